Context: an optimization exercise on an open-source flow, tuned for small area. The choices shown serve that exercise and are no tape-out recipe. RTL that was checked went through simulation tests only; none was proved equivalent to the original. Runs are listed by start time; runs that overlapped did not see each other's results, and the first one shown may already differ from the original design. Not every run is shown, and edits may drop behaviour that the tests do not exercise. The RTL of run 7 was laid out without a check of its function. Power figures rest on the tool's default switching activity, not on a simulated workload.

### config.mk
export PLATFORM = sky130hd
export DESIGN_NAME = mipsPipe
export DESIGN_NICKNAME = mipsPipe
export VERILOG_FILES = /design/flow/design.v
export SDC_FILE = /design/flow/constraint.sdc
export NUM_CORES = 4
export LEC_CHECK = 0
export CAP_MARGIN = 20
export CORE_MARGIN = 2
export CORE_UTILIZATION = 40
export SLEW_MARGIN = 20
### constraint.sdc
create_clock -name core_clock -period 7.0 [get_ports {clk}]
set_input_delay 1.4000 -clock core_clock [delete_from_list [all_inputs] [get_ports {clk}]]
set_output_delay 1.4000 -clock core_clock [all_outputs]
set_load 0.01 [all_outputs]
### design.v
`timescale 1ns/10ps
module mipsPipe (
	input  logic clk,
	input  logic reset,
	output logic [32-1:0] imemAddr,
	input  logic [32-1:0] imemData,
	output logic [32-1:0] dmemAddr,
	output logic [32-1:0] dmemWdata,
	output logic dmemWe,
	input  logic [32-1:0] dmemRdata
);
	logic [2:0] ph;        
	logic rot;             
	logic [31:2] pc;
	logic [31:0] addrQ;    
	logic [31:0] dataQ;    
	logic carry;           
	logic pcCarry;         
	logic flag;            
	logic [5:0] op, fn;
	logic [4:0] rs, rt, rd;
	assign op = imemData[31:26];
	assign rs = imemData[25:21];
	assign rt = imemData[20:16];
	assign rd = imemData[15:11];
	assign fn = imemData[5:0];
	logic isR, fAdd, fSub, fAnd, fOr, fSlt, isAddi, isLw, isSw, isBeq, isJ;
	assign isR = (op == 6'b000000);
	assign fAdd = isR && (fn == 6'b100000);
	assign fSub = isR && (fn == 6'b100010);
	assign fAnd = isR && (fn == 6'b100100);
	assign fOr = isR && (fn == 6'b100101);
	assign fSlt = isR && (fn == 6'b101010);
	assign isAddi = (op == 6'b001000);
	assign isLw = (op == 6'b100011);
	assign isSw = (op == 6'b101011);
	assign isBeq = (op == 6'b000100);
	assign isJ = (op == 6'b000010);
	logic twoTurns, lastTurn;
	assign twoTurns = fSlt || isBeq || isLw || isSw;
	assign lastTurn = rot || !twoTurns;
	logic [3:0] ringOut [32];
	logic [3:0] wd;
	logic [4:0] dest;
	logic wen;
	assign ringOut[0] = 4'd0;
	genvar gi;
	generate
		for (gi = 1; gi < 32; gi++) begin : gReg
			logic [31:0] ring;
			always_ff @(posedge clk) begin
				ring <= {(wen && dest == gi) ? wd : ring[3:0], ring[31:4]};
			end
			assign ringOut[gi] = ring[3:0];
		end
	endgenerate
	logic [3:0] a, b;
	assign a = ringOut[rs];
	assign b = ringOut[rt];
	logic [3:0] insD, immD;
	always_comb begin
		case (ph)
			3'd0: insD = imemData[3:0];
			3'd1: insD = imemData[7:4];
			3'd2: insD = imemData[11:8];
			3'd3: insD = imemData[15:12];
			3'd4: insD = imemData[19:16];
			3'd5: insD = imemData[23:20];
			default: insD = imemData[27:24];
		endcase
	end
	assign immD = ph[2] ? {4{imemData[15]}} : insD;
	logic useImm, sub;
	logic [3:0] bOp, sum, res;
	logic cOut;
	assign useImm = isAddi || isLw || isSw;
	assign sub = fSub || fSlt;
	assign bOp = useImm ? immD : b;
	assign {cOut, sum} = {1'b0, a} + {1'b0, sub ? ~bOp : bOp} + {4'd0, (ph == 3'd0) ? sub : carry};
	assign res = fAnd ? (a & b) : fOr ? (a | b) : sum;
	assign dest = isR ? rd : rt;
	assign wen = rot ? (fSlt || isLw) : (fAdd || fSub || fAnd || fOr || isAddi);
	always_comb begin
		if (!rot) begin
			wd = res;
		end else if (isLw) begin
			case (ph)
				3'd0: wd = dmemRdata[3:0];
				3'd1: wd = dmemRdata[7:4];
				3'd2: wd = dmemRdata[11:8];
				3'd3: wd = dmemRdata[15:12];
				3'd4: wd = dmemRdata[19:16];
				3'd5: wd = dmemRdata[23:20];
				3'd6: wd = dmemRdata[27:24];
				default: wd = dmemRdata[31:28];
			endcase
		end else begin
			wd = {3'd0, flag && ph == 3'd0};
		end
	end
	logic [3:0] pcD, pcSum, nextD;
	logic pcCOut;
	always_comb begin
		case (ph)
			3'd0: pcD = pc[5:2];
			3'd1: pcD = pc[9:6];
			3'd2: pcD = pc[13:10];
			3'd3: pcD = pc[17:14];
			3'd4: pcD = pc[21:18];
			3'd5: pcD = pc[25:22];
			3'd6: pcD = pc[29:26];
			default: pcD = {2'b00, pc[31:30]};
		endcase
	end
	assign {pcCOut, pcSum} = {1'b0, pcD} + {1'b0, (isBeq && !flag) ? immD : 4'd0} +
		{4'd0, (ph == 3'd0) ? 1'b1 : pcCarry};
	always_comb begin
		if (!isJ || ph == 3'd7) begin
			nextD = pcSum;
		end else if (ph == 3'd6) begin
			nextD = {pcSum[3:2], insD[1:0]};
		end else begin
			nextD = insD;
		end
	end
	always_ff @(posedge clk) begin
		carry <= cOut;
		pcCarry <= pcCOut;
		if (!rot) begin
			addrQ <= {res, addrQ[31:4]};
			if (isBeq) begin
				flag <= (flag && ph != 3'd0) || (a != b);
			end else if (ph == 3'd7) begin
				flag <= (a[3] != b[3]) ? a[3] : sum[3];
			end
		end
		dataQ <= {(!rot && isSw) ? b : nextD, dataQ[31:4]};
	end
	always_ff @(posedge clk) begin
		if (reset) begin
			ph <= 3'd0;
			rot <= 1'b0;
			pc <= '0;
		end else begin
			ph <= ph + 3'd1;
			if (ph == 3'd7) begin
				rot <= !lastTurn;
				if (lastTurn) begin
					pc <= {nextD[1:0], dataQ[31:4]};
				end
			end
		end
	end
	assign imemAddr = {pc, 2'b00};
	assign dmemAddr = addrQ;
	assign dmemWdata = dataQ;
	assign dmemWe = isSw && rot && ph == 3'd0;
endmodule
### run.sh
#!/bin/bash
# synth_recipe.tcl (not shown) runs the flow's synth.tcl, then flattens the netlist and writes it again
# the make line also repeats each setting of config.mk as NAME=value (left out here)
make -C /OpenROAD-flow-scripts/flow DESIGN_CONFIG=/design/flow/config.mk WORK_HOME=/design/flow/orfs CLKGATE_MAP_FILE= SYNTH_SCRIPT=/design/flow/synth_recipe.tcl finish
==> results of run 1 <==
routing by layer:
| layer | global-route usage, % | wire, um | part of all wire (%) |
|---|---|---|---|
| met1 | 26.52 | 33950 | 44 |
| met2 | 33.16 | 35350 | 46 |
| met3 | 3.573 | 4239 | 5.5 |
| met4 | 9.883 | 3449 | 4.5 |
| met5 | 0 | 17 | 0.022 |
cell usage after synthesis (9+ instances only):
cell / number / area, um^2
nand2b_1: 15 / 93.84
a22o_1: 11 / 96.34
nand3_1: 33 / 165.2
ha_1: 20 / 250.2
nand2_1: 67 / 251.5
and3_1: 12 / 75.07
mux2_1: 12 / 135.1
a22oi_1: 23 / 172.7
a32oi_1: 9 / 78.83
o21ai_0: 25 / 125.1
a222oi_1: 13 / 130.1
buf_2: 22 / 110.1
dfxtp_1: 1060 / 21220
nor2b_1: 24 / 150.1
nor2_1: 67 / 251.5
nand3b_1: 12 / 90.09
mux2i_1: 70 / 700.7
clkbuf_1: 50 / 187.7
a31oi_1: 12 / 75.07
edfxtp_1: 33 / 991.0
mux2_2: 132 / 1486
a21oi_1: 28 / 140.1
nor4_1: 11 / 68.82
nor3_1: 17 / 85.08
inv_1: 26 / 97.59
nand4_1: 12 / 75.07
how the worst max path moves through the flow:
stage          cells past startpoint  slack, ps    startpoint           endpoint
6_report                          16        880  imemData[21]  gReg[20].ring[30]
5_1_grt                           16        750  imemData[21]  gReg[20].ring[30]
4_1_cts                           16       1090  imemData[21]  gReg[25].ring[30]
3_5_place_dp                      16        410  imemData[21]  gReg[25].ring[30]
3_3_place_gp                      16        450  imemData[21]   gReg[8].ring[30]
2_1_floorplan                     15       2030  imemData[16]   gReg[1].ring[31]
registers in the layout, summed over array words and instances (netlist names):
name / count
ph: 3
flag: 1
carry: 1
rot: 1
gReg.ring: 992
addrQ: 32
pcCarry: 1
pc: 30
dataQ: 32
logic make-up (layout without fill, tap and decap cells):
| logic type | Yosys count | count (layout) |
|---|---|---|
| AO/OA/AOI/OAI | 229 | 229 |
| XOR/XNOR | 7 | 7 |
| adder cells (fa/ha/maj) | 24 | 24 |
| buffers and inverters | 113 | 410 |
| flip-flops | 1093 | 1093 |
| multiplexers | 218 | 218 |
| other | 1 | 2 |
| AND/OR/NAND/NOR | 335 | 335 |
through the flow:
stage	instances	instance area, um^2
6_report	3268	35310
5_1_grt	3268	35310
4_1_cts	3268	35310
3_5_place_dp	3088	31930
3_3_place_gp	3088	31930
2_1_floorplan	2021	29140
report_power, final:
| part | switching [mW] | internal [mW] | leakage (nW) |
|---|---|---|---|
| sequential | 0.0499 | 6.32 | 8.91 |
| combinational | 0.290 | 0.220 | 3.54 |
| clock | 2.24 | 3.16 | 1.66 |
| total | 2.57 | 9.70 | 14.1 |
worst max-delay path: cells and delay by family:
| kind | cells | cell delay, ps |
|---|---|---|
| buf+inv | 5 | 2180 |
| compound gates | 4 | 1360 |
| fa+ha+maj | 2 | 680 |
| simple gates | 2 | 490 |
| mux | 2 | 370 |
| xor+xnor | 1 | 140 |
area by class of cell:
type / instances / area (um^2) / share of cell area (%)
Clock buffer: 142 / 2900 / 8.213
Clock inverter: 38 / 480.5 / 1.361
Inverter: 28 / 105.1 / 0.2976
Multi-Input combinational cell: 815 / 6502 / 18.41
Sequential cell: 1093 / 22210 / 62.90
Tap cell: 950 / 1189 / 3.366
Timing Repair Buffer: 202 / 1924 / 5.449
==> impl_metrics.json, run 1 <==
{
  "fp.dieW_um": 273.9,
  "synthDistinctLibCells": 85,
  "endpoint_kind": "register",
  "dr.pass1.iters": 7,
  "irDropWorstVdd_mv": 0.2296,
  "io_buffer_count": 160,
  "tns_ps": 0,
  "timing.rr.end": "gReg[1].ring[31]",
  "yosysWarningCount": 2,
  "finalCritPeriodShare_pct": 87.38,
  "final_core_util_pct": 49.15,
  "setup_viol": 0,
  "rr_worst_depth": 17,
  "htreeDepth": 3,
  "path_cells": "clkdlybuf4s50_1, clkinv_1, a31oi_1, o221ai_1, nor4_1, buf_4, o211a_1, fa_1, inv_1, fa_1, xnor2_1, mux2i_1, nand2_1, o21ai_2, buf_4, mux2_2",
  "maxClockFrequency_mhz": 163.5,
  "synth_area_um2": 29140,
  "drc": 0,
  "ys_seq_area_share_pct": 76.23,
  "clockRootBuffer": "clkbuf_16",
  "leakagePower_nw": 14.11,
  "relSlewSlack_pct": 25.22,
  "critPathKind": "in -> reg",
  "hold_path_class": "reg -> reg",
  "synth_async_sr_flop_share_pct": 0,
  "coreArea_um2": 71850,
  "post-cts-setup-buffer-count": 0,
  "wl_per_cell_um": 23.57,
  "insertion_delay_ps": 670,
  "finalMaxSlewViolations": 0,
  "hp-start": "gReg[26].ring[10]",
  "fin_worst_skew_ps": 25.40,
  "worst_pin_slew_ps": 1118,
  "cp_max_fo": 19,
  "r2r_slack_ps": 1460,
  "num_io_pins": 163,
  "synth_mux_area_share_pct": 8.280,
  "cts_made_buffers": 98,
  "powerDensity_nw_per_um2": 347.7,
  "clock_path_buffers": 3,
  "drive_gt1_share_pct": 16.52,
  "grt_start_max_net_pins": 49,
  "fillers": 6133,
  "synth-edff-count": 33,
  "fin_ws_ps": 883.7,
  "syn2layout_area_growth_pct": 21.20,
  "synth_area_per_cell_um2": 14.42,
  "cts_tree": "built",
  "postCtsResizedCells": 0,
  "start_util_pct": 40.55,
  "vias": 15833,
  "track_usage_pct": 20.45,
  "die_y_um": 273.9,
  "holdPathStages": 0,
  "drt_iter0_drc": 1042,
  "hpwl_um": 55240,
  "synth-adder-area-share_pct": 1.134,
  "cts_hold_buf": 0,
  "ant_nets": 0,
  "final_common_cell": "dfxtp_1",
  "synth_comb_area_leader": "multiplexers",
  "nets": 2328,
  "pre_cts_ws_ps": 412.4,
  "place.gp.congestion": 0.9590,
  "outcome": "timing/DRC/antenna clean",
  "cp.arrival_ps": 6710,
  "grt_pass1_vias": 15850,
  "min_to": "gReg[26].ring[6]",
  "synth_cells": 2020,
  "synth-compound-area-share_pct": 6.055,
  "grt_overflow": 0,
  "clk_pin_slew_ps": 60,
  "rr_startpoint": "ph[2]",
  "via_per_inst": 4.845,
  "wirelength_um": 77010,
  "antenna_found_initial": 2,
  "synth_seq_cells": 1093,
  "maxCapViolCount": 0,
  "synthSimpleGateAreaFrac_pct": 6.455,
  "rows": 98,
  "start_kind": "input port",
  "rsz0062_at_grt": "no",
  "cts_sinks": 1093,
  "fin_crit_ps": 6116,
  "dieArea_um2": 75010,
  "power.total_mw": 12.28,
  "whs_ps": 308.1,
  "antenna_cells": 0,
  "slowest_stage": "clkdlybuf4s50_1",
  "hold_viol_final": 0,
  "mostFrequentLayoutCells": "dfxtp_1, clkdlybuf4s50_1, mux2_2, clkbuf_16, mux2i_1",
  "synth_xor_area_share_pct": 0.2104,
  "dominantRegCellSynth": "dfxtp_1",
  "grt_pass1_wl_um": 110300,
  "critical_path.max_stage_delay_ps": 990,
  "crit_required_ps": 7590
}
==> run 2: changes to the inputs <==
--- a/design.v
+++ b/design.v
@@ -85,14 +85,5 @@
 			wd = res;
 		end else if (isLw) begin
-			case (ph)
-				3'd0: wd = dmemRdata[3:0];
-				3'd1: wd = dmemRdata[7:4];
-				3'd2: wd = dmemRdata[11:8];
-				3'd3: wd = dmemRdata[15:12];
-				3'd4: wd = dmemRdata[19:16];
-				3'd5: wd = dmemRdata[23:20];
-				3'd6: wd = dmemRdata[27:24];
-				default: wd = dmemRdata[31:28];
-			endcase
+			wd = (ph == 3'd0) ? dmemRdata[3:0] : dataQ[3:0];
 		end else begin
 			wd = {3'd0, flag && ph == 3'd0};
@@ -127,6 +118,6 @@
 		carry <= cOut;
 		pcCarry <= pcCOut;
+		addrQ <= {res, addrQ[31:4]};
 		if (!rot) begin
-			addrQ <= {res, addrQ[31:4]};
 			if (isBeq) begin
 				flag <= (flag && ph != 3'd0) || (a != b);
@@ -135,5 +126,9 @@
 			end
 		end
-		dataQ <= {(!rot && isSw) ? b : nextD, dataQ[31:4]};
+		if (rot && isLw && ph == 3'd0) begin
+			dataQ <= {nextD, dmemRdata[31:4]};
+		end else begin
+			dataQ <= {(!rot && isSw) ? b : nextD, dataQ[31:4]};
+		end
 	end
 	always_ff @(posedge clk) begin
--- a/config.mk
+++ b/config.mk
@@ -9,3 +9,4 @@
 export CORE_MARGIN = 2
 export CORE_UTILIZATION = 40
+export CTS_BUF_LIST = sky130_fd_sc_hd__clkbuf_4
 export SLEW_MARGIN = 20
==> run 2 against run 1 <==
  * Critical endpoint is now gReg[6].ring[31]
  * Clock skew increased by 84 ps
  * Sequential power decreased by 0.8%
  * Worst hold slack got worse by 84 ps
  * Clock power down 9.3%
  * Non-clock buffer count increased by 3
  * Global-route usage is 1.5 points higher
  * Total power fell by 5.0%
  * Still clean
  * Register-to-register slack gained 220 ps
  * Via count increased by 11%
  * Worst setup slack better by 350 ps
  * Flip-flop and latch count did not move
  * Cell count grew 11%
==> impl_metrics.json, run 2 <==
{
  "wl_per_cell_um": 22.47,
  "grt_overflow": 0,
  "clockRootBuffer": "clkbuf_4",
  "synth_async_sr_flop_share_pct": 0,
  "num_io_pins": 163,
  "place.gp.congestion": 0.9326,
  "synth_top_area_share_pct": 75.53,
  "vias": 17635,
  "post-cts-setup-buffer-count": 0,
  "insertion_delay_ps": 1030,
  "nets": 2592,
  "synth_area_um2": 28940,
  "drc": 0,
  "outcome": "timing/DRC/antenna clean",
  "synth_comb_area_leader": "multiplexers",
  "synth_area_per_cell_um2": 13.82,
  "ys_seq_area_share_pct": 75.63,
  "dr.pass1.iters": 5,
  "leakagePower_nw": 14.23,
  "mostFrequentLayoutCells": "dfxtp_1, clkbuf_4, clkdlybuf4s50_1, mux2_2, nand2_1",
  "cp.arrival_ps": 6600,
  "cts_made_buffers": 283,
  "crit_required_ps": 7840,
  "powerDensity_nw_per_um2": 333.4,
  "clock_path_buffers": 4,
  "ant_nets": 0,
  "cts_hold_buf": 0,
  "setup_viol": 0,
  "grt_start_max_net_pins": 36,
  "via_per_inst": 4.866,
  "irDropWorstVdd_mv": 0.1462,
  "grt_pass1_wl_um": 118300,
  "synthTopCellsByArea": "dfxtp_1, mux2_2, nand2_1, mux2i_1, a21oi_1",
  "synth_cells": 2095,
  "track_usage_pct": 21.95,
  "start_kind": "input port",
  "tns_ps": 0,
  "postCtsResizedCells": 0,
  "cts_sinks": 1093,
  "hold_path_class": "reg -> reg",
  "synth_xor_area_share_pct": 0.1210,
  "cp_max_fo": 31,
  "whs_ps": 223.6,
  "clk_pin_slew_ps": 60,
  "fp.dieW_um": 273,
  "regMostFlops": "gReg.ring",
  "fin_cells": 3624,
  "synthDistinctLibCells": 83,
  "dominantRegCellSynth": "dfxtp_1",
  "synth-compound-area-share_pct": 7.124,
  "hpwl_um": 58370,
  "synth_top_area_cell": "dfxtp_1",
  "synth_seq_cells": 1093,
  "relSlewSlack_pct": 25.66,
  "yosysWarningCount": 2,
  "power.total_mw": 11.66,
  "rows": 98,
  "finalCritPeriodShare_pct": 82.33,
  "htreeDepth": 5,
  "maxClockFrequency_mhz": 173.5,
  "finalMaxSlewViolations": 0,
  "start_util_pct": 40.42,
  "path_buf_inv": 3,
  "worst_pin_slew_ps": 1115,
  "antenna_found_initial": 10,
  "largest_register_ffs": 992,
  "final_common_cell": "dfxtp_1",
  "syn2layout_area_growth_pct": 20.84,
  "maxCapViolCount": 0,
  "cts_tree": "built",
  "wirelength_um": 81440,
  "synth-adder-area-share_pct": 1.141,
  "synth-edff-count": 1,
  "path_cells": "clkdlybuf4s50_1, or3b_2, nor2_1, a2111oi_0, o221ai_1, or2_2, inv_1, a221o_1, ha_1, nor2b_1, o21a_1, or3_1, a21boi_0, o31ai_4, buf_4, mux2_2",
  "grt_pass1_vias": 18224,
  "hold_viol_final": 0,
  "io_buffer_count": 160,
  "synth_mux_area_share_pct": 7.223,
  "coreArea_um2": 71610,
  "netlist_top_cells_count": "dfxtp_1, mux2_2, nand2_1",
  "critical_path.max_stage_delay_ps": 870,
  "drive_gt1_share_pct": 23.74,
  "drt_iter0_drc": 1223,
  "die_y_um": 273,
  "synth_most_common_cell": "dfxtp_1",
  "final_core_util_pct": 48.84,
  "fin_worst_skew_ps": 109.1,
  "fin_crit_ps": 5763,
  "reg_top3": "gReg.ring x992, addrQ x32, dataQ x32",
  "cp_top_family": "compound AO/OA/AOI/OAI gates",
  "synthSimpleGateAreaFrac_pct": 7.202,
  "slowest_stage": "clkdlybuf4s50_1",
  "endpoint_kind": "register",
  "fillers": 6377,
  "dp_cells": 3167,
  "rsz0062_at_grt": "no",
  "critPathKind": "in -> reg",
  "dieArea_um2": 74530
}
run 2: metrics by stage:
| stage | setup slack, ps | area [um^2] |
|---|---|---|
| after global placement | 432.0 | 31720 |
| after floorplan | 2063 | 28950 |
| final | 1237 | 34970 |
| after detailed placement | 378.0 | 31730 |
| after CTS | 1559 | 34960 |
| after global routing | 1070 | 34970 |
run 2: final cells by class:
cell class / count / area [um^2] / share of cell area, %
Tap cell: 950 / 1189 / 3.399
Clock buffer: 390 / 2928 / 8.371
Clock inverter: 64 / 300.3 / 0.8586
Inverter: 25 / 93.84 / 0.2683
Multi-Input combinational cell: 894 / 6631 / 18.96
Timing Repair Buffer: 205 / 1934 / 5.531
Sequential cell: 1093 / 21890 / 62.59
Antenna cell: 3 / 7.507 / 0.02146
run 2: path summary, 6_finish.rpt:
kind                                        start                end  slack (ps)  cells after the start
worst max-delay path                 imemData[20]   gReg[6].ring[31]        1240                     16
worst min-delay path            gReg[17].ring[22]  gReg[17].ring[18]         220                      0
worst max register to register              ph[2]   gReg[6].ring[31]        1680                     15
worst min register to register  gReg[17].ring[22]  gReg[17].ring[18]         220                      0
run 2: power breakdown:
group | switching, mW | internal [mW] | leakage [nW]
combinational | 0.262 | 0.182 | 3.46
sequential | 0.0412 | 6.28 | 8.82
clock | 2.27 | 2.63 | 1.96
total | 2.57 | 9.09 | 14.2
run 2: cell families after synthesis:
| group | after synthesis |
|---|---|
| multiplexers | 187 |
| AND/OR/NAND/NOR | 395 |
| AO/OA/AOI/OAI | 282 |
| other | 1 |
| buffers and inverters | 109 |
| XOR/XNOR | 4 |
| adder cells (fa/ha/maj) | 24 |
| flip-flops | 1093 |
run 2: worst reg2reg max path, delay by kind of cell, from the launching register on:
family	cells	cell delay (ps)
and+or+nand+nor	4	1110
muxes	1	390
adders and majority gates	2	700
DFF	1	870
AOI/OAI and AO/OA	6	1570
buffers and inverters	2	520
run 2: metal layers:
metal / track usage, % / share of wire (%) / routed length, um
met5: 0 / 0.082 / 67
met3: 6.511 / 6.6 / 5348
met4: 10.56 / 3.2 / 2628
met1: 26.75 / 43 / 34900
met2: 35.59 / 47 / 38490
==> run 3: changes to the inputs <==
--- a/config.mk
+++ b/config.mk
@@ -9,4 +9,5 @@
 export CORE_MARGIN = 2
 export CORE_UTILIZATION = 40
-export CTS_BUF_LIST = sky130_fd_sc_hd__clkbuf_4
+export CTS_BUF_LIST = sky130_fd_sc_hd__clkbuf_2 sky130_fd_sc_hd__clkbuf_4
+export CTS_CLUSTER_SIZE = 10
 export SLEW_MARGIN = 20
==> run 3 against run 2 <==
  * Total power stayed put
  * Clock skew stayed put
  * Cell count stayed put
  * Critical path type unchanged
==> impl_metrics.json, run 3 <==
{
  "powerDensity_nw_per_um2": 333.4,
  "yosysWarningCount": 2,
  "grt_start_max_net_pins": 36,
  "start_util_pct": 40.42,
  "dieArea_um2": 74530,
  "final_core_util_pct": 48.84,
  "cts_tree": "built",
  "synth_most_common_cell": "dfxtp_1",
  "synth_area_per_cell_um2": 13.82,
  "post_dp_cell_area_um2": 31730,
  "grt_overflow": 0,
  "wl_per_cell_um": 22.47,
  "seqCellArea_um2": 21890,
  "critPathKind": "in -> reg",
  "relSlewSlack_pct": 25.66,
  "cts_sinks": 1093,
  "fin_cells": 3624,
  "nets": 2592,
  "ant_nets": 0,
  "dominantRegCellSynth": "dfxtp_1",
  "wirelength_um": 81440,
  "setup_viol": 0,
  "endpoint_kind": "register",
  "io_buffer_count": 160,
  "grt_pass1_vias": 18224,
  "finalMaxSlewViolations": 0,
  "maxCapViolCount": 0,
  "synth_seq_cells": 1093,
  "cp_max_fo": 31,
  "vias": 17635,
  "clkPwrFrac_pct": 42.0,
  "final_common_cell": "dfxtp_1",
  "outcome": "timing/DRC/antenna clean",
  "drc": 0,
  "drive_gt1_share_pct": 23.74,
  "start_kind": "input port",
  "clock_path_buffers": 4,
  "synth_top_area_cell": "dfxtp_1",
  "reg_top3": "gReg.ring x992, addrQ x32, dataQ x32",
  "synth_cells": 2095,
  "ys_seq_area_share_pct": 75.63,
  "rr_startpoint": "ph[2]",
  "maxClockFrequency_mhz": 173.5,
  "pwr-share-seq_pct": 54.2,
  "place.gp.congestion": 0.9326,
  "antenna_found_initial": 10,
  "clockRootBuffer": "clkbuf_4",
  "regMostFlops": "gReg.ring",
  "cts_made_buffers": 283,
  "netlist_top_cells_count": "dfxtp_1, mux2_2, nand2_1",
  "coreArea_um2": 71610,
  "irDropWorstVdd_mv": 0.1462,
  "p_int_mw": 9.089,
  "power.total_mw": 11.66,
  "leakagePower_nw": 14.23,
  "drt_iter0_drc": 1223,
  "crit_start": "imemData[20]",
  "synthTopCellsByArea": "dfxtp_1, mux2_2, nand2_1, mux2i_1, a21oi_1",
  "hold_viol_final": 0,
  "fin_crit_ps": 5763,
  "finalInstanceArea_um2": 34970,
  "multi_input_area_um2": 6631,
  "syn2layout_area_growth_pct": 20.84,
  "hp-start": "gReg[17].ring[22]",
  "hold_path_class": "reg -> reg",
  "crit_required_ps": 7840,
  "power.switching_mw": 2.572,
  "synth_async_sr_flop_share_pct": 0,
  "rsz0062_at_grt": "no",
  "synth_top_area_share_pct": 75.53,
  "rows": 98,
  "insertion_delay_ps": 1030,
  "p_comb_share_pct": 3.8,
  "tns_ps": 0,
  "via_per_inst": 4.866,
  "grt_pass1_wl_um": 118300,
  "die_y_um": 273,
  "largest_register_ffs": 992,
  "finalCritPeriodShare_pct": 82.33,
  "num_io_pins": 163,
  "synth_area_um2": 28940,
  "worst_pin_slew_ps": 1115,
  "synthDistinctLibCells": 83,
  "fin_worst_skew_ps": 109.1,
  "mostFrequentLayoutCells": "dfxtp_1, clkbuf_4, clkdlybuf4s50_1, mux2_2, nand2_1",
  "hpwl_um": 58370,
  "dr.pass1.iters": 5,
  "cts_hold_buf": 0,
  "synth-edff-count": 1,
  "htreeDepth": 5,
  "fp.dieW_um": 273,
  "postCtsResizedCells": 0,
  "cp.arrival_ps": 6600,
  "clk_pin_slew_ps": 60,
  "post-cts-setup-buffer-count": 0,
  "fillers": 6377,
  "dp_cells": 3167,
  "swShare_pct": 22.05,
  "track_usage_pct": 21.95
}
==> run 3: cell counts in the layout (fill, tap and decap cells not counted) <==
Identical to the previous run, type by type.
==> run 3: worst paths after layout <==
check / cells after the start / to / slack [ps]
max: 16 / gReg[6].ring[31] / 1240
min: 0 / gReg[17].ring[18] / 220
max reg2reg: 15 / gReg[6].ring[31] / 1680
min reg2reg: 0 / gReg[17].ring[18] / 220
==> run 3: metal layers <==
layer	GRT usage [%]	part of all wire (%)	up-vias
met5	0	0.082	-
li1	-	-	8235
met3	6.511	6.6	134
met2	35.59	47	718
met1	26.75	43	8538
met4	10.56	3.2	10
==> run 3: per-stage QoR <==
stage,hold WS [ps],setup WS (ps)
floorplan,309.6,2063
global placement,309.7,432.0
detailed placement,312.1,378.0
CTS,206.5,1559
global route,199.3,1070
finish,223.6,1237
==> run 3: area by class of cell <==
type                       instances  area share [%]
sequential                      1093           62.59
multi-input combinational        894           18.96
clock buffer                     390           8.371
timing repair buffer             205           5.531
tap                              950           3.399
clock inverter                    64          0.8586
inverter                          25          0.2683
antenna                            3         0.02146
==> run 3: cell families (layout without fill, tap and decap cells) <==
| family | after synthesis | in the layout | synth area share, % |
|---|---|---|---|
| buffers and inverters | 109 | 684 | 1.543 |
| multiplexers | 187 | 187 | 7.223 |
| adder cells (fa/ha/maj) | 24 | 24 | 1.141 |
| AO/OA/AOI/OAI | 282 | 282 | 7.124 |
| flip-flops | 1093 | 1093 | 75.63 |
| AND/OR/NAND/NOR | 395 | 395 | 7.202 |
| other | 1 | 5 | 0.01296 |
| XOR/XNOR | 4 | 4 | 0.1211 |
==> run 3: critical path: stages <==
cell and delay, ps:
clkdlybuf4s50_1 870, or3b_2 290, nor2_1 80, a2111oi_0 750, o221ai_1 390, or2_2 390
inv_1 120, a221o_1 230, ha_1 240, nor2b_1 130, o21a_1 180, or3_1 310
a21boi_0 410, o31ai_4 110, buf_4 300, mux2_2 340
==> run 3: power by group through the flow <==
stage | registers (mW) | logic, mW | clock network [mW]
finish | 6.32 | 0.445 | 4.90
detailed placement | 6.46 | 0.438 | 0
global placement | 6.46 | 0.438 | 0
floorplan | 6.46 | 0.183 | 0
global route | 6.32 | 0.468 | 5.46
CTS | 6.32 | 0.439 | 5.12
==> run 4: changes to the inputs <==
==> flow/run.sh (new file) <==
#!/bin/bash
# The standard layout, with each port buffered by the smallest buffer cell
# instead of the default choice. Everything else is the standard flow's own flow.
set -euo pipefail
export BUFFER_PORTS_ARGS="-buffer_cell sky130_fd_sc_hd__buf_1"
bash standard.sh > standard_flow.log 2>&1
==> standard.sh (new file) <==
#!/bin/bash
# synth_recipe.tcl (not shown) runs the flow's synth.tcl, then flattens the netlist and writes it again
# the make line also repeats each setting of config.mk as NAME=value (left out here)
make -C /OpenROAD-flow-scripts/flow DESIGN_CONFIG=/design/flow/config.mk WORK_HOME=/design/flow/orfs CLKGATE_MAP_FILE= SYNTH_SCRIPT=/design/flow/synth_recipe.tcl "${@:-finish}"
--- a/config.mk
+++ b/config.mk
@@ -8,6 +8,7 @@
 export CAP_MARGIN = 20
 export CORE_MARGIN = 2
-export CORE_UTILIZATION = 40
-export CTS_BUF_LIST = sky130_fd_sc_hd__clkbuf_2 sky130_fd_sc_hd__clkbuf_4
-export CTS_CLUSTER_SIZE = 10
+export CORE_UTILIZATION = 65
+export CTS_BUF_LIST = sky130_fd_sc_hd__clkbuf_8
+export CTS_CLUSTER_DIAMETER = 60
+export CTS_CLUSTER_SIZE = 20
 export SLEW_MARGIN = 20
removed: run.sh
==> run 4 against run 3 <==
  * Cell area fell by 11%
  * Via count fell by 4.5%
  * Still clean
  * Core utilization rose by 22 points
  * Critical path type unchanged
  * Non-clock buffer count fell by 11
==> impl_metrics.json, run 4 <==
{
  "rr_startpoint": "ph[0]",
  "cts_sinks": 1093,
  "timing.rr.end": "gReg[22].ring[31]",
  "nets": 2365,
  "worst_pin_slew_ps": 1132,
  "dp_cells": 2798,
  "cts_tree": "built",
  "tns_ps": 0,
  "min_to": "gReg[20].ring[10]",
  "relSlewSlack_pct": 24.25,
  "synth_async_sr_flop_share_pct": 0,
  "holdPathStages": 0,
  "mostFrequentLayoutCells": "dfxtp_1, buf_1, mux2_2, nand2_1, nor2_1",
  "finalMaxSlewViolations": 0,
  "setup_viol": 0,
  "die_y_um": 215.0,
  "hpwl_um": 55140,
  "antenna_found_initial": 1,
  "hp-start": "gReg[20].ring[14]",
  "cp_max_fo": 31,
  "post-cts-setup-buffer-count": 0,
  "fin_worst_skew_ps": 32.11,
  "ant_nets": 0,
  "via_per_inst": 5.853,
  "seqCellArea_um2": 21890,
  "critical_path.max_stage_delay_ps": 560,
  "dieArea_um2": 46230,
  "cp_top_family": "compound AO/OA/AOI/OAI gates",
  "endpoint_kind": "register",
  "grt_pass1_wl_um": 110200,
  "synthDistinctLibCells": 83,
  "ys_seq_area_share_pct": 75.63,
  "reg_top3": "gReg.ring x992, addrQ x32, dataQ x32",
  "synthTopCellsByArea": "dfxtp_1, mux2_2, nand2_1, mux2i_1, a21oi_1",
  "outcome": "timing/DRC/antenna clean",
  "power.switching_mw": 2.069,
  "pwr-share-seq_pct": 67.5,
  "largest_register_ffs": 992,
  "vias": 16844,
  "critPathKind": "in -> reg",
  "synth_seq_cells": 1093,
  "cts_made_buffers": 67,
  "synth_top_area_share_pct": 75.53,
  "final_common_cell": "dfxtp_1",
  "crit_required_ps": 7580,
  "maxClockFrequency_mhz": 181.7,
  "rows": 77,
  "io_buffer_count": 160,
  "whs_ps": 315.9,
  "irDropWorstVdd_mv": 0.3283,
  "clock_path_buffers": 3,
  "start_kind": "input port",
  "syn2layout_area_growth_pct": 8.071,
  "grt_start_max_net_pins": 35,
  "clkPwrFrac_pct": 28.6,
  "powerDensity_nw_per_um2": 299.3,
  "leakagePower_nw": 12.36,
  "synth_top_area_cell": "dfxtp_1",
  "synth_area_per_cell_um2": 13.82,
  "coreArea_um2": 44120,
  "p_int_mw": 7.292,
  "wl_per_cell_um": 26.36,
  "rsz0062_at_grt": "no",
  "drive_gt1_share_pct": 12.97,
  "dr.pass1.iters": 6,
  "insertion_delay_ps": 710,
  "multi_input_area_um2": 6640,
  "hold_path_class": "reg -> reg",
  "hold_viol_final": 0,
  "dominantRegCellSynth": "dfxtp_1",
  "fin_cells": 2878,
  "synth_cells": 2095,
  "start_util_pct": 65.60,
  "rr_worst_depth": 16,
  "grt_overflow": 0,
  "fillers": 2812,
  "track_usage_pct": 32.82,
  "synth_area_um2": 28940,
  "synth_most_common_cell": "dfxtp_1",
  "clockRootBuffer": "clkbuf_8",
  "finalCritPeriodShare_pct": 78.61,
  "clk_pin_slew_ps": 110,
  "grt_pass1_vias": 16842,
  "fp.dieW_um": 215.0,
  "maxCapViolCount": 0,
  "swShare_pct": 22.10,
  "cts_hold_buf": 0,
  "slowest_stage": "a2111oi_0",
  "synth-edff-count": 1,
  "htreeDepth": 3,
  "netlist_top_cells_count": "dfxtp_1, mux2_2, nand2_1",
  "p_comb_share_pct": 4.0,
  "r2r_slack_ps": 2240,
  "path_buf_inv": 3,
  "yosysWarningCount": 2,
  "regMostFlops": "gReg.ring",
  "power.total_mw": 9.362,
  "num_io_pins": 163,
  "drt_iter0_drc": 1928,
  "postCtsResizedCells": 0,
  "cp.arrival_ps": 6080,
  "path_cells": "clkbuf_2, nand2b_1, nor4_1, a2111oi_0, o221ai_1, or2_2, inv_1, a221o_1, ha_1, nor2b_1, o21a_1, or3_1, a21boi_0, o31ai_4, buf_4, mux2_2",
  "drc": 0,
  "wirelength_um": 75870,
  "place.gp.congestion": 1.017,
  "fin_crit_ps": 5502
}
[run 4: cell counts after synthesis]
No cell type changed its count.
[run 4: area by class of cell]
cell class	instances	share of cell area, %
tap	592	2.368
clock inverter	10	0.3440
inverter	25	0.3000
clock buffer	67	2.948
timing repair buffer	194	2.804
multi-input combinational	894	21.23
sequential	1093	69.98
antenna	3	0.02400
[run 4: power by group through the flow]
stage | clock network (mW) | registers (mW) | logic, mW
5_1_grt | 2.91 | 6.32 | 0.387
2_1_floorplan | 0 | 6.46 | 0.183
3_3_place_gp | 0 | 6.45 | 0.352
6_report | 2.68 | 6.32 | 0.371
3_5_place_dp | 0 | 6.46 | 0.356
4_1_cts | 2.71 | 6.31 | 0.358
[run 4: per-layer routing]
metal  share of wire [%]  track usage, %  vias up
met4                 5.6           17.38        0
met3                 8.0           7.969      248
met1                  41           42.81     8199
met2                  45           51.12      872
li1                    -               -     7525
met5                   0               0        -
[run 4: kinds of logic (layout without fill, tap and decap cells)]
family,Yosys count,in the layout,synth area share [%]
compound gates,282,282,7.124
xor+xnor,4,4,0.1211
fa+ha+maj,24,24,1.141
buf+inv,109,296,1.543
flops,1093,1093,75.63
mux,187,187,7.223
other cells,1,5,0.01296
simple gates,395,395,7.202
[run 4: how the worst max path moves through the flow]
stage | depth (start not counted) | end | from
2_1_floorplan | 14 | gReg[1].ring[31] | imemData[26]
3_3_place_gp | 17 | gReg[1].ring[31] | imemData[19]
3_5_place_dp | 17 | gReg[1].ring[31] | imemData[19]
4_1_cts | 17 | gReg[1].ring[31] | imemData[19]
5_1_grt | 16 | gReg[1].ring[31] | imemData[16]
6_report | 16 | gReg[22].ring[31] | imemData[16]
[run 4: worst register-to-register path: stages (launching register included)]
cell and delay (ps):
dfxtp_1 360, inv_1 90, ha_1 150, buf_4 260, nor2b_1 740, buf_4 280, a22oi_1 100, a31oi_1 340
a221o_1 250, ha_1 240, nor2b_1 130, o21a_1 180, or3_1 310, a21boi_0 420, o31ai_4 120, buf_4 280
mux2_2 400
[run 4: through the flow]
step	area (um^2)	utilization, %	setup WS, ps
floorplan	28950	-	2063
finish	31280	70.89	1498
detailed placement	30230	68.51	908.5
global route	31270	70.87	1328
CTS	31260	70.84	1643
global placement	30220	68.49	969.1
==> run 5: changes to the inputs <==
==> run.sh (new file) <==
#!/bin/bash
# synth_recipe.tcl (not shown) runs the flow's synth.tcl, then flattens the netlist and writes it again
# the make line also repeats each setting of config.mk as NAME=value (left out here)
make -C /OpenROAD-flow-scripts/flow DESIGN_CONFIG=/design/flow/config.mk WORK_HOME=/design/flow/orfs CLKGATE_MAP_FILE= SYNTH_SCRIPT=/design/flow/synth_recipe.tcl finish
removed: flow/run.sh
removed: standard.sh
==> run 5 against run 4 <==
  * Synthesized cell count did not move
  * First-iteration DRC count is 0.88% higher
  * Core utilization rose by 2.3 points
  * Flip-flop and latch count is the same
  * Via count about the same
  * Register-to-register slack lost 660 ps
  * Die area unchanged
  * Combinational power grew 19%
  * Area after synthesis did not move
  * Largest power group unchanged
  * Cell count grew 0.17%
  * Total power grew 1.7%
==> impl_metrics.json, run 5 <==
{
  "post_dp_cell_area_um2": 31200,
  "synth_most_common_cell": "dfxtp_1",
  "synth_seq_cells": 1093,
  "synth_cells": 2095,
  "start_kind": "input port",
  "io_buffer_count": 160,
  "rows": 77,
  "synth_xor_area_share_pct": 0.1210,
  "clock_path_buffers": 3,
  "synth_comb_area_leader": "multiplexers",
  "start_util_pct": 65.60,
  "outcome": "timing/DRC/antenna clean",
  "wirelength_um": 76380,
  "synth_top_area_cell": "dfxtp_1",
  "netlist_top_cells_count": "dfxtp_1, mux2_2, nand2_1",
  "crit_required_ps": 7580,
  "postCtsResizedCells": 0,
  "post-cts-setup-buffer-count": 0,
  "drive_gt1_share_pct": 13.10,
  "finalMaxSlewViolations": 0,
  "via_per_inst": 5.843,
  "hold_viol_final": 0,
  "die_y_um": 215.0,
  "num_io_pins": 163,
  "drc": 0,
  "fp.dieW_um": 215.0,
  "fin_worst_skew_ps": 40.61,
  "maxCapViolCount": 0,
  "rsz0062_at_grt": "no",
  "path_cells": "clkdlybuf4s50_1, nand2b_1, nor2_1, a222oi_1, mux4_2, nand3_1, ha_1, nor2b_1, o21a_1, or3_1, a21boi_0, o31ai_4, buf_4, mux2_1",
  "cp.arrival_ps": 6430,
  "critPathKind": "in -> reg",
  "met1_length_um": 32520,
  "mostFrequentLayoutCells": "dfxtp_1, clkdlybuf4s50_1, mux2_2, nand2_1, nor2_1",
  "cts_sinks": 1093,
  "dr_wl_met3_um": 6404,
  "synthDistinctLibCells": 83,
  "synthTopCellsByArea": "dfxtp_1, mux2_2, nand2_1, mux2i_1, a21oi_1",
  "cts_hold_buf": 0,
  "dieArea_um2": 46230,
  "clockRootBuffer": "clkbuf_8",
  "power.total_mw": 9.516,
  "tns_ps": 0,
  "cp_max_fo": 31,
  "htreeDepth": 3,
  "dr.pass1.iters": 9,
  "dominantRegCellSynth": "dfxtp_1",
  "fin_crit_ps": 5853,
  "clk_pin_slew_ps": 110,
  "synth_area_per_cell_um2": 13.82,
  "largest_register_ffs": 992,
  "nets": 2367,
  "grt_pass1_wl_um": 110100,
  "synth_async_sr_flop_share_pct": 0,
  "synth_mux_area_share_pct": 7.223,
  "irDropWorstVdd_mv": 0.2685,
  "finalCritPeriodShare_pct": 83.61,
  "relSlewSlack_pct": 19.40,
  "synth-compound-area-share_pct": 7.124,
  "cts_made_buffers": 67,
  "met2_length_um": 33370,
  "final_common_cell": "dfxtp_1",
  "grt_overflow": 0,
  "coreArea_um2": 44120,
  "cts_tree": "built",
  "syn2layout_area_growth_pct": 11.59,
  "hpwl_um": 56000,
  "powerDensity_nw_per_um2": 294.6,
  "synth-edff-count": 1,
  "hold_path_class": "reg -> reg",
  "final_core_util_pct": 73.20,
  "yosysWarningCount": 2,
  "antenna_found_initial": 2,
  "worst_pin_slew_ps": 1209,
  "leakagePower_nw": 12.79,
  "synth_top_area_share_pct": 75.53,
  "grt_pass1_vias": 16560,
  "synth-adder-area-share_pct": 1.141,
  "wl_per_cell_um": 26.49,
  "track_usage_pct": 32.92,
  "slowest_stage": "clkdlybuf4s50_1",
  "ys_seq_area_share_pct": 75.63,
  "insertion_delay_ps": 710,
  "place.gp.congestion": 0.9908,
  "whs_ps": 304.8,
  "synthSimpleGateAreaFrac_pct": 7.202,
  "drt_iter0_drc": 1945,
  "endpoint_kind": "register",
  "regMostFlops": "gReg.ring",
  "finalInstanceArea_um2": 32300,
  "synth_area_um2": 28940,
  "grt_start_max_net_pins": 38,
  "setup_viol": 0,
  "critical_path.max_stage_delay_ps": 840,
  "highest_layer": "met5",
  "maxClockFrequency_mhz": 170.9,
  "vias": 16846,
  "reg_top3": "gReg.ring x992, addrQ x32, dataQ x32",
  "ant_nets": 0
}
==> run 5: cell counts after synthesis <==
Identical to the previous run, type by type.
==> run 5: worst max-delay path: cells and delay by family <==
family / cells / cell delay (ps)
AO/OA/AOI/OAI: 4 / 1450
adder cells (fa/ha/maj): 1 / 370
buffers and inverters: 2 / 1110
multiplexers: 2 / 750
AND/OR/NAND/NOR: 5 / 1280
==> run 5: cell families after synthesis <==
family,count (synthesis)
flip-flops,1093
XOR/XNOR,4
AND/OR/NAND/NOR,395
AO/OA/AOI/OAI,282
buffers and inverters,109
other,1
adder cells (fa/ha/maj),24
multiplexers,187
==> run 5: layout make-up <==
type                            instances  area, um^2
Clock inverter                         13       142.6
Timing Repair Buffer                  196        1847
Tap cell                              592       740.7
Clock buffer                           69       949.7
Multi-Input combinational cell        894        6633
Inverter                               25       93.84
Fill cell                            2737       11830
Antenna cell                            1       2.502
Sequential cell                      1093       21890
==> run 5: per-stage QoR <==
stage,std cells,setup slack (ps)
after floorplan,2096,2063
after global placement,2800,798.6
after detailed placement,2800,702.4
after CTS,2882,1431
after global routing,2882,1178
final,2883,1147
==> run 5: path summary, 6_finish.rpt <==
check | start | to | slack [ps] | cells after the start
max | imemData[24] | gReg[1].ring[31] | 1150 | 14
max reg2reg | ph[2] | gReg[1].ring[31] | 1580 | 15
min | gReg[11].ring[5] | gReg[11].ring[1] | 300 | 0
min reg2reg | gReg[11].ring[5] | gReg[11].ring[1] | 300 | 0
==> run 5: per-layer routing <==
layer,vias to the layer above,GRT usage [%]
met5,-,0
met4,2,16.02
met3,229,7.473
met2,901,50.39
met1,8185,44.66
li1,7529,-
==> run 5: report_power, final <==
part | internal (mW) | leakage [nW] | switching, mW | total (mW)
logic | 0.181 | 3.41 | 0.261 | 0.442
clock network | 0.969 | 0.567 | 1.79 | 2.75
registers | 6.28 | 8.82 | 0.0434 | 6.32
==> run 6: changes to the inputs <==
--- a/design.v
+++ b/design.v
@@ -40,9 +40,12 @@
 	assign twoTurns = fSlt || isBeq || isLw || isSw;
 	assign lastTurn = rot || !twoTurns;
-	logic [3:0] ringOut [32];
 	logic [3:0] wd;
 	logic [4:0] dest;
 	logic wen;
-	assign ringOut[0] = 4'd0;
+	logic [31:1] selA, selB, selW;
+	logic [123:0] ringOuts;
+	oneHot5 decA (.code(rs), .en(1'b1), .hot(selA));
+	oneHot5 decB (.code(rt), .en(1'b1), .hot(selB));
+	oneHot5 decW (.code(dest), .en(wen), .hot(selW));
 	genvar gi;
 	generate
@@ -50,12 +53,12 @@
 			logic [31:0] ring;
 			always_ff @(posedge clk) begin
-				ring <= {(wen && dest == gi) ? wd : ring[3:0], ring[31:4]};
+				ring <= {selW[gi] ? wd : ring[3:0], ring[31:4]};
 			end
-			assign ringOut[gi] = ring[3:0];
+			assign ringOuts[4*gi-4 +: 4] = ring[3:0];
 		end
 	endgenerate
 	logic [3:0] a, b;
-	assign a = ringOut[rs];
-	assign b = ringOut[rt];
+	andOrMux rdA (.d(ringOuts), .sel(selA), .y(a));
+	andOrMux rdB (.d(ringOuts), .sel(selB), .y(b));
 	logic [3:0] insD, immD;
 	always_comb begin
@@ -71,4 +74,14 @@
 	end
 	assign immD = ph[2] ? {4{imemData[15]}} : insD;
+	function automatic logic [4:0] addDigit(input logic [3:0] x, input logic [3:0] y,
+		input logic cIn);
+		logic c;
+		c = cIn;
+		for (int i = 0; i < 4; i++) begin
+			addDigit[i] = x[i] ^ y[i] ^ c;
+			c = (x[i] & y[i]) | (c & (x[i] ^ y[i]));
+		end
+		addDigit[4] = c;
+	endfunction
 	logic useImm, sub;
 	logic [3:0] bOp, sum, res;
@@ -77,5 +90,5 @@
 	assign sub = fSub || fSlt;
 	assign bOp = useImm ? immD : b;
-	assign {cOut, sum} = {1'b0, a} + {1'b0, sub ? ~bOp : bOp} + {4'd0, (ph == 3'd0) ? sub : carry};
+	assign {cOut, sum} = addDigit(a, sub ? ~bOp : bOp, (ph == 3'd0) ? sub : carry);
 	assign res = fAnd ? (a & b) : fOr ? (a | b) : sum;
 	assign dest = isR ? rd : rt;
@@ -104,6 +117,6 @@
 		endcase
 	end
-	assign {pcCOut, pcSum} = {1'b0, pcD} + {1'b0, (isBeq && !flag) ? immD : 4'd0} +
-		{4'd0, (ph == 3'd0) ? 1'b1 : pcCarry};
+	assign {pcCOut, pcSum} = addDigit(pcD, (isBeq && !flag) ? immD : 4'd0,
+		(ph == 3'd0) || pcCarry);
 	always_comb begin
 		if (!isJ || ph == 3'd7) begin
@@ -152,2 +165,26 @@
 	assign dmemWe = isSw && rot && ph == 3'd0;
 endmodule
+module oneHot5 (
+	input  logic [4:0] code,
+	input  logic en,
+	output logic [31:1] hot
+);
+	genvar gi;
+	generate
+		for (gi = 1; gi < 32; gi++) begin : gHot
+			assign hot[gi] = en && code == gi;
+		end
+	endgenerate
+endmodule
+module andOrMux (
+	input  logic [123:0] d,
+	input  logic [31:1] sel,
+	output logic [3:0] y
+);
+	always_comb begin
+		y = 4'd0;
+		for (int i = 1; i < 32; i++) begin
+			y = y | (d[4*i-4 +: 4] & {4{sel[i]}});
+		end
+	end
+endmodule
==> flow/run.sh (new file) <==
#!/bin/bash
# The standard layout, with each port buffered by the smallest buffer cell
# instead of the default choice. Everything else is the standard flow's own flow.
set -euo pipefail
export BUFFER_PORTS_ARGS="-buffer_cell sky130_fd_sc_hd__buf_1"
bash standard.sh > standard_flow.log 2>&1
==> standard.sh (new file) <==
#!/bin/bash
# synth_recipe.tcl (not shown) runs the flow's synth.tcl, then flattens the netlist and writes it again
# the make line also repeats each setting of config.mk as NAME=value (left out here)
make -C /OpenROAD-flow-scripts/flow DESIGN_CONFIG=/design/flow/config.mk WORK_HOME=/design/flow/orfs CLKGATE_MAP_FILE= SYNTH_SCRIPT=/design/flow/synth_recipe.tcl "${@:-finish}"
--- a/config.mk
+++ b/config.mk
@@ -13,2 +13,4 @@
 export CTS_CLUSTER_SIZE = 20
 export SLEW_MARGIN = 20
+export SYNTH_HIERARCHICAL = 1
+export SYNTH_MINIMUM_KEEP_SIZE = 0
removed: run.sh
==> run 6 against run 5 <==
  * Worst hold slack gained 19 ps
  * Total power shrank 3.1%
  * Non-clock buffer count shrank 27
  * Clock-buffer cell count grew 2
  * Clock power is essentially flat
  * Wire length shrank 21%
  * First-iteration DRC count shrank 29%
  * Cell area shrank 7.0%
  * Largest cell class unchanged
  * Sequential power shrank 0.6%
  * Clock skew shrank 18 ps
==> impl_metrics.json, run 6 <==
{
  "largest_register_ffs": 992,
  "clk_pin_slew_ps": 110,
  "worst_pin_slew_ps": 1023,
  "hpwl_um": 43390,
  "netlist_top_cells_count": "dfxtp_1, nor2_1, a21oi_1",
  "setup_viol": 0,
  "cp_max_fo": 31,
  "antenna_cells": 0,
  "dominantRegCellSynth": "dfxtp_1",
  "cts_hold_buf": 0,
  "synth_seq_cells": 1093,
  "tns_ps": 0,
  "postCtsResizedCells": 0,
  "synth_top_area_share_pct": 79.01,
  "reg_top3": "gReg.ring x992, addrQ x32, dataQ x32",
  "drive_gt1_share_pct": 8.215,
  "fin_ws_ps": 1136,
  "path_cells": "buf_1, nand4bb_1, nor2_1, a22o_1, a221oi_1, nand3_1, or4_1, nor2_1, a31oi_1, xnor2_1, fa_1, inv_1, fa_1, fa_1, inv_1, fa_1, mux2_2, a21oi_4, buf_12, a21oi_1",
  "cts_sinks": 1093,
  "slowest_stage": "or4_1",
  "syn2layout_area_growth_pct": 8.574,
  "powerDensity_nw_per_um2": 306.9,
  "outcome": "timing/DRC/antenna clean",
  "antenna_found_initial": 1,
  "critPathKind": "in -> reg",
  "clock_path_buffers": 3,
  "num_io_pins": 163,
  "fp.dieW_um": 210.3,
  "coreArea_um2": 41950,
  "grt_start_max_net_pins": 63,
  "die_y_um": 210.3,
  "crit_required_ps": 7490,
  "path_common_cell": "fa_1",
  "synth_area_um2": 27670,
  "fin_worst_skew_ps": 22.60,
  "grt_pass1_wl_um": 88530,
  "regMostFlops": "gReg.ring",
  "yosysWarningCount": 8,
  "rsz0062_at_grt": "no",
  "fillers": 2717,
  "start_kind": "input port",
  "clockRootBuffer": "clkbuf_8",
  "synthTopCellsByArea": "dfxtp_1, mux2_2, nor2_1, a22oi_1, a21oi_1",
  "irDropWorstVdd_mv": 0.3056,
  "grt_overflow": 0,
  "mostFrequentLayoutCells": "dfxtp_1, nor2_1, buf_1, a21oi_1, a22oi_1",
  "synth_async_sr_flop_share_pct": 0,
  "synth_top_area_cell": "dfxtp_1",
  "relSlewSlack_pct": 31.79,
  "insertion_delay_ps": 650,
  "maxClockFrequency_mhz": 170.5,
  "finalMaxSlewViolations": 0,
  "pre_cts_ws_ps": 534.9,
  "synth-edff-count": 1,
  "dr.pass1.iters": 8,
  "hold_viol_final": 0,
  "drc": 0,
  "place.gp.congestion": 0.9337,
  "ant_nets": 0,
  "via_per_inst": 5.469,
  "nets": 2268,
  "htreeDepth": 3,
  "maxCapViolCount": 0,
  "grt_pass1_vias": 14811,
  "synth_most_common_cell": "dfxtp_1",
  "cts_made_buffers": 66,
  "multi_input_area_um2": 5584,
  "fin_crit_ps": 5864,
  "hold_path_class": "reg -> reg",
  "start_util_pct": 65.96,
  "endpoint_kind": "register",
  "seqCellArea_um2": 21890,
  "io_buffer_count": 160,
  "synth_area_per_cell_um2": 14.00,
  "leakagePower_nw": 11.58,
  "synth_cells": 1976,
  "cts_tree": "built",
  "dieArea_um2": 44230,
  "final_common_cell": "dfxtp_1",
  "synthDistinctLibCells": 61,
  "drt_iter0_drc": 1389,
  "critical_path.max_stage_delay_ps": 610,
  "cp.arrival_ps": 6350,
  "ys_seq_area_share_pct": 79.12,
  "track_usage_pct": 27.18,
  "wl_per_cell_um": 22.02,
  "rows": 75,
  "finalCritPeriodShare_pct": 83.77,
  "post-cts-setup-buffer-count": 0,
  "wirelength_um": 60130,
  "vias": 14931
}
[run 6: changes by cell type in the layout (fill, tap and decap cells not counted), sizes merged, moves of 46 or more]
cell           delta
clkdlybuf4s50   -155
buf             +127
nor2            +122
nand2            -86
a22oi            +77
mux2             -75
nand2b           +46
[run 6: cells by family after synthesis]
kind of cell	share of synthesized area, %
flops	79.12
fa+ha+maj	1.212
mux	4.481
simple gates	7.167
xor+xnor	0.1266
compound gates	6.824
other cells	0.02714
buf+inv	1.045
[run 6: routing by layer]
metal	GRT usage [%]	share of wire, %	vias to the layer above
li1	-	-	7053
met1	37.40	45	7197
met2	44.30	46	566
met3	3.814	5.7	115
met4	10.20	3.2	0
met5	0	0	-
[run 6: modules after synthesis (local to each module, per instance)]
module / cells inside / cell area [um^2] / times used
mipsPipe: 1678 / 25770 / 1
andOrMux: 80 / 603.1 / 2
oneHot5: 46 / 230.2 / 3
[run 6: critical path: cells and delay by family]
| family | cells | cell delay (ps) |
|---|---|---|
| muxes | 1 | 310 |
| adders and majority gates | 4 | 1450 |
| AOI/OAI and AO/OA | 5 | 890 |
| xor gates and xnor gates | 1 | 220 |
| and+or+nand+nor | 5 | 1310 |
| buffers and inverters | 4 | 760 |
[run 6: path summary, 6_finish.rpt]
| check | from | slack, ps | end | cells after the start |
|---|---|---|---|---|
| hold reg to reg | gReg[16].ring[26] | 320 | gReg[16].ring[22] | 0 |
| setup reg to reg | ph[0] | 2150 | gReg[16].ring[31] | 17 |
| setup / recovery | imemData[20] | 1140 | gReg[16].ring[31] | 20 |
| hold / removal | gReg[16].ring[26] | 320 | gReg[16].ring[22] | 0 |
[run 6: metrics by stage]
step | cell area, um^2 | std cells | total power, mW | hold slack (ps) | util, %
2_1_floorplan | 27730 | 1992 | 6.528 | 309.6 | -
3_3_place_gp | 28940 | 2651 | 6.616 | 309.7 | 69.00
3_5_place_dp | 28940 | 2651 | 6.621 | 312.1 | 69.00
4_1_cts | 30040 | 2730 | 9.272 | 324.7 | 71.62
5_1_grt | 30040 | 2730 | 9.493 | 326.3 | 71.62
6_report | 30040 | 2730 | 9.219 | 323.5 | 71.62
[run 6: final cells by class]
cell class | count | share of cell area, %
inverter | 23 | 0.2874
tap | 539 | 2.245
multi-input combinational | 827 | 18.59
clock buffer | 71 | 3.253
clock inverter | 8 | 0.4040
sequential | 1093 | 72.87
timing repair buffer | 169 | 2.353
[run 6: power breakdown]
| group | internal, mW | leakage (nW) | switching [mW] | total [mW] |
|---|---|---|---|---|
| Combinational | 0.0697 | 2.21 | 0.135 | 0.205 |
| Clock | 1.01 | 0.565 | 1.73 | 2.74 |
| Sequential | 6.25 | 8.81 | 0.0233 | 6.28 |
==> run 7: changes to the inputs <==
--- a/design.v
+++ b/design.v
@@ -18,4 +18,5 @@
 	logic pcCarry;         
 	logic flag;            
+	logic boot;            
 	logic [5:0] op, fn;
 	logic [4:0] rs, rt, rd;
@@ -39,5 +40,5 @@
 	logic twoTurns, lastTurn;
 	assign twoTurns = fSlt || isBeq || isLw || isSw;
-	assign lastTurn = rot || !twoTurns;
+	assign lastTurn = rot || !twoTurns || boot;
 	logic [3:0] wd;
 	logic [4:0] dest;
@@ -45,13 +46,19 @@
 	logic [31:1] selA, selB, selW;
 	logic [123:0] ringOuts;
-	oneHot5 decA (.code(rs), .en(1'b1), .hot(selA));
-	oneHot5 decB (.code(rt), .en(1'b1), .hot(selB));
-	oneHot5 decW (.code(dest), .en(wen), .hot(selW));
-	genvar gi;
+	oneHot5 decA (.code(rs), .hot(selA));
+	oneHot5 decB (.code(rt), .hot(selB));
+	oneHot5 decW (.code(dest & {5{wen}}), .hot(selW));
+	logic [3:0] wdN;
+	assign wdN = ~wd;
+	genvar gi, gb;
 	generate
 		for (gi = 1; gi < 32; gi++) begin : gReg
 			logic [31:0] ring;
+			logic [3:0] ringIn;
+			for (gb = 0; gb < 4; gb++) begin : gBit
+				writeBit wb (.take(selW[gi]), .newN(wdN[gb]), .old(ring[gb]), .d(ringIn[gb]));
+			end
 			always_ff @(posedge clk) begin
-				ring <= {selW[gi] ? wd : ring[3:0], ring[31:4]};
+				ring <= {ringIn, ring[31:4]};
 			end
 			assign ringOuts[4*gi-4 +: 4] = ring[3:0];
@@ -120,5 +127,7 @@
 		(ph == 3'd0) || pcCarry);
 	always_comb begin
-		if (!isJ || ph == 3'd7) begin
+		if (boot) begin
+			nextD = 4'd0;
+		end else if (!isJ || ph == 3'd7) begin
 			nextD = pcSum;
 		end else if (ph == 3'd6) begin
@@ -142,5 +151,5 @@
 			dataQ <= {nextD, dmemRdata[31:4]};
 		end else begin
-			dataQ <= {(!rot && isSw) ? b : nextD, dataQ[31:4]};
+			dataQ <= {(!rot && isSw && !boot) ? b : nextD, dataQ[31:4]};
 		end
 	end
@@ -149,13 +158,16 @@
 			ph <= 3'd0;
 			rot <= 1'b0;
-			pc <= '0;
+			boot <= 1'b1;
 		end else begin
 			ph <= ph + 3'd1;
 			if (ph == 3'd7) begin
 				rot <= !lastTurn;
-				if (lastTurn) begin
-					pc <= {nextD[1:0], dataQ[31:4]};
-				end
-			end
+				boot <= 1'b0;
+			end
+		end
+	end
+	always_ff @(posedge clk) begin
+		if (ph == 3'd7 && lastTurn) begin
+			pc <= {nextD[1:0], dataQ[31:4]};
 		end
 	end
@@ -167,13 +179,26 @@
 module oneHot5 (
 	input  logic [4:0] code,
-	input  logic en,
 	output logic [31:1] hot
 );
+	logic [3:0] loN;
+	logic [7:0] hiN;
 	genvar gi;
 	generate
+		for (gi = 0; gi < 4; gi++) begin : gLo
+			assign loN[gi] = !(code[1:0] == gi);
+		end
+		for (gi = 0; gi < 8; gi++) begin : gHi
+			assign hiN[gi] = !(code[4:2] == gi);
+		end
 		for (gi = 1; gi < 32; gi++) begin : gHot
-			assign hot[gi] = en && code == gi;
+			nor2 n (.a(loN[gi % 4]), .b(hiN[gi / 4]), .y(hot[gi]));
 		end
 	endgenerate
+endmodule
+module nor2 (
+	input  logic a, b,
+	output logic y
+);
+	assign y = !(a || b);
 endmodule
 module andOrMux (
@@ -182,9 +207,37 @@
 	output logic [3:0] y
 );
-	always_comb begin
-		y = 4'd0;
-		for (int i = 1; i < 32; i++) begin
-			y = y | (d[4*i-4 +: 4] & {4{sel[i]}});
-		end
-	end
-endmodule
+	genvar gb, gg;
+	generate
+		for (gb = 0; gb < 4; gb++) begin : gBit
+			logic [10:0] part;
+			for (gg = 0; gg < 10; gg++) begin : gGrp
+				aoi222 g (.a1(d[4*(3*gg)+gb]), .a2(sel[3*gg+1]), .b1(d[4*(3*gg+1)+gb]),
+					.b2(sel[3*gg+2]), .c1(d[4*(3*gg+2)+gb]), .c2(sel[3*gg+3]), .y(part[gg]));
+			end
+			assign part[10] = !(d[4*30+gb] && sel[31]);
+			assign y[gb] = ~&part;
+		end
+	endgenerate
+endmodule
+module aoi222 (
+	input  logic a1, a2, b1, b2, c1, c2,
+	output logic y
+);
+	assign y = ~((a1 & a2) | (b1 & b2) | (c1 & c2));
+endmodule
+module writeBit (
+	input  logic take,
+	input  logic newN,
+	input  logic old,
+	output logic d
+);
+	logic keepN;
+	nor2 n (.a(take), .b(old), .y(keepN));
+	aoi21 g (.a1(take), .a2(newN), .b(keepN), .y(d));
+endmodule
+module aoi21 (
+	input  logic a1, a2, b,
+	output logic y
+);
+	assign y = !((a1 && a2) || b);
+endmodule
==> flow/run.sh (replaced) <==
#!/bin/bash
# The standard layout with two changes:
#  - after synthesis, each combinational cell is swapped for the smallest cell of
#    its family (flow/downsize.tcl); the flow's own repair steps size cells back up
#    where timing, slew or load need it
#  - each port is buffered by the smallest buffer cell
# Each step's full output goes to its own log in this folder.
set -euo pipefail
export BUFFER_PORTS_ARGS="-buffer_cell sky130_fd_sc_hd__buf_1"
bash standard.sh synth > synth.log 2>&1
SYNTH_ODB=orfs/results/sky130hd/mipsPipe/base/1_synth.odb \
DONT_USE_LIST="sky130_fd_sc_hd__probe_p_8 sky130_fd_sc_hd__probec_p_8 sky130_fd_sc_hd__lpflow_*" \
	openroad -no_init -exit flow/downsize.tcl > downsize.log 2>&1
bash standard.sh > standard_flow.log 2>&1
==> flow/downsize.tcl (new file) <==
# Swap each combinational cell of the synthesized netlist for the smallest cell of
# its family (same function and pins, e.g. a21oi_2 -> a21oi_1). Timing repair later
# in the flow sizes cells back up where the design needs it.
set platform $::env(FLOW_HOME)/platforms/sky130hd
read_lef $platform/lef/sky130_fd_sc_hd.tlef
read_lef $platform/lef/sky130_fd_sc_hd_merged.lef
read_liberty $platform/lib/sky130_fd_sc_hd__tt_025C_1v80.lib
set odb $::env(SYNTH_ODB)
read_db $odb

set dont_use {}
foreach p $::env(DONT_USE_LIST) { lappend dont_use $p }

# smallest-area member of each family
array set best {}
foreach lc [get_lib_cells */*] {
  set name [get_name $lc]
  if {![regexp {^(sky130_fd_sc_hd__.+)_([0-9]+)$} $name -> fam size]} continue
  set skip 0
  foreach p $dont_use { if {[string match $p $name]} { set skip 1 } }
  if {$skip} continue
  set a [get_property $lc area]
  if {![info exists best($fam)] || $a < [lindex $best($fam) 1]} {
    set best($fam) [list $name $a]
  }
}

set saved 0.0
set n 0
foreach inst [get_cells *] {
  set lc [get_lib_cells -of_objects $inst]
  set name [get_name $lc]
  # registers, latches, ties and physical cells stay as they are
  if {[regexp {__(s?e?df|dl|conb|tap|fill|decap|diode)} $name]} continue
  if {![regexp {^(sky130_fd_sc_hd__.+)_([0-9]+)$} $name -> fam size]} continue
  if {![info exists best($fam)]} continue
  set b [lindex $best($fam) 0]
  set a [get_property $lc area]
  if {$b ne $name && [lindex $best($fam) 1] < $a} {
    replace_cell $inst $b
    set saved [expr {$saved + $a - [lindex $best($fam) 1]}]
    incr n
  }
}
puts "downsized $n cells, saving [format %.1f $saved] um2"
write_db $odb
==> run 7 against run 6 <==
  * Still clean
  * Clock-buffer cell count is 1 lower
  * Core utilization is 0.28 points higher
  * Non-clock buffer count is 4 higher
  * Die area is 2.9% lower
  * Sequential share of layout area is 2.8 points higher
  * Maximum frequency is 0.98% higher
  * Critical endpoint is now gReg[7].ring[31]
==> impl_metrics.json, run 7 <==
{
  "wirelength_um": 58570,
  "clkPwrFrac_pct": 29.6,
  "syn2layout_area_growth_pct": 9.354,
  "hold_viol_final": 0,
  "relSlewSlack_pct": 31.81,
  "finalCritPeriodShare_pct": 82.95,
  "regMostFlops": "gReg.ring",
  "cts_tree": "built",
  "fillers": 2537,
  "drt_iter0_drc": 1493,
  "crit_start": "imemData[17]",
  "rr_worst_depth": 17,
  "largest_register_ffs": 992,
  "wl_per_cell_um": 22.25,
  "via_per_inst": 5.532,
  "path_common_cell": "fa_1",
  "dr.pass1.iters": 10,
  "cp_max_fo": 31,
  "pwr-share-seq_pct": 68.1,
  "critical_path.max_stage_delay_ps": 480,
  "holdPathStages": 0,
  "grt_pass1_wl_um": 87510,
  "path_cells": "buf_1, nand2b_1, nor2_1, a222oi_1, nand4_1, a2111o_1, mux2i_1, o31ai_1, xnor2_1, fa_1, inv_1, fa_1, inv_1, fa_1, fa_1, mux2_2, mux2i_4, buf_12, a21oi_1",
  "drc": 0,
  "fin_crit_ps": 5807,
  "start_util_pct": 65.75,
  "cts_hold_buf": 0,
  "maxCapViolCount": 0,
  "drive_gt1_share_pct": 5.487,
  "final_common_cell": "dfxtp_1",
  "crit_end": "gReg[7].ring[31]",
  "fin_worst_skew_ps": 39.32,
  "clockRootBuffer": "clkbuf_8",
  "rows": 74,
  "grt_start_max_net_pins": 32,
  "track_usage_pct": 27.09,
  "hold_path_class": "reg -> reg",
  "maxClockFrequency_mhz": 172.2,
  "io_buffer_count": 160,
  "cp_top_family": "adder cells",
  "hpwl_um": 40280,
  "timing.rr.end": "gReg[7].ring[31]",
  "coreArea_um2": 40830,
  "cts_made_buffers": 66,
  "worstSetupPathDepth": 19,
  "synth_cells": 1854,
  "nets": 2170,
  "htreeDepth": 3,
  "worst_pin_slew_ps": 1023,
  "fp.dieW_um": 207.2,
  "clk_pin_slew_ps": 110,
  "yosysWarningCount": 7,
  "slowest_stage": "nand2b_1",
  "whs_ps": 310.5,
  "p_comb_share_pct": 2.3,
  "powerDensity_nw_per_um2": 317.6,
  "endpoint_kind": "register",
  "synth_area_um2": 26850,
  "cp.arrival_ps": 6320,
  "insertion_delay_ps": 670,
  "post-cts-setup-buffer-count": 0,
  "antenna_found_initial": 1,
  "num_io_pins": 163,
  "path_buf_inv": 4,
  "ant_nets": 0,
  "dieArea_um2": 42940,
  "power.switching_mw": 1.929,
  "cts_sinks": 1094,
  "grt_pass1_vias": 14560,
  "grt_overflow": 0,
  "critPathKind": "in -> reg",
  "clock_path_buffers": 3,
  "finalMaxSlewViolations": 0,
  "start_kind": "input port",
  "place.gp.congestion": 0.9117,
  "r2r_slack_ps": 2060,
  "reg_top3": "gReg.ring x992, addrQ x32, dataQ x32",
  "setup_viol": 0,
  "tns_ps": 0,
  "outcome": "timing/DRC/antenna clean",
  "vias": 14560,
  "mostFrequentLayoutCells": "dfxtp_1, nor2_1, buf_1, a21oi_1, a222oi_1",
  "rsz0062_at_grt": "no",
  "p_int_mw": 7.394,
  "leakagePower_nw": 11.43,
  "postCtsResizedCells": 0,
  "synth_area_per_cell_um2": 14.48,
  "irDropWorstVdd_mv": 0.3029,
  "crit_required_ps": 7510,
  "die_y_um": 207.2,
  "swShare_pct": 20.69,
  "rr_startpoint": "ph[0]"
}
## run 7: per-stage QoR
stage | cells | power, mW | area (um^2) | worst slack [ps] | utilization (%)
floorplan | 1855 | 6.594 | 26850 | 858.8 | -
global placement | 2546 | 6.696 | 28230 | 690.0 | 69.13
detailed placement | 2546 | 6.703 | 28230 | 609.4 | 69.13
CTS | 2628 | 9.381 | 29350 | 1302 | 71.87
global route | 2629 | 9.608 | 29350 | 908.0 | 71.88
finish | 2632 | 9.323 | 29360 | 1193 | 71.90
## run 7: layout make-up
type                            instances  area, um^2  area share [%]
Clock inverter                         12       155.1          0.5285
Clock buffer                           70       963.4           3.282
Sequential cell                      1094       22210           75.66
Timing Repair Buffer                  173       710.7           2.421
Antenna cell                            4       10.01         0.03410
Multi-Input combinational cell        723        4551           15.50
Tap cell                              532       665.6           2.267
Inverter                               24       90.09          0.3069
## run 7: power groups by stage
stage | logic, mW | registers (mW) | clock network [mW]
global placement | 0.207 | 6.49 | 0
detailed placement | 0.209 | 6.49 | 0
floorplan | 0.110 | 6.48 | 0
CTS | 0.212 | 6.35 | 2.82
global route | 0.233 | 6.36 | 3.01
finish | 0.216 | 6.35 | 2.76
## run 7: worst min path at each step
stage,end,slack [ps],startpoint
after detailed placement,gReg[21].ring[24],310,gReg[21].ring[28]
final,gReg[27].ring[18],310,gReg[27].ring[22]
after floorplan,gReg[10].ring[0],310,gReg[10].ring[4]
after global placement,gReg[24].ring[16],310,gReg[24].ring[20]
after global routing,gReg[17].ring[19],320,gReg[17].ring[23]
after CTS,gReg[27].ring[18],310,gReg[27].ring[22]
## run 7: per-layer routing
| layer | global-route usage (%) | share of wire (%) | vias to the layer above |
|---|---|---|---|
| met5 | 0 | 0 | - |
| met2 | 44.31 | 47 | 550 |
| li1 | - | - | 6842 |
| met3 | 4.236 | 5.4 | 121 |
| met1 | 37.33 | 45 | 7047 |
| met4 | 9.089 | 2.7 | 0 |
==> run 8: changes to the inputs <==
--- a/design.v
+++ b/design.v
@@ -49,16 +49,10 @@
 	oneHot5 decB (.code(rt), .hot(selB));
 	oneHot5 decW (.code(dest & {5{wen}}), .hot(selW));
-	logic [3:0] wdN;
-	assign wdN = ~wd;
-	genvar gi, gb;
+	genvar gi;
 	generate
 		for (gi = 1; gi < 32; gi++) begin : gReg
 			logic [31:0] ring;
-			logic [3:0] ringIn;
-			for (gb = 0; gb < 4; gb++) begin : gBit
-				writeBit wb (.take(selW[gi]), .newN(wdN[gb]), .old(ring[gb]), .d(ringIn[gb]));
-			end
 			always_ff @(posedge clk) begin
-				ring <= {ringIn, ring[31:4]};
+				ring <= {selW[gi] ? wd : ring[3:0], ring[31:4]};
 			end
 			assign ringOuts[4*gi-4 +: 4] = ring[3:0];
@@ -226,18 +220,2 @@
 	assign y = ~((a1 & a2) | (b1 & b2) | (c1 & c2));
 endmodule
-module writeBit (
-	input  logic take,
-	input  logic newN,
-	input  logic old,
-	output logic d
-);
-	logic keepN;
-	nor2 n (.a(take), .b(old), .y(keepN));
-	aoi21 g (.a1(take), .a2(newN), .b(keepN), .y(d));
-endmodule
-module aoi21 (
-	input  logic a1, a2, b,
-	output logic y
-);
-	assign y = !((a1 && a2) || b);
-endmodule
==> flow/run.sh (replaced) <==
#!/bin/bash
# The standard layout, with each port buffered by the smallest buffer cell
# instead of the default choice. Everything else is the standard flow's own flow.
set -euo pipefail
export BUFFER_PORTS_ARGS="-buffer_cell sky130_fd_sc_hd__buf_1"
bash standard.sh > standard_flow.log 2>&1
removed: flow/downsize.tcl
==> run 8 against run 7 <==
  * Critical path type unchanged
  * Clock skew down 10 ps
  * Still clean
  * Highest routed layer unchanged
  * Largest power group unchanged
  * Critical path depth unchanged
  * Flip-flop and latch count unchanged
  * Worst hold slack better by 7.5 ps
  * Core utilization down 0.17 points
  * Clock power down 4%
==> impl_metrics.json, run 8 <==
{
  "synth_cells": 1840,
  "start_kind": "input port",
  "regMostFlops": "gReg.ring",
  "tns_ps": 0,
  "final_common_cell": "dfxtp_1",
  "cts_sinks": 1094,
  "synth_area_per_cell_um2": 14.79,
  "clock_path_buffers": 3,
  "path_cells": "buf_1, nand2b_1, nor2_1, a222oi_1, nand4_1, a2111o_1, mux2i_1, o21ai_1, xnor2_1, fa_1, inv_1, fa_1, fa_1, inv_1, fa_1, nor2b_1, o32a_1, buf_4, a21oi_1",
  "reg_top3": "gReg.ring x992, addrQ x32, dataQ x32",
  "setup_viol": 0,
  "syn2layout_area_growth_pct": 8.324,
  "dr.pass1.iters": 13,
  "nets": 2135,
  "hold_path_class": "reg -> reg",
  "synth_area_um2": 27220,
  "postCtsResizedCells": 0,
  "hpwl_um": 39800,
  "power.total_mw": 9.196,
  "relSlewSlack_pct": 25.75,
  "track_usage_pct": 26.19,
  "fin_worst_skew_ps": 28.91,
  "clk_pin_slew_ps": 110,
  "wl_per_cell_um": 21.94,
  "path_buf_inv": 4,
  "hold_viol_final": 0,
  "finalCritPeriodShare_pct": 83.47,
  "maxClockFrequency_mhz": 171.1,
  "netlist_top_cells_count": "dfxtp_1, nor2_1, a21oi_1",
  "antenna_found_initial": 0,
  "clockRootBuffer": "clkbuf_8",
  "endpoint_kind": "register",
  "finalInstanceArea_um2": 29490,
  "largest_register_ffs": 992,
  "synth_top_area_share_pct": 78.18,
  "cts_made_buffers": 66,
  "post_dp_cell_area_um2": 28430,
  "antenna_cells": 0,
  "critPathKind": "in -> reg",
  "worst_pin_slew_ps": 1114,
  "rows": 74,
  "synth_seq_cells": 1094,
  "finalMaxSlewViolations": 0,
  "fillers": 2629,
  "drc": 0,
  "critical_path.max_stage_delay_ps": 490,
  "maxCapViolCount": 0,
  "powerDensity_nw_per_um2": 311.9,
  "synthTopCellsByArea": "dfxtp_1, edfxtp_1, a222oi_1, nor2_1, a21oi_1",
  "cts_tree": "built",
  "grt_start_max_net_pins": 32,
  "outcome": "timing/DRC/antenna clean",
  "yosysWarningCount": 7,
  "insertion_delay_ps": 660,
  "crit_required_ps": 7520,
  "ant_nets": 0,
  "drive_gt1_share_pct": 8.050,
  "coreArea_um2": 41110,
  "drt_iter0_drc": 1652,
  "rsz0062_at_grt": "no",
  "start_util_pct": 66.22,
  "cp.arrival_ps": 6360,
  "path_common_cell": "fa_1",
  "post-cts-setup-buffer-count": 0,
  "grt_pass1_vias": 13919,
  "leakagePower_nw": 11.49,
  "grt_overflow": 0,
  "cts_hold_buf": 0,
  "synth_top_area_cell": "dfxtp_1",
  "irDropWorstVdd_mv": 0.2694,
  "synth_async_sr_flop_share_pct": 0,
  "synth-edff-count": 31,
  "dominantRegCellSynth": "dfxtp_1",
  "wirelength_um": 56920,
  "cp_top_family": "adder cells",
  "mostFrequentLayoutCells": "dfxtp_1, nor2_1, buf_1, a21oi_1, a222oi_1",
  "via_per_inst": 5.527,
  "dieArea_um2": 43530,
  "grt_pass1_wl_um": 84520,
  "ys_seq_area_share_pct": 81.60,
  "htreeDepth": 3,
  "synth_most_common_cell": "dfxtp_1",
  "cp_max_fo": 31,
  "die_y_um": 208.6,
  "slowest_stage": "a222oi_1",
  "vias": 14336,
  "place.gp.congestion": 0.9373,
  "fin_crit_ps": 5843,
  "num_io_pins": 163,
  "synthDistinctLibCells": 57,
  "fp.dieW_um": 208.6,
  "io_buffer_count": 160
}
==> run 8: path summary, 6_finish.rpt <==
| check | from | end | slack [ps] | cells after the start |
|---|---|---|---|---|
| max reg2reg | ph[2] | gReg[7].ring[31] | 1950 | 18 |
| min reg2reg | gReg[14].ring[24] | gReg[14].ring[20] | 320 | 0 |
| min | gReg[14].ring[24] | gReg[14].ring[20] | 320 | 0 |
| max | imemData[17] | gReg[7].ring[31] | 1160 | 19 |
==> run 8: cells by family after synthesis <==
group / count (synthesis) / share of synthesized area [%]
adder cells (fa/ha/maj): 22 / 1.232
flip-flops: 1094 / 81.60
multiplexers: 79 / 3.645
AND/OR/NAND/NOR: 335 / 5.755
AO/OA/AOI/OAI: 253 / 6.794
other: 1 / 0.01378
buffers and inverters: 53 / 0.8687
XOR/XNOR: 3 / 0.09654
==> run 8: through the flow <==
stage               utilization, %  worst slack [ps]  hold slack (ps)  instances
floorplan                        -              1731            309.6       1841
global placement             69.15             773.3            309.5       2511
detailed placement           69.15             568.8            312.1       2511
CTS                          71.73              1294            326.9       2594
global route                 71.73              1023            328.3       2594
finish                       71.73              1157            318.0       2594
==> run 8: final cells by class <==
class / count / area, um^2 / share of cell area, %
clock inverter: 14 / 110.1 / 0.3734
timing repair buffer: 168 / 660.6 / 2.240
tap: 532 / 665.6 / 2.257
inverter: 23 / 86.33 / 0.2928
clock buffer: 69 / 949.7 / 3.221
multi-input combinational: 694 / 4803 / 16.29
sequential: 1094 / 22210 / 75.33
==> run 8: power breakdown <==
| part | switching (mW) | internal (mW) |
|---|---|---|
| Clock | 1.73 | 0.926 |
| Combinational | 0.142 | 0.0670 |
| Sequential | 0.0278 | 6.30 |
==> run 8: per-module statistics from Yosys, one instance, submodules excluded <==
module    copies in the design  cells inside
nor2                        93             1
andOrMux                     2            16
oneHot5                      3            12
mipsPipe                     1          1599
aoi222                      80             1
==> run 8: metal layers <==
layer	part of all wire, %	track usage (%)	vias up	routed length [um]
li1	-	-	6733	-
met3	7.7	5.711	101	4408
met1	46	38.43	6947	26060
met4	2.4	7.660	0	1393
met2	44	39.51	555	25060
met5	0	0	-	0
==> run 8: worst reg2reg max path, stage by stage (launching register included) <==
cell	delay, ps
dfxtp_1	360
clkinv_1	60
buf_4	180
ha_1	370
or3_1	590
or2_2	360
and3_1	180
o21ai_1	180
xnor2_1	160
fa_1	200
inv_1	50
fa_1	410
fa_1	400
inv_1	80
fa_1	430
nor2b_1	190
o32a_1	180
buf_4	360
a21oi_1	180
==> run 9: changes to the inputs <==
--- a/design.v
+++ b/design.v
@@ -49,10 +49,16 @@
 	oneHot5 decB (.code(rt), .hot(selB));
 	oneHot5 decW (.code(dest & {5{wen}}), .hot(selW));
-	genvar gi;
+	logic [3:0] wdN;
+	assign wdN = ~wd;
+	genvar gi, gb;
 	generate
 		for (gi = 1; gi < 32; gi++) begin : gReg
 			logic [31:0] ring;
+			logic [3:0] ringIn;
+			for (gb = 0; gb < 4; gb++) begin : gBit
+				writeBit wb (.take(selW[gi]), .newN(wdN[gb]), .old(ring[gb]), .d(ringIn[gb]));
+			end
 			always_ff @(posedge clk) begin
-				ring <= {selW[gi] ? wd : ring[3:0], ring[31:4]};
+				ring <= {ringIn, ring[31:4]};
 			end
 			assign ringOuts[4*gi-4 +: 4] = ring[3:0];
@@ -63,15 +69,13 @@
 	andOrMux rdB (.d(ringOuts), .sel(selB), .y(b));
 	logic [3:0] insD, immD;
-	always_comb begin
-		case (ph)
-			3'd0: insD = imemData[3:0];
-			3'd1: insD = imemData[7:4];
-			3'd2: insD = imemData[11:8];
-			3'd3: insD = imemData[15:12];
-			3'd4: insD = imemData[19:16];
-			3'd5: insD = imemData[23:20];
-			default: insD = imemData[27:24];
-		endcase
-	end
+	logic [7:0] phHot;
+	assign phHot = 8'd1 << ph;
+	genvar gd;
+	generate
+		for (gd = 0; gd < 4; gd++) begin : gInsD
+			pick7 pk (.d({imemData[24+gd], imemData[20+gd], imemData[16+gd], imemData[12+gd],
+				imemData[8+gd], imemData[4+gd], imemData[gd]}), .sel(phHot[6:0]), .y(insD[gd]));
+		end
+	endgenerate
 	assign immD = ph[2] ? {4{imemData[15]}} : insD;
 	function automatic logic [4:0] addDigit(input logic [3:0] x, input logic [3:0] y,
@@ -106,16 +110,14 @@
 	logic [3:0] pcD, pcSum, nextD;
 	logic pcCOut;
-	always_comb begin
-		case (ph)
-			3'd0: pcD = pc[5:2];
-			3'd1: pcD = pc[9:6];
-			3'd2: pcD = pc[13:10];
-			3'd3: pcD = pc[17:14];
-			3'd4: pcD = pc[21:18];
-			3'd5: pcD = pc[25:22];
-			3'd6: pcD = pc[29:26];
-			default: pcD = {2'b00, pc[31:30]};
-		endcase
-	end
+	generate
+		for (gd = 0; gd < 2; gd++) begin : gPcLo
+			pick8 pk (.d({pc[30+gd], pc[26+gd], pc[22+gd], pc[18+gd], pc[14+gd], pc[10+gd],
+				pc[6+gd], pc[2+gd]}), .sel(phHot), .y(pcD[gd]));
+		end
+		for (gd = 2; gd < 4; gd++) begin : gPcHi
+			pick7 pk (.d({pc[26+gd], pc[22+gd], pc[18+gd], pc[14+gd], pc[10+gd],
+				pc[6+gd], pc[2+gd]}), .sel(phHot[6:0]), .y(pcD[gd]));
+		end
+	endgenerate
 	assign {pcCOut, pcSum} = addDigit(pcD, (isBeq && !flag) ? immD : 4'd0,
 		(ph == 3'd0) || pcCarry);
@@ -220,2 +222,40 @@
 	assign y = ~((a1 & a2) | (b1 & b2) | (c1 & c2));
 endmodule
+module writeBit (
+	input  logic take,
+	input  logic newN,
+	input  logic old,
+	output logic d
+);
+	logic keepN;
+	nor2 n (.a(take), .b(old), .y(keepN));
+	aoi21 g (.a1(take), .a2(newN), .b(keepN), .y(d));
+endmodule
+module aoi21 (
+	input  logic a1, a2, b,
+	output logic y
+);
+	assign y = !((a1 && a2) || b);
+endmodule
+module pick7 (
+	input  logic [6:0] d,
+	input  logic [6:0] sel,
+	output logic y
+);
+	logic [2:0] part;
+	aoi222 g0 (.a1(d[0]), .a2(sel[0]), .b1(d[1]), .b2(sel[1]), .c1(d[2]), .c2(sel[2]), .y(part[0]));
+	aoi222 g1 (.a1(d[3]), .a2(sel[3]), .b1(d[4]), .b2(sel[4]), .c1(d[5]), .c2(sel[5]), .y(part[1]));
+	assign part[2] = !(d[6] && sel[6]);
+	assign y = ~&part;
+endmodule
+module pick8 (
+	input  logic [7:0] d,
+	input  logic [7:0] sel,
+	output logic y
+);
+	logic [2:0] part;
+	aoi222 g0 (.a1(d[0]), .a2(sel[0]), .b1(d[1]), .b2(sel[1]), .c1(d[2]), .c2(sel[2]), .y(part[0]));
+	aoi222 g1 (.a1(d[3]), .a2(sel[3]), .b1(d[4]), .b2(sel[4]), .c1(d[5]), .c2(sel[5]), .y(part[1]));
+	assign part[2] = !((d[6] && sel[6]) || (d[7] && sel[7]));
+	assign y = ~&part;
+endmodule
==> flow/run.sh (replaced) <==
#!/bin/bash
# The standard layout with two changes:
#  - after synthesis, each combinational cell is swapped for the smallest cell of
#    its family (flow/downsize.tcl); the flow's own repair steps size cells back up
#    where timing, slew or load need it
#  - each port is buffered by the smallest buffer cell
# Each step's full output goes to its own log in this folder.
set -euo pipefail
export BUFFER_PORTS_ARGS="-buffer_cell sky130_fd_sc_hd__buf_1"
bash standard.sh synth > synth.log 2>&1
SYNTH_ODB=orfs/results/sky130hd/mipsPipe/base/1_synth.odb \
DONT_USE_LIST="sky130_fd_sc_hd__probe_p_8 sky130_fd_sc_hd__probec_p_8 sky130_fd_sc_hd__lpflow_*" \
	openroad -no_init -exit flow/downsize.tcl > downsize.log 2>&1
bash standard.sh > standard_flow.log 2>&1
==> flow/downsize.tcl (new file) <==
# Swap each combinational cell of the synthesized netlist for the smallest cell of
# its family (same function and pins, e.g. a21oi_2 -> a21oi_1). Timing repair later
# in the flow sizes cells back up where the design needs it.
set platform $::env(FLOW_HOME)/platforms/sky130hd
read_lef $platform/lef/sky130_fd_sc_hd.tlef
read_lef $platform/lef/sky130_fd_sc_hd_merged.lef
read_liberty $platform/lib/sky130_fd_sc_hd__tt_025C_1v80.lib
set odb $::env(SYNTH_ODB)
read_db $odb

set dont_use {}
foreach p $::env(DONT_USE_LIST) { lappend dont_use $p }

# smallest-area member of each family
array set best {}
foreach lc [get_lib_cells */*] {
  set name [get_name $lc]
  if {![regexp {^(sky130_fd_sc_hd__.+)_([0-9]+)$} $name -> fam size]} continue
  set skip 0
  foreach p $dont_use { if {[string match $p $name]} { set skip 1 } }
  if {$skip} continue
  set a [get_property $lc area]
  if {![info exists best($fam)] || $a < [lindex $best($fam) 1]} {
    set best($fam) [list $name $a]
  }
}

set saved 0.0
set n 0
foreach inst [get_cells *] {
  set lc [get_lib_cells -of_objects $inst]
  set name [get_name $lc]
  # registers, latches, ties and physical cells stay as they are
  if {[regexp {__(s?e?df|dl|conb|tap|fill|decap|diode)} $name]} continue
  if {![regexp {^(sky130_fd_sc_hd__.+)_([0-9]+)$} $name -> fam size]} continue
  if {![info exists best($fam)]} continue
  set b [lindex $best($fam) 0]
  set a [get_property $lc area]
  if {$b ne $name && [lindex $best($fam) 1] < $a} {
    replace_cell $inst $b
    set saved [expr {$saved + $a - [lindex $best($fam) 1]}]
    incr n
  }
}
puts "downsized $n cells, saving [format %.1f $saved] um2"
write_db $odb
==> run 9 against run 8 <==
  * Sequential power about the same
  * Maximum frequency is 1.0% higher
  * Non-clock buffer count increased by 1
  * Largest cell class unchanged
  * Worst setup slack improved by 60 ps
  * Global-route usage is 0.36 points lower
==> impl_metrics.json, run 9 <==
{
  "clockRootBuffer": "clkbuf_8",
  "p_comb_share_pct": 1.8,
  "mostFrequentLayoutCells": "dfxtp_1, nor2_1, buf_1, a21oi_1, a222oi_1",
  "cts_made_buffers": 66,
  "nets": 2139,
  "cp_max_fo": 31,
  "finalCritPeriodShare_pct": 82.62,
  "rsz0062_at_grt": "no",
  "hpwl_um": 39790,
  "rr_worst_depth": 20,
  "vias": 14150,
  "endpoint_kind": "register",
  "reg_top3": "gReg.ring x992, addrQ x32, dataQ x32",
  "r2r_slack_ps": 1570,
  "io_buffer_count": 160,
  "timing.rr.end": "gReg[30].ring[31]",
  "holdPathStages": 0,
  "grt_overflow": 0,
  "yosysWarningCount": 7,
  "place.gp.congestion": 0.8866,
  "drive_gt1_share_pct": 6.444,
  "clkPwrFrac_pct": 29.3,
  "postCtsResizedCells": 0,
  "clock_path_buffers": 3,
  "cts_tree": "built",
  "maxCapViolCount": 0,
  "maxClockFrequency_mhz": 172.9,
  "start_kind": "input port",
  "start_util_pct": 65.71,
  "worst_pin_slew_ps": 899.2,
  "drc": 0,
  "synth_area_um2": 26770,
  "track_usage_pct": 25.83,
  "grt_pass1_vias": 13680,
  "slowest_stage": "a222oi_1",
  "syn2layout_area_growth_pct": 9.076,
  "num_io_pins": 163,
  "path_cells": "buf_1, or3b_1, nor2_1, a222oi_1, nand4_1, a2111o_1, mux2i_1, xor2_1, fa_1, inv_1, fa_1, inv_1, fa_1, fa_1, mux2_2, a21oi_4, buf_4, a21oi_1",
  "synth_area_per_cell_um2": 14.68,
  "die_y_um": 206.9,
  "rr_startpoint": "ph[0]",
  "outcome": "timing/DRC/antenna clean",
  "largest_register_ffs": 992,
  "path_common_cell": "fa_1",
  "setup_viol": 0,
  "ant_nets": 0,
  "finalMaxSlewViolations": 0,
  "rows": 74,
  "path_buf_inv": 4,
  "post-cts-setup-buffer-count": 0,
  "hp-start": "gReg[29].ring[9]",
  "fin_worst_skew_ps": 44.45,
  "via_per_inst": 5.451,
  "finalInstanceArea_um2": 29200,
  "power.total_mw": 9.159,
  "fin_ws_ps": 1217,
  "hold_path_class": "reg -> reg",
  "relSlewSlack_pct": 40.05,
  "coreArea_um2": 40740,
  "tns_ps": 0,
  "wl_per_cell_um": 21.27,
  "antenna_found_initial": 0,
  "whs_ps": 306.0,
  "critPathKind": "in -> reg",
  "cp.arrival_ps": 6310,
  "grt_start_max_net_pins": 32,
  "power.switching_mw": 1.863,
  "fillers": 2593,
  "powerDensity_nw_per_um2": 313.7,
  "leakagePower_nw": 11.33,
  "dr.pass1.iters": 10,
  "dieArea_um2": 42820,
  "cts_hold_buf": 0,
  "wirelength_um": 55230,
  "insertion_delay_ps": 670,
  "hold_viol_final": 0,
  "final_common_cell": "dfxtp_1",
  "min_to": "gReg[29].ring[5]",
  "synth_cells": 1823,
  "htreeDepth": 3,
  "pre_cts_ws_ps": 632.9,
  "p_int_mw": 7.296,
  "fin_crit_ps": 5783,
  "cts_sinks": 1094,
  "regMostFlops": "gReg.ring",
  "cp_top_family": "adder cells",
  "clk_pin_slew_ps": 110,
  "irDropWorstVdd_mv": 0.2636,
  "post_dp_cell_area_um2": 28140,
  "grt_pass1_wl_um": 80760,
  "drt_iter0_drc": 1327,
  "pwr-share-seq_pct": 69.0,
  "crit_required_ps": 7520,
  "swShare_pct": 20.34,
  "antenna_cells": 0,
  "fp.dieW_um": 206.9,
  "critical_path.max_stage_delay_ps": 500
}
run 9: area by class of cell:
cell class	count	area (um^2)	share of cell area (%)
flip-flops and latches	1094	22210	76.06
repair buffers	169	680.7	2.331
multi-input cells	692	4473	15.32
inverters	28	105.1	0.3599
clock inverters	13	128.9	0.4413
well taps	532	665.6	2.280
clock buffers	68	935.9	3.205
run 9: power by group through the flow:
stage / logic [mW] / clock network [mW] / registers (mW)
final: 0.162 / 2.68 / 6.32
after floorplan: 0.0810 / 0 / 6.45
after global placement: 0.157 / 0 / 6.46
after CTS: 0.161 / 2.74 / 6.32
after global routing: 0.177 / 2.93 / 6.32
after detailed placement: 0.160 / 0 / 6.46
run 9: worst max-delay path by stage:
stage / from / endpoint / slack [ps] / cells past startpoint
2_1_floorplan: imemData[31] / gReg[10].ring[31] / 1010 / 13
3_3_place_gp: imemData[17] / gReg[21].ring[31] / 760 / 18
3_5_place_dp: imemData[17] / gReg[19].ring[31] / 630 / 18
4_1_cts: imemData[17] / gReg[19].ring[31] / 1330 / 18
5_1_grt: imemData[17] / gReg[19].ring[31] / 1070 / 18
6_report: imemData[19] / gReg[30].ring[31] / 1220 / 18
run 9: metal layers:
layer	track usage (%)	part of all wire, %
met1	35.97	46
met2	41.65	46
met3	4.568	6.4
met4	7.953	2.3
met5	0	0
run 9: worst reg2reg max path: stages, from the launching register on:
cell and delay [ps]:
dfxtp_1 410, inv_1 80, ha_1 210, nand2b_1 380, inv_1 360, a222oi_1 500, nand3_1 190, inv_1 80
o21ai_0 140, mux2i_1 210, xor2_1 110, fa_1 390, inv_1 90, fa_1 160, inv_1 50, fa_1 430
fa_1 460, mux2_2 320, a21oi_4 140, buf_4 400, a21oi_1 180
run 9: per-stage QoR:
step	cells	util, %
floorplan	1824	-
global placement	2515	69.06
detailed placement	2515	69.06
CTS	2596	71.68
global route	2596	71.68
finish	2596	71.68
==> run 10: changes to the inputs <==
--- a/flow/run.sh
+++ b/flow/run.sh
@@ -8,4 +8,5 @@
 set -euo pipefail
 export BUFFER_PORTS_ARGS="-buffer_cell sky130_fd_sc_hd__buf_1"
+export REMOVE_ABC_BUFFERS=1
 bash standard.sh synth > synth.log 2>&1
 SYNTH_ODB=orfs/results/sky130hd/mipsPipe/base/1_synth.odb \
--- a/flow/downsize.tcl
+++ b/flow/downsize.tcl
@@ -45,2 +45,5 @@
 puts "downsized $n cells, saving [format %.1f $saved] um2"
 write_db $odb
+set tot 0.0
+foreach inst [get_cells *] { set tot [expr {$tot + [get_property [get_lib_cells -of_objects $inst] area]}] }
+puts "area after [format %.1f $tot]"
--- a/config.mk
+++ b/config.mk
@@ -12,4 +12,5 @@
 export CTS_CLUSTER_DIAMETER = 60
 export CTS_CLUSTER_SIZE = 20
+export GPL_TIMING_DRIVEN = 0
 export SLEW_MARGIN = 20
 export SYNTH_HIERARCHICAL = 1
==> run 10 against run 9 <==
  * Cell count increased by 0.19%
  * Non-clock buffer count increased by 2
  * Core utilization increased by 0.45 points
  * Area after synthesis unchanged
  * Largest power group unchanged
  * Highest routed layer is now met5
==> impl_metrics.json, run 10 <==
{
  "clock_path_buffers": 3,
  "rr_worst_depth": 20,
  "nets": 2141,
  "irDropWorstVdd_mv": 0.2456,
  "antenna_found_initial": 1,
  "cp_max_fo": 16,
  "r2r_slack_ps": 1530,
  "cts_hold_buf": 0,
  "slowest_stage": "nand2b_1",
  "power.total_mw": 9.257,
  "io_buffer_count": 160,
  "num_io_pins": 163,
  "cts_made_buffers": 66,
  "maxCapViolCount": 0,
  "timing.rr.end": "gReg[28].ring[31]",
  "setup_viol": 0,
  "finalMaxSlewViolations": 0,
  "htreeDepth": 3,
  "start_util_pct": 65.71,
  "worst_pin_slew_ps": 916.1,
  "track_usage_pct": 24.62,
  "grt_pass1_wl_um": 77070,
  "largest_register_ffs": 992,
  "cp.arrival_ps": 6840,
  "synth_cells": 1823,
  "start_kind": "input port",
  "post-cts-setup-buffer-count": 0,
  "relSlewSlack_pct": 38.93,
  "wl_per_cell_um": 20.39,
  "path_buf_inv": 4,
  "hold_viol_final": 0,
  "rr_startpoint": "ph[0]",
  "seqCellArea_um2": 22210,
  "hold_path_class": "reg -> reg",
  "cts_tree": "built",
  "met1_length_um": 23970,
  "powerDensity_nw_per_um2": 315.0,
  "maxClockFrequency_mhz": 158.2,
  "cts_sinks": 1094,
  "finalInstanceArea_um2": 29390,
  "regMostFlops": "gReg.ring",
  "dr_wl_met3_um": 4562,
  "hp-start": "gReg[17].ring[8]",
  "rows": 74,
  "post_dp_cell_area_um2": 28260,
  "leakagePower_nw": 11.40,
  "min_to": "gReg[17].ring[4]",
  "vias": 14237,
  "endpoint_kind": "register",
  "ant_nets": 0,
  "crit_required_ps": 7520,
  "dieArea_um2": 42820,
  "fin_crit_ps": 6320,
  "yosysWarningCount": 7,
  "synth_area_per_cell_um2": 14.68,
  "syn2layout_area_growth_pct": 9.768,
  "outcome": "timing/DRC/antenna clean",
  "tns_ps": 0,
  "cp_top_family": "compound AO/OA/AOI/OAI gates",
  "dr.pass1.iters": 13,
  "grt_overflow": 0,
  "die_y_um": 206.9,
  "fin_worst_skew_ps": 33.71,
  "final_common_cell": "dfxtp_1",
  "place.gp.congestion": 1.021,
  "clockRootBuffer": "clkbuf_8",
  "finalCritPeriodShare_pct": 90.28,
  "insertion_delay_ps": 680,
  "critical_path.max_stage_delay_ps": 610,
  "fp.dieW_um": 206.9,
  "critPathKind": "in -> reg",
  "postCtsResizedCells": 0,
  "coreArea_um2": 40740,
  "synth_area_um2": 26770,
  "drc": 0,
  "grt_pass1_vias": 13489,
  "grt_start_max_net_pins": 31,
  "wirelength_um": 53050,
  "reg_top3": "gReg.ring x992, addrQ x32, dataQ x32",
  "drt_iter0_drc": 1565,
  "final_core_util_pct": 72.13,
  "fillers": 2760,
  "mostFrequentLayoutCells": "dfxtp_1, nor2_1, buf_1, a21oi_1, a222oi_1",
  "worstSetupPathDepth": 18,
  "holdPathStages": 0,
  "clk_pin_slew_ps": 110,
  "highest_layer": "met5",
  "met2_length_um": 22060,
  "multi_input_area_um2": 4474,
  "path_common_cell": "fa_1",
  "rsz0062_at_grt": "no",
  "drive_gt1_share_pct": 6.576,
  "path_cells": "buf_1, nand2b_1, nor2_1, a222oi_1, nand4_1, a2111o_1, mux2i_1, xor2_1, fa_1, inv_1, fa_1, inv_1, fa_1, fa_1, mux2_2, a21oi_4, buf_16, a21oi_1",
  "via_per_inst": 5.474,
  "hpwl_um": 37010
}
## run 10: cell count changes in the layout (fill, tap and decap cells not counted), sizes merged
cell,delta
diode,+1
clkinv,+1
buf,+2
bufinv,+2
inv,-4
clkinvlp,+3
## run 10: worst max-delay path by stage
stage	startpoint	end
after CTS	imemData[17]	gReg[26].ring[31]
after floorplan	imemData[31]	gReg[10].ring[31]
after global routing	imemData[17]	gReg[26].ring[31]
after global placement	imemData[17]	gReg[28].ring[31]
final	imemData[17]	gReg[28].ring[31]
after detailed placement	imemData[17]	gReg[28].ring[31]
## run 10: layout make-up
cell class	count	share of cell area [%]
clock inverters	15	0.6387
repair buffers	171	2.734
clock buffers	68	3.185
multi-input cells	692	15.23
diodes	1	0.008516
inverters	28	0.3577
flip-flops and latches	1094	75.59
well taps	532	2.265
## run 10: routing by layer
layer  vias up  global-route usage (%)
li1       6724                       -
met3       188                   5.965
met5         -                       0
met2       639                   36.08
met4         2                   11.75
met1      6684                   34.65
## run 10: report_power, final
| group | internal, mW | leakage [nW] | switching (mW) |
|---|---|---|---|
| sequential | 6.29 | 8.86 | 0.0194 |
| clock | 1.02 | 0.570 | 1.74 |
| combinational | 0.0560 | 1.97 | 0.122 |
| total | 7.37 | 11.4 | 1.88 |
## run 10: through the flow
stage	cells	hold WS (ps)	setup WS, ps
floorplan	1814	309.6	1013
global placement	2506	309.6	-2754
detailed placement	2517	312.1	147.4
CTS	2600	320.1	848.2
global route	2600	318.9	581.4
finish	2601	319.7	680.2
==> run 11: changes to the inputs <==
--- a/config.mk
+++ b/config.mk
@@ -8,9 +8,8 @@
 export CAP_MARGIN = 20
 export CORE_MARGIN = 2
-export CORE_UTILIZATION = 65
+export CORE_UTILIZATION = 70
 export CTS_BUF_LIST = sky130_fd_sc_hd__clkbuf_8
 export CTS_CLUSTER_DIAMETER = 60
 export CTS_CLUSTER_SIZE = 20
-export GPL_TIMING_DRIVEN = 0
 export SLEW_MARGIN = 20
 export SYNTH_HIERARCHICAL = 1
==> run 11 against run 10 <==
  * Wire length is 15% higher
  * Sequential share of layout area is 0.84 points higher
  * Combinational power is 6% lower
  * Largest cell class unchanged
  * Critical endpoint is now gReg[26].ring[31]
  * Die area is 7.0% lower
  * Worst hold slack better by 3.7 ps
  * Still clean
  * Via count is 4.2% higher
  * Largest power group unchanged
  * Critical path depth stayed put
  * Maximum frequency is 9.5% higher
  * Global-route usage is 6.4 points higher
==> impl_metrics.json, run 11 <==
{
  "maxCapViolCount": 0,
  "finalCritPeriodShare_pct": 82.48,
  "grt_pass1_vias": 14854,
  "clockRootBuffer": "clkbuf_8",
  "setup_viol": 0,
  "critPathKind": "in -> reg",
  "synth_cells": 1823,
  "postCtsResizedCells": 0,
  "grt_pass1_wl_um": 89550,
  "pre_cts_ws_ps": 590.7,
  "ant_nets": 0,
  "fin_crit_ps": 5773,
  "io_buffer_count": 160,
  "place.gp.congestion": 0.9250,
  "endpoint_kind": "register",
  "die_y_um": 199.6,
  "dieArea_um2": 39820,
  "leakagePower_nw": 11.27,
  "maxClockFrequency_mhz": 173.2,
  "grt_start_max_net_pins": 32,
  "crit_required_ps": 7570,
  "worst_pin_slew_ps": 1009,
  "wirelength_um": 61200,
  "via_per_inst": 5.786,
  "synth_area_um2": 26770,
  "outcome": "timing/DRC/antenna clean",
  "drc": 0,
  "drt_iter0_drc": 1836,
  "htreeDepth": 2,
  "mostFrequentLayoutCells": "dfxtp_1, nor2_1, buf_1, a21oi_1, a222oi_1",
  "fin_worst_skew_ps": 36.62,
  "cp_max_fo": 31,
  "cts_made_buffers": 61,
  "fp.dieW_um": 199.6,
  "hpwl_um": 41250,
  "hold_path_class": "reg -> reg",
  "post-cts-setup-buffer-count": 0,
  "clk_pin_slew_ps": 120,
  "antenna_cells": 0,
  "reg_top3": "gReg.ring x992, addrQ x32, dataQ x32",
  "start_util_pct": 71.07,
  "track_usage_pct": 31.04,
  "insertion_delay_ps": 720,
  "rows": 71,
  "vias": 14840,
  "regMostFlops": "gReg.ring",
  "syn2layout_area_growth_pct": 8.558,
  "drive_gt1_share_pct": 5.891,
  "synth_area_per_cell_um2": 14.68,
  "cts_sinks": 1094,
  "num_io_pins": 163,
  "nets": 2133,
  "cts_hold_buf": 0,
  "relSlewSlack_pct": 32.74,
  "coreArea_um2": 37670,
  "yosysWarningCount": 7,
  "largest_register_ffs": 992,
  "tns_ps": 0,
  "rsz0062_at_grt": "no",
  "wl_per_cell_um": 23.86,
  "cts_tree": "built",
  "finalMaxSlewViolations": 0,
  "grt_overflow": 0,
  "fin_ws_ps": 1227,
  "powerDensity_nw_per_um2": 313.1,
  "clock_path_buffers": 3,
  "hold_viol_final": 0,
  "finalInstanceArea_um2": 29060,
  "start_kind": "input port",
  "cp.arrival_ps": 6340,
  "dr.pass1.iters": 13,
  "post_dp_cell_area_um2": 28090,
  "final_common_cell": "dfxtp_1",
  "irDropWorstVdd_mv": 0.3236,
  "antenna_found_initial": 0
}
==> run 11: layout make-up <==
cell class / count / area [um^2]
clock buffers: 61 / 839.6
clock inverters: 11 / 132.6
fillers: 2025 / 8605
inverters: 28 / 105.1
multi-input cells: 692 / 4473
flip-flops and latches: 1094 / 22210
well taps: 511 / 639.4
repair buffers: 168 / 660.6
==> run 11: critical path, cell delays in order <==
cell and delay [ps]:
buf_1 290, nand2b_1 480, nor2_1 170, a222oi_1 420, nand4_1 210, a2111o_1 460
mux2i_1 180, xor2_1 100, fa_1 390, inv_1 90, fa_1 160, inv_1 50
fa_1 400, fa_1 470, mux2_2 320, a21oi_4 140, buf_4 420, a21oi_1 170
==> run 11: layer usage <==
layer | vias up | GRT usage [%] | part of all wire [%]
li1 | 6688 | - | -
met1 | 7144 | 40.87 | 41
met2 | 844 | 52.07 | 48
met3 | 164 | 5.519 | 8.6
met4 | 0 | 11.03 | 3.2
met5 | - | 0 | 0
==> run 11: final timing paths <==
kind / from / end / slack (ps) / cells after the start
max: imemData[17] / gReg[26].ring[31] / 1230 / 18
min: gReg[15].ring[14] / gReg[15].ring[10] / 320 / 0
max reg2reg: ph[0] / gReg[26].ring[31] / 1560 / 20
min reg2reg: gReg[15].ring[14] / gReg[15].ring[10] / 320 / 0
==> run 11: stage by stage <==
stage	std cells	utilization, %	hold slack, ps	power (mW)
after floorplan	1814	-	309.6	6.533
after global placement	2493	74.57	309.5	6.614
after detailed placement	2493	74.57	312.1	6.620
after CTS	2565	77.16	311.6	9.129
after global routing	2565	77.16	316.3	9.349
final	2565	77.16	323.4	9.099
==> run 11: power by group <==
part	switching, mW	internal, mW
logic	0.116	0.0503
clock network	1.73	0.880
registers	0.0245	6.30
==> run 12: changes to the inputs <==
--- a/design.v
+++ b/design.v
@@ -144,10 +144,18 @@
 			end
 		end
-		if (rot && isLw && ph == 3'd0) begin
-			dataQ <= {nextD, dmemRdata[31:4]};
-		end else begin
-			dataQ <= {(!rot && isSw && !boot) ? b : nextD, dataQ[31:4]};
-		end
-	end
+		dataQ <= {dataIn, dataNext};
+	end
+	logic grab, grabN;
+	logic [3:0] dataIn;
+	logic [27:0] dataNext;
+	assign grab = rot && isLw && ph == 3'd0;
+	assign grabN = !grab;
+	assign dataIn = (!rot && isSw && !boot) ? b : nextD;
+	generate
+		for (gd = 0; gd < 28; gd++) begin : gGrab
+			andOr22 g (.a1(grab), .a2(dmemRdata[gd+4]), .b1(grabN), .b2(dataQ[gd+4]),
+				.y(dataNext[gd]));
+		end
+	endgenerate
 	always_ff @(posedge clk) begin
 		if (reset) begin
@@ -163,8 +171,16 @@
 		end
 	end
+	logic pcLoad, pcLoadN;
+	logic [31:2] pcNew, pcIn;
+	assign pcLoad = ph == 3'd7 && lastTurn;
+	assign pcLoadN = !pcLoad;
+	assign pcNew = {nextD[1:0], dataQ[31:4]};
+	generate
+		for (gd = 2; gd < 32; gd++) begin : gPc
+			andOr22 g (.a1(pcLoad), .a2(pcNew[gd]), .b1(pcLoadN), .b2(pc[gd]), .y(pcIn[gd]));
+		end
+	endgenerate
 	always_ff @(posedge clk) begin
-		if (ph == 3'd7 && lastTurn) begin
-			pc <= {nextD[1:0], dataQ[31:4]};
-		end
+		pc <= pcIn;
 	end
 	assign imemAddr = {pc, 2'b00};
@@ -260,2 +276,8 @@
 	assign y = ~&part;
 endmodule
+module andOr22 (
+	input  logic a1, a2, b1, b2,
+	output logic y
+);
+	assign y = (a1 && a2) || (b1 && b2);
+endmodule
==> run 12 against run 11 <==
  * Still clean
  * Area after synthesis decreased by 0.43%
  * Cell area decreased by 0.44%
  * Register-to-register slack got worse by 210 ps
  * Clock skew increased by 17 ps
  * Core utilization decreased by 0.16 points
  * Flip-flop and latch count unchanged
  * Critical path type unchanged
==> impl_metrics.json, run 12 <==
{
  "outcome": "timing/DRC/antenna clean",
  "endpoint_kind": "register",
  "whs_ps": 290.1,
  "cts_sinks": 1094,
  "fp.dieW_um": 199.1,
  "grt_overflow": 0,
  "synth_area_per_cell_um2": 14.36,
  "finalCritPeriodShare_pct": 83.17,
  "nets": 2170,
  "rr_startpoint": "ph[2]",
  "power.switching_mw": 1.879,
  "slowest_stage": "fa_1",
  "worst_pin_slew_ps": 956.8,
  "hpwl_um": 41050,
  "setup_viol": 0,
  "io_buffer_count": 160,
  "cts_tree": "built",
  "critical_path.max_stage_delay_ps": 460,
  "cts_hold_buf": 0,
  "mostFrequentLayoutCells": "dfxtp_1, nor2_1, buf_1, a21oi_1, a222oi_1",
  "path_cells": "buf_1, nand2b_1, nor2_1, a222oi_1, nand4_1, a2111o_1, inv_1, mux2i_1, xnor2_1, fa_1, inv_1, fa_1, inv_1, fa_1, fa_1, mux2_1, a21oi_4, buf_4, a21oi_1",
  "clockRootBuffer": "clkbuf_8",
  "coreArea_um2": 37580,
  "wirelength_um": 60130,
  "irDropWorstVdd_mv": 0.2640,
  "relSlewSlack_pct": 36.22,
  "drc": 0,
  "die_y_um": 199.1,
  "antenna_found_initial": 1,
  "cp.arrival_ps": 6400,
  "regMostFlops": "gReg.ring",
  "dieArea_um2": 39650,
  "track_usage_pct": 30.16,
  "fin_ws_ps": 1178,
  "clkPwrFrac_pct": 28.2,
  "clk_pin_slew_ps": 120,
  "synth_cells": 1856,
  "insertion_delay_ps": 740,
  "grt_pass1_vias": 14599,
  "tns_ps": 0,
  "start_util_pct": 70.93,
  "p_int_mw": 7.150,
  "post-cts-setup-buffer-count": 0,
  "synth_area_um2": 26650,
  "dr.pass1.iters": 10,
  "vias": 15048,
  "maxCapViolCount": 0,
  "fin_cells": 2599,
  "rr_worst_depth": 17,
  "reg_top3": "gReg.ring x992, addrQ x32, dataQ x32",
  "wl_per_cell_um": 23.14,
  "timing.rr.end": "gReg[24].ring[31]",
  "drive_gt1_share_pct": 4.552,
  "crit_required_ps": 7580,
  "finalMaxSlewViolations": 0,
  "start_kind": "input port",
  "rows": 71,
  "pwr-share-seq_pct": 70.0,
  "fin_crit_ps": 5822,
  "p_comb_share_pct": 1.9,
  "grt_start_max_net_pins": 32,
  "syn2layout_area_growth_pct": 8.548,
  "grt_pass1_wl_um": 87720,
  "crit_start": "imemData[17]",
  "htreeDepth": 2,
  "powerDensity_nw_per_um2": 312.1,
  "ant_nets": 0,
  "fin_worst_skew_ps": 53.91,
  "dp_cells": 2529,
  "r2r_slack_ps": 1350,
  "leakagePower_nw": 11.25,
  "clock_path_buffers": 3,
  "rsz0062_at_grt": "no",
  "place.gp.congestion": 0.9259,
  "cts_made_buffers": 61,
  "hold_path_class": "reg -> reg",
  "via_per_inst": 5.790,
  "postCtsResizedCells": 0,
  "cp_max_fo": 31,
  "yosysWarningCount": 7,
  "pre_cts_ws_ps": 497.1,
  "crit_end": "gReg[24].ring[31]",
  "path_common_cell": "fa_1",
  "hold_viol_final": 0,
  "largest_register_ffs": 992,
  "swShare_pct": 20.81,
  "num_io_pins": 163,
  "maxClockFrequency_mhz": 171.8,
  "final_common_cell": "dfxtp_1",
  "drt_iter0_drc": 1567,
  "critPathKind": "in -> reg"
}
==> run 12: final cells by class <==
type / count / area [um^2]
antenna: 1 / 2.502
clock inverter: 6 / 61.31
sequential: 1094 / 21910
inverter: 25 / 93.84
tap: 511 / 639.4
timing repair buffer: 171 / 686.9
fill: 2128 / 8645
multi-input combinational: 729 / 4684
clock buffer: 62 / 853.3
==> run 12: worst max-delay path, delay by kind of cell <==
family	cells	cell delay, ps
buffers and inverters	5	950
AND/OR/NAND/NOR	3	790
adder cells (fa/ha/maj)	4	1420
multiplexers	2	450
XOR/XNOR	1	170
AO/OA/AOI/OAI	4	1180
==> run 12: how the worst min path moves through the flow <==
stage / endpoint / cells past startpoint / slack [ps] / from
5_1_grt: gReg[18].ring[23] / 0 / 310 / gReg[18].ring[27]
4_1_cts: gReg[4].ring[19] / 0 / 290 / gReg[4].ring[23]
6_report: gReg[4].ring[19] / 0 / 290 / gReg[4].ring[23]
2_1_floorplan: gReg[10].ring[0] / 0 / 310 / gReg[10].ring[4]
3_5_place_dp: gReg[28].ring[26] / 0 / 310 / gReg[28].ring[30]
3_3_place_gp: gReg[15].ring[9] / 0 / 310 / gReg[15].ring[13]
==> run 12: power groups by stage <==
| stage | combinational [mW] | clock (mW) | sequential (mW) |
|---|---|---|---|
| 2_1_floorplan | 0.0766 | 0 | 6.45 |
| 3_3_place_gp | 0.156 | 0 | 6.45 |
| 3_5_place_dp | 0.160 | 0 | 6.46 |
| 4_1_cts | 0.163 | 2.58 | 6.32 |
| 5_1_grt | 0.178 | 2.78 | 6.33 |
| 6_report | 0.167 | 2.54 | 6.32 |
==> run 12: metrics by stage <==
step                total power, mW  instance area (um^2)  utilization, %
floorplan                     6.524                 26620               -
global placement              6.611                 28000           74.51
detailed placement            6.619                 28000           74.51
CTS                           9.056                 28910           76.94
global route                  9.280                 28930           77.00
finish                        9.029                 28930           77.00
==> run 12: metal layers <==
| metal | routed length [um] | global-route usage (%) | vias to the layer above |
|---|---|---|---|
| met5 | 0 | 0 | - |
| met4 | 1877 | 11.11 | 0 |
| met3 | 4964 | 5.671 | 130 |
| met2 | 28140 | 49.17 | 756 |
| met1 | 25150 | 40.61 | 7293 |
| li1 | - | - | 6869 |

[re-timing with driven ports]
The flow's constraints put no driver on any port. The routed layouts listed below were extracted and timed again, unchanged, in two steps. Step 1, drivers: a clkbuf_16 drives clk and a buf_2 each remaining input, both assumed. Step 2, shift: input delay + t, output delay - t, t = (earliest + latest rising clock arrival at the registers) / 2. This alone moves slack from input paths to output paths. Slacks: ideal ports / drivers / drivers and shift; pairs: ideal ports / drivers.
| run | t (ns) | slack for setup (ns) | worst hold slack (ns) | latest minus earliest clock arrival (ns) | worst register clock-pin slew, ns |
|---|---|---|---|---|---|
| run 1 | 0.717 | 0.884 / 0.886 / 0.169 | 0.308 / 0.308 / 0.308 | 0.026 / 0.026 | 0.07 / 0.07 |
| run 2 | 1.036 | 1.237 / 1.233 / 0.197 | 0.224 / 0.224 / 0.224 | 0.112 / 0.112 | 0.09 / 0.09 |
| run 3 | 1.036 | 1.237 / 1.233 / 0.197 | 0.224 / 0.224 / 0.224 | 0.112 / 0.112 | 0.09 / 0.09 |
| run 4 | 0.745 | 1.498 / 1.497 / 0.752 | 0.316 / 0.316 / 0.316 | 0.035 / 0.034 | 0.12 / 0.12 |
| run 5 | 0.744 | 1.147 / 1.150 / 0.407 | 0.305 / 0.305 / 0.305 | 0.042 / 0.041 | 0.12 / 0.12 |
| run 6 | 0.689 | 1.136 / 1.162 / 0.473 | 0.324 / 0.324 / 0.324 | 0.025 / 0.024 | 0.12 / 0.12 |
| run 7 | 0.703 | 1.193 / 1.220 / 0.517 | 0.311 / 0.311 / 0.311 | 0.040 / 0.040 | 0.12 / 0.12 |
| run 8 | 0.702 | 1.157 / 1.140 / 0.438 | 0.318 / 0.318 / 0.318 | 0.029 / 0.029 | 0.12 / 0.12 |
| run 9 | 0.705 | 1.217 / 1.230 / 0.526 | 0.306 / 0.306 / 0.306 | 0.045 / 0.045 | 0.12 / 0.12 |
| run 10 | 0.711 | 0.680 / 0.703 / -0.008 | 0.320 / 0.320 / 0.320 | 0.035 / 0.034 | 0.11 / 0.11 |
| run 11 | 0.758 | 1.227 / 1.250 / 0.492 | 0.323 / 0.323 / 0.323 | 0.038 / 0.038 | 0.12 / 0.12 |
| run 12 | 0.764 | 1.178 / 1.199 / 0.435 | 0.290 / 0.290 / 0.290 | 0.056 / 0.055 | 0.12 / 0.12 |
With both steps, setup timing fails in run 10, where it was met with ideal ports.
